Background: an optimization exercise with open tools, aiming at small area. Do not read the settings as production practice. The RTL was checked by simulation tests, not by an equivalence proof against the original design. Order is by start time. A run may have started before the one above it ended, and the first run may already hold edits. Some runs may be left out. An edit can pass the tests and still lose a function that they never use. Power figures rest on the tool's default switching activity, not on a simulated workload.

==> design/flow/config.mk <==
export PLATFORM = sky130hd
export DESIGN_NAME = quick_spi
export DESIGN_NICKNAME = quick_spi
export VERILOG_FILES = /design/flow/design.v
export SDC_FILE = /design/flow/constraint.sdc
export NUM_CORES = 4
export LEC_CHECK = 0
export CAP_MARGIN = 20
export CORE_MARGIN = 2
export CORE_UTILIZATION = 40
export SLEW_MARGIN = 20
==> design/flow/constraint.sdc <==
create_clock -name core_clock -period 8.0 [get_ports {s_axi_aclk}]
set_input_delay 1.6000 -clock core_clock [delete_from_list [all_inputs] [get_ports {s_axi_aclk}]]
set_output_delay 1.6000 -clock core_clock [all_outputs]
set_load 0.01 [all_outputs]
==> design/flow/design.v <==
package quick_spi_pkg;
    typedef logic [8-1:0] axi_addr_t;
    typedef logic [32-1:0] axi_data_t;
    typedef logic [32/8-1:0] axi_strb_t;
    typedef logic [7:0] axi_len_t;
    typedef logic [$clog2(64/(32/8))-1:0] mem_word_addr_t;
    typedef logic [$clog2(64)-1:0] mem_byte_addr_t;
    typedef logic [15:0] bit_count_t;
    typedef logic [$clog2(2)-1:0] slave_sel_t;
    typedef enum logic [2:0] {
        IDLE,
        SELECT,
        SHIFT_OUT,
        SHIFT_IN,
        END_FRAME
    } engine_state_t;
endpackage
`timescale 1ns/1ps
module axi_write_slave (
    input  logic                           s_axi_aclk,
    input  logic                           s_axi_aresetn,
    input  quick_spi_pkg::axi_addr_t       awaddr,
    input  quick_spi_pkg::axi_len_t        awlen,
    input  logic [1:0]                     awburst,
    input  logic                           awvalid,
    output logic                           awready,
    input  quick_spi_pkg::axi_data_t       wdata,
    input  quick_spi_pkg::axi_strb_t       wstrb,
    input  logic                           wlast,
    input  logic                           wvalid,
    output logic                           wready,
    output logic [1:0]                     bresp,
    output logic                           bvalid,
    input  logic                           bready,
    input  logic                           read_busy,
    output logic                           write_busy,
    output logic                           mem_we,
    output quick_spi_pkg::mem_word_addr_t  mem_waddr,
    output quick_spi_pkg::axi_data_t       mem_wdata,
    output quick_spi_pkg::axi_strb_t       mem_wstrb
);
    quick_spi_pkg::axi_addr_t  addr_q;
    quick_spi_pkg::axi_len_t   len_q;
    quick_spi_pkg::axi_len_t   beat_cnt;
    logic [1:0] burst_q;
    logic       aw_accept;
    logic       w_beat;
    assign aw_accept = !awready && awvalid && !write_busy && !read_busy;
    assign w_beat = wready && wvalid;
    always_ff @(posedge s_axi_aclk) begin
        if (!s_axi_aresetn) begin
            awready <= 1'b0;
            write_busy <= 1'b0;
            wready <= 1'b0;
            bvalid <= 1'b0;
        end else begin
            awready <= aw_accept;
            if (aw_accept) begin
                write_busy <= 1'b1;
            end else if (w_beat && wlast) begin
                write_busy <= 1'b0;
            end
            if (!wready && wvalid && write_busy) begin
                wready <= 1'b1;
            end else if (w_beat && wlast) begin
                wready <= 1'b0;
            end
            if (w_beat && wlast) begin
                bvalid <= 1'b1;
            end else if (bready) begin
                bvalid <= 1'b0;
            end
        end
    end
    always_ff @(posedge s_axi_aclk) begin
        if (aw_accept) begin
            addr_q <= awaddr;
            len_q <= awlen;
            burst_q <= awburst;
            beat_cnt <= '0;
        end else if (w_beat) begin
            beat_cnt <= beat_cnt + 8'd1;
            if (burst_q == 2'b01) begin
                addr_q[8-1:2] <= addr_q[8-1:2] + 1'b1;
            end
        end
    end
    assign mem_we = w_beat && (beat_cnt <= len_q);
    assign mem_waddr = quick_spi_pkg::mem_word_addr_t'(addr_q[8-1:2]);
    assign mem_wdata = wdata;
    assign mem_wstrb = wstrb;
    assign bresp = 2'b00;
endmodule
`timescale 1ns/1ps
module axi_read_slave (
    input  logic                           s_axi_aclk,
    input  logic                           s_axi_aresetn,
    input  quick_spi_pkg::axi_addr_t       araddr,
    input  quick_spi_pkg::axi_len_t        arlen,
    input  logic [1:0]                     arburst,
    input  logic                           arvalid,
    output logic                           arready,
    output quick_spi_pkg::axi_data_t       rdata,
    output logic [1:0]                     rresp,
    output logic                           rlast,
    output logic                           rvalid,
    input  logic                           rready,
    input  logic                           write_busy,
    output logic                           read_busy,
    output quick_spi_pkg::mem_word_addr_t  mem_raddr,
    input  quick_spi_pkg::axi_data_t       mem_rdata
);
    quick_spi_pkg::axi_addr_t  addr_q;
    quick_spi_pkg::axi_len_t   len_q;
    quick_spi_pkg::axi_len_t   beat_cnt;
    logic [1:0] burst_q;
    logic       ar_accept;
    logic       r_beat;
    assign ar_accept = !arready && arvalid && !read_busy && !write_busy;
    assign r_beat = rvalid && rready;
    always_ff @(posedge s_axi_aclk) begin
        if (!s_axi_aresetn) begin
            arready <= 1'b0;
            read_busy <= 1'b0;
            rvalid <= 1'b0;
            rlast <= 1'b0;
        end else begin
            arready <= ar_accept;
            if (ar_accept) begin
                read_busy <= 1'b1;
            end else if (r_beat && rlast) begin
                read_busy <= 1'b0;
            end
            if (read_busy && !rvalid) begin
                rvalid <= 1'b1;
                rlast <= (beat_cnt == len_q);
            end else if (r_beat) begin
                rvalid <= 1'b0;
                rlast <= 1'b0;
            end
        end
    end
    always_ff @(posedge s_axi_aclk) begin
        if (ar_accept) begin
            addr_q <= araddr;
            len_q <= arlen;
            burst_q <= arburst;
            beat_cnt <= '0;
        end else if (r_beat) begin
            beat_cnt <= beat_cnt + 8'd1;
            if (burst_q == 2'b01) begin
                addr_q[8-1:2] <= addr_q[8-1:2] + 1'b1;
            end
        end
    end
    assign mem_raddr = quick_spi_pkg::mem_word_addr_t'(addr_q[8-1:2]);
    assign rdata = rvalid ? mem_rdata : '0;
    assign rresp = 2'b00;
endmodule
`timescale 1ns/1ps
module spi_buffer_ram (
    input  logic                           s_axi_aclk,
    input  logic                           s_axi_aresetn,
    input  logic                           mem_we,
    input  quick_spi_pkg::mem_word_addr_t  mem_waddr,
    input  quick_spi_pkg::axi_data_t       mem_wdata,
    input  quick_spi_pkg::axi_strb_t       mem_wstrb,
    input  quick_spi_pkg::mem_word_addr_t  mem_raddr,
    output quick_spi_pkg::axi_data_t       mem_rdata,
    input  quick_spi_pkg::mem_byte_addr_t  eng_byte_addr,
    output logic [7:0]                     eng_byte,
    input  logic                           rx_we,
    input  quick_spi_pkg::mem_byte_addr_t  rx_byte_addr,
    input  logic [2:0]                     rx_bit,
    input  logic                           rx_value,
    input  logic                           done,
    output logic                           cpol,
    output logic                           cpha,
    output logic                           start,
    output logic                           burst,
    output logic                           read_en,
    output quick_spi_pkg::slave_sel_t      slave_idx,
    output quick_spi_pkg::bit_count_t      out_elem_bits,
    output quick_spi_pkg::bit_count_t      num_out_elems,
    output quick_spi_pkg::bit_count_t      in_elem_bits
);
    logic [7:0] mem [64];
    always_ff @(posedge s_axi_aclk) begin
        for (int b = 0; b < 32 / 8; b++) begin
            if (mem_we && mem_wstrb[b]) begin
                mem[{mem_waddr, 2'(b)}] <= mem_wdata[8*b +: 8];
            end
        end
        if (rx_we) begin
            mem[rx_byte_addr][rx_bit] <= rx_value;
        end
        if (!s_axi_aresetn) begin
            mem[0] <= 8'h00;
        end else if (done) begin
            mem[0][2] <= 1'b0;
        end
    end
    always_ff @(posedge s_axi_aclk) begin
        mem_rdata <= {mem[{mem_raddr, 2'd3}], mem[{mem_raddr, 2'd2}],
                      mem[{mem_raddr, 2'd1}], mem[{mem_raddr, 2'd0}]};
    end
    assign eng_byte = mem[eng_byte_addr];
    assign cpol = mem[0][0];
    assign cpha = mem[0][1];
    assign start = mem[0][2];
    assign burst = mem[0][3];
    assign read_en = mem[0][4];
    assign slave_idx = quick_spi_pkg::slave_sel_t'(mem[1]);
    assign out_elem_bits = {mem[3], mem[2]};
    assign num_out_elems = {mem[5], mem[4]};
    assign in_elem_bits = {mem[7], mem[6]};
endmodule
`timescale 1ns/1ps
module spi_transfer_engine (
    input  logic                           s_axi_aclk,
    input  logic                           s_axi_aresetn,
    input  logic                           cpol,
    input  logic                           cpha,
    input  logic                           start,
    input  logic                           burst,
    input  logic                           read_en,
    input  quick_spi_pkg::slave_sel_t      slave_idx,
    input  quick_spi_pkg::bit_count_t      out_elem_bits,
    input  quick_spi_pkg::bit_count_t      num_out_elems,
    input  quick_spi_pkg::bit_count_t      in_elem_bits,
    input  logic                           write_busy,
    output quick_spi_pkg::mem_byte_addr_t  eng_byte_addr,
    input  logic [7:0]                     eng_byte,
    output logic                           rx_we,
    output quick_spi_pkg::mem_byte_addr_t  rx_byte_addr,
    output logic [2:0]                     rx_bit,
    output logic                           rx_value,
    output logic                           done,
    input  logic                           miso,
    output logic                           mosi,
    output logic                           sclk,
    output logic [2-1:0]    ss_n,
    output logic                           interrupt
);
    quick_spi_pkg::engine_state_t state;
    logic          ph;
    quick_spi_pkg::bit_count_t    slot_cnt;
    quick_spi_pkg::bit_count_t    elem_cnt;
    quick_spi_pkg::bit_count_t    out_pos;
    quick_spi_pkg::bit_count_t    in_pos;
    logic          slot_end;
    logic          out_done;
    logic          in_done;
    logic          last_elem;
    assign slot_end = (ph != cpha);
    assign out_done = slot_end && (slot_cnt == out_elem_bits - 16'd1);
    assign in_done = slot_end && (slot_cnt == in_elem_bits - 16'd1);
    assign last_elem = !burst || (elem_cnt == num_out_elems - 16'd1);
    assign eng_byte_addr = quick_spi_pkg::mem_byte_addr_t'(12) + quick_spi_pkg::mem_byte_addr_t'(out_pos[15:3]);
    assign rx_byte_addr = quick_spi_pkg::mem_byte_addr_t'(38) + quick_spi_pkg::mem_byte_addr_t'(in_pos[15:3]);
    assign rx_bit = in_pos[2:0];
    assign rx_value = miso;
    assign rx_we = (state == quick_spi_pkg::SHIFT_IN) && !ph;
    assign done = (state == quick_spi_pkg::END_FRAME) && last_elem;
    always_ff @(posedge s_axi_aclk) begin
        if (!s_axi_aresetn) begin
            state <= quick_spi_pkg::IDLE;
            ss_n <= '1;
            sclk <= 1'b0;
            mosi <= 1'b0;
            interrupt <= 1'b0;
            ph <= 1'b0;
            slot_cnt <= '0;
            elem_cnt <= '0;
            out_pos <= '0;
            in_pos <= '0;
        end else begin
            case (state)
                quick_spi_pkg::IDLE: begin
                    sclk <= cpol;
                    ph <= cpha;
                    if (start && !write_busy) begin
                        interrupt <= 1'b0;
                        ss_n[slave_idx] <= 1'b0;
                        slot_cnt <= '0;
                        elem_cnt <= '0;
                        out_pos <= '0;
                        in_pos <= '0;
                        state <= quick_spi_pkg::SELECT;
                    end
                end
                quick_spi_pkg::SELECT: begin
                    if (!cpha) begin
                        mosi <= eng_byte[out_pos[2:0]];
                        out_pos <= out_pos + 16'd1;
                    end
                    state <= quick_spi_pkg::SHIFT_OUT;
                end
                quick_spi_pkg::SHIFT_OUT: begin
                    sclk <= ~sclk;
                    ph <= ~ph;
                    if (out_done) begin
                        slot_cnt <= '0;
                        mosi <= 1'b0;
                        if (read_en) begin
                            state <= quick_spi_pkg::SHIFT_IN;
                        end else begin
                            ss_n <= '1;
                            state <= quick_spi_pkg::END_FRAME;
                        end
                    end else begin
                        if (slot_end) begin
                            slot_cnt <= slot_cnt + 16'd1;
                        end
                        if (ph) begin
                            mosi <= eng_byte[out_pos[2:0]];
                            out_pos <= out_pos + 16'd1;
                        end
                    end
                end
                quick_spi_pkg::SHIFT_IN: begin
                    sclk <= ~sclk;
                    ph <= ~ph;
                    if (!ph) begin
                        in_pos <= in_pos + 16'd1;
                    end
                    if (in_done) begin
                        slot_cnt <= '0;
                        ss_n <= '1;
                        state <= quick_spi_pkg::END_FRAME;
                    end else if (slot_end) begin
                        slot_cnt <= slot_cnt + 16'd1;
                    end
                end
                quick_spi_pkg::END_FRAME: begin
                    sclk <= cpol;
                    ph <= cpha;
                    elem_cnt <= elem_cnt + 16'd1;
                    if (last_elem) begin
                        interrupt <= 1'b1;
                        state <= quick_spi_pkg::IDLE;
                    end else begin
                        ss_n[slave_idx] <= 1'b0;
                        state <= quick_spi_pkg::SELECT;
                    end
                end
                default: state <= quick_spi_pkg::IDLE;
            endcase
        end
    end
endmodule
`timescale 1ns/1ps
module quick_spi (
    input  logic                         s_axi_aclk,
    input  logic                         s_axi_aresetn,
    input  quick_spi_pkg::axi_addr_t     awaddr,
    input  quick_spi_pkg::axi_len_t      awlen,
    input  logic [1:0]                   awburst,
    input  logic                         awvalid,
    output logic                         awready,
    input  quick_spi_pkg::axi_data_t     wdata,
    input  quick_spi_pkg::axi_strb_t     wstrb,
    input  logic                         wlast,
    input  logic                         wvalid,
    output logic                         wready,
    output logic [1:0]                   bresp,
    output logic                         bvalid,
    input  logic                         bready,
    input  quick_spi_pkg::axi_addr_t     araddr,
    input  quick_spi_pkg::axi_len_t      arlen,
    input  logic [1:0]                   arburst,
    input  logic                         arvalid,
    output logic                         arready,
    output quick_spi_pkg::axi_data_t     rdata,
    output logic [1:0]                   rresp,
    output logic                         rlast,
    output logic                         rvalid,
    input  logic                         rready,
    output logic                         mosi,
    input  logic                         miso,
    output logic                         sclk,
    output logic [2-1:0]  ss_n,
    output logic                         interrupt
);
    logic           write_busy;
    logic           read_busy;
    logic           mem_we;
    quick_spi_pkg::mem_word_addr_t mem_waddr;
    quick_spi_pkg::axi_data_t      mem_wdata;
    quick_spi_pkg::axi_strb_t      mem_wstrb;
    quick_spi_pkg::mem_word_addr_t mem_raddr;
    quick_spi_pkg::axi_data_t      mem_rdata;
    quick_spi_pkg::mem_byte_addr_t eng_byte_addr;
    logic [7:0]     eng_byte;
    logic           rx_we;
    quick_spi_pkg::mem_byte_addr_t rx_byte_addr;
    logic [2:0]     rx_bit;
    logic           rx_value;
    logic           done;
    logic           cpol;
    logic           cpha;
    logic           start;
    logic           burst;
    logic           read_en;
    quick_spi_pkg::slave_sel_t     slave_idx;
    quick_spi_pkg::bit_count_t     out_elem_bits;
    quick_spi_pkg::bit_count_t     num_out_elems;
    quick_spi_pkg::bit_count_t     in_elem_bits;
    axi_write_slave u_axi_write_slave (.*);
    axi_read_slave u_axi_read_slave (.*);
    spi_buffer_ram u_spi_buffer_ram (.*);
    spi_transfer_engine u_spi_transfer_engine (.*);
endmodule
==> design/flow/run.sh <==
#!/bin/bash
# synth_recipe.tcl (not shown) runs the flow's synth.tcl, then flattens the netlist and writes it again
# the make line also repeats each setting of config.mk as NAME=value (left out here)
make -C /OpenROAD-flow-scripts/flow DESIGN_CONFIG=/design/flow/config.mk WORK_HOME=/design/flow/orfs CLKGATE_MAP_FILE= SYNTH_SCRIPT=/design/flow/synth_recipe.tcl finish
==> results.cfg, run 1 <==
[timing]
max-slew-margin-rel = 0.0826
final_max_slew_viol_count = 0
tightestPinTransition_ps = 1370
fmax_mhz = 219
grt_setup_unrepaired = no
clock_skew_ps = 42.3
post-route-min-period_ps = 4560
final_hold_viol_count = 0
setup_viol = 0
tns_ps = 0
timing.final.crit_share = 0.570
layout_setup_ws_ps = 3440

[status]
status = timing/DRC/antenna clean

[final_layout]
layout-drive-gt1-share = 0.141
n_fill_cell = 9967
areaGrowthSynthToFinish_pct = 9.24
final_cell_area_um2 = 47400
final_nets = 4026
fin_util = 0.442

[routing]
drt_iter0_drc = 6337
firstDrtPassIters = 8
vias_per_cell = 7.19
drc = 0
vias = 38700
finalWirelength_um = 185000
routedWlPerCell_um = 34.3
ant_nets = 0

[power_and_ir_drop]
powerDensity_nw_per_um2 = 180
ir_drop_mv = 0.158
p_leak_nw = 13.7

[worst_setup_path]
r2r_setup_slack_ps = 3440
slowest_stage = o41ai_1
path_max_fanout = 81
cp-end-kind = register
worstSetupPathDepth = 6
timing.critical_path.required_ps = 8340
reg2reg_depth = 6
crit_chain = nor2b_1 -> nand2_1 -> nor3_2 -> nand2_4 -> buf_4 -> o41ai_1
r2r_end = u_spi_buffer_ram.mem[20][0]
start_kind = register
cp_num_buf_inv = 1
critPathMaxStageDelay_ps = 860
worst-setup-path-type = register to register
arrival_ps = 4900
critPathTopFamily = simple AND/OR/NAND/NOR gates
r2r-start = u_spi_transfer_engine.state[2]

[clock_network]
cts_inserted_buffers = 80
cts_tree = done
cts_sinks = 655
cts_hold_buffers = 0
cts_resized = 0
clock_latency_ps = 670
path_clk_slew_ps = 60
clk_path_buf_depth = 3
cts.htree.levels = 3
root_buffer = clkbuf_16
post-cts-setup-buffers = 0

[synthesis]
syn-instance-count = 4253
avgSynthCellArea_um2 = 10.2
synthMuxAreaShare = 0.158
syn_area_um2 = 43400
yosysWarnings = 4
async_flop_share = 0
yosysTopAreaCellShare = 0.368
synth_fa_ha_area_frac = 0.00835
synthSimpleGateAreaFrac = 0.0848
yosys.area.top_type = edfxtp_1
synth.distinct_cells = 86
yosysSeqAreaShare = 0.425
synth_compound_area_frac = 0.246
synthFlopType = edfxtp_1
synth_comb_area_leader = compound AO/OA/AOI/OAI gates
synth_top_cells_by_area = edfxtp_1 (37%), mux4_2 (14%), o31ai_1 (8.0%)
synth-xor-area-share = 0.0194
ys_ff_latch = 655
synth-edff-count = 532

[global_route]
grt_max_degree = 131
grt_pass1_wl_um = 258000
grt_pass1_vias = 34900
overflow = 0
antenna_found_initial = 16
grtUsageTotal = 0.322

[hold_path]
hold_depth = 2
hold_path.class = register to register
min_from = u_axi_write_slave.bvalid
min_to = u_axi_write_slave.bvalid

[floorplanning]
io_pins = 128
die_w_um = 334
dieArea_um2 = 111000
start_util = 0.405
num_rows = 120
core_um2 = 107000
die_h_um = 334

[place]
post-dp-hpwl_um = 119000
io_buffers = 115
place_congestion = 1.02
dpl_cell_area_um2 = 44900
post-place-ws_ps = 3050

[run]
max-cap-violations = 0
==> kinds of logic (layout without fill, tap and decap cells) <==
logic type                 Yosys count  in the layout
AOI/OAI and AO/OA                 1713           1713
xor gates and xnor gates            96             96
adders and majority gates           29             29
buffers and inverters              665            387
DFF                                655            655
muxes                              344            344
other                                1             11
and+or+nand+nor                    750            750
==> worst reg2reg max path: cells and delay by family, from the launching register on <==
family                 cells  cell delay (ps)
AO/OA/AOI/OAI              1              920
buffers and inverters      1              620
flip-flops                 1              480
AND/OR/NAND/NOR            4             2230
==> metrics by stage <==
stage	hold WS [ps]	total power, mW	std cells
finish	481	8.54	5388
global placement	461	4.93	5237
floorplan	462	4.44	4256
global route	522	8.70	5382
detailed placement	476	4.94	5237
CTS	488	8.49	5381
==> cell type report <==
type,instances,area (um^2),area share
sequential,655,18400,0.389
clock buffer,110,2290,0.0483
clock inverter,34,213,0.00448
tap,1403,1760,0.0370
multi-input combinational,2936,22700,0.479
inverter,39,146,0.00309
timing repair buffer,204,1870,0.0394
antenna,7,17.5,0.000369
==> where the power goes <==
| part | total, mW | switching (mW) | leakage [nW] | internal (mW) |
|---|---|---|---|---|
| Sequential | 3.80 | 0.0450 | 5.80 | 3.76 |
| Combinational | 1.12 | 0.717 | 6.64 | 0.408 |
| Clock | 3.61 | 1.57 | 1.23 | 2.04 |
| Total | 8.54 | 2.33 | 13.7 | 6.20 |
==> layer usage <==
layer | share of wire | global-route usage | vias to the layer above
met5 | 0.00093 | 0 | -
met4 | 0.078 | 0.217 | 20
met3 | 0.16 | 0.122 | 606
met2 | 0.42 | 0.464 | 2979
met1 | 0.35 | 0.400 | 19000
li1 | - | - | 16100
==> Yosys cell counts, drive strengths merged (65+ instances only) <==
library cell	instances
edfxtp	532
dfxtp	123
o21ai	667
a21oi	65
buf	118
mux4	273
clkbuf	508
and2	70
o22ai	384
o31ai	463
nand2	313
nand3	74
nor2	87
==> cells in the final DEF, fill, tap and decap left out, types with 11 or more instances in the layout <==
| master | instances |
|---|---|
| edfxtp_1 | 532 |
| and2_1 | 68 |
| a21oi_1 | 64 |
| nor3_1 | 34 |
| nor2b_1 | 16 |
| clkbuf_16 | 86 |
| o22ai_1 | 384 |
| clkbuf_1 | 19 |
| or3_1 | 15 |
| buf_4 | 83 |
| clkdlybuf4s50_1 | 112 |
| xnor2_1 | 40 |
| mux4_2 | 273 |
| and3_1 | 23 |
| nand4_1 | 28 |
| nor2_1 | 86 |
| a31oi_1 | 11 |
| or2_2 | 14 |
| nor4_1 | 15 |
| o31ai_1 | 462 |
| nand2b_1 | 11 |
| ha_1 | 29 |
| mux2i_1 | 59 |
| dfxtp_1 | 121 |
| nand3_1 | 64 |
| nand2_1 | 303 |
| mux2_2 | 12 |
| o21ai_0 | 666 |
| clkinv_1 | 13 |
| inv_1 | 38 |
| a22oi_1 | 16 |
| o221ai_1 | 31 |
| xor2_1 | 53 |
| clkinv_2 | 12 |
==> worst max-delay path by stage <==
| stage | start | end |
|---|---|---|
| 3_5_place_dp | wvalid | u_spi_buffer_ram.mem[17][2] |
| 6_report | u_spi_transfer_engine.state[2] | u_spi_buffer_ram.mem[20][0] |
| 3_3_place_gp | wvalid | u_spi_buffer_ram.mem[17][2] |
| 2_1_floorplan | u_spi_transfer_engine.out_pos[5] | u_spi_transfer_engine.mosi |
| 5_1_grt | u_spi_transfer_engine.state[2] | u_spi_buffer_ram.mem[20][0] |
| 4_1_cts | u_spi_transfer_engine.state[2] | u_spi_buffer_ram.mem[20][0] |
==> state kept, by name, indices dropped and copies added (netlist names), 8 cells and up <==
name,cells
u_axi_read_slave.beat_cnt,8
u_axi_read_slave.len_q,8
u_spi_buffer_ram.mem,512
u_spi_transfer_engine.in_pos,9
u_spi_transfer_engine.slot_cnt,16
u_spi_transfer_engine.elem_cnt,16
u_axi_write_slave.len_q,8
u_spi_buffer_ram.mem_rdata,32
u_spi_transfer_engine.out_pos,9
u_axi_write_slave.beat_cnt,8
==> run 2: changes to the inputs <==
==> design/flow/design.v (replaced) <==
package quick_spi_pkg;
    typedef logic [8-1:0] axi_addr_t;
    typedef logic [32-1:0] axi_data_t;
    typedef logic [32/8-1:0] axi_strb_t;
    typedef logic [7:0] axi_len_t;
    typedef logic [$clog2(64/(32/8))-1:0] mem_word_addr_t;
    typedef logic [$clog2(64)-1:0] mem_byte_addr_t;
    typedef logic [15:0] bit_count_t;
    typedef logic [$clog2(2)-1:0] slave_sel_t;
    typedef enum logic [2:0] {
        IDLE,
        SELECT,
        SHIFT_OUT,
        SHIFT_IN,
        END_FRAME
    } engine_state_t;
endpackage
`timescale 1ns/1ps
module axi_write_slave (
    input  logic                           s_axi_aclk,
    input  logic                           s_axi_aresetn,
    input  quick_spi_pkg::axi_addr_t       awaddr,
    input  quick_spi_pkg::axi_len_t        awlen,
    input  logic [1:0]                     awburst,
    input  logic                           awvalid,
    output logic                           awready,
    input  logic                           wlast,
    input  logic                           wvalid,
    output logic                           wready,
    output logic [1:0]                     bresp,
    output logic                           bvalid,
    input  logic                           bready,
    input  logic                           read_busy,
    output logic                           write_busy,
    output logic                           mem_we,
    output quick_spi_pkg::mem_word_addr_t  mem_waddr
);
    quick_spi_pkg::axi_len_t   len_q;
    quick_spi_pkg::axi_len_t   beat_cnt;
    logic       incr_q;
    logic       aw_accept;
    logic       w_beat;
    assign aw_accept = !awready && awvalid && !write_busy && !read_busy;
    assign w_beat = wready && wvalid;
    always_ff @(posedge s_axi_aclk) begin
        if (!s_axi_aresetn) begin
            awready <= 1'b0;
            write_busy <= 1'b0;
            wready <= 1'b0;
            bvalid <= 1'b0;
        end else begin
            awready <= aw_accept;
            if (aw_accept) begin
                write_busy <= 1'b1;
            end else if (w_beat && wlast) begin
                write_busy <= 1'b0;
            end
            if (!wready && wvalid && write_busy) begin
                wready <= 1'b1;
            end else if (w_beat && wlast) begin
                wready <= 1'b0;
            end
            if (w_beat && wlast) begin
                bvalid <= 1'b1;
            end else if (bready) begin
                bvalid <= 1'b0;
            end
        end
    end
    function automatic logic [7:0] step8(input logic [7:0] q, input logic en);
        logic t;
        t = en;
        for (int i = 0; i < 8; i++) begin
            step8[i] = q[i] ^ t;
            t = t && q[i];
        end
    endfunction
    function automatic logic [3:0] step4(input logic [3:0] q, input logic en);
        logic t;
        t = en;
        for (int i = 0; i < 4; i++) begin
            step4[i] = q[i] ^ t;
            t = t && q[i];
        end
    endfunction
    always_ff @(posedge s_axi_aclk) begin
        if (aw_accept) begin
            len_q <= awlen;
            incr_q <= (awburst == 2'b01);
        end
        beat_cnt <= aw_accept ? 8'd0 : step8(beat_cnt, w_beat);
        mem_waddr <= aw_accept ? awaddr[5:2] : step4(mem_waddr, w_beat && incr_q);
    end
    assign mem_we = w_beat && (beat_cnt <= len_q);
    assign bresp = 2'b00;
endmodule
`timescale 1ns/1ps
module axi_read_slave (
    input  logic                           s_axi_aclk,
    input  logic                           s_axi_aresetn,
    input  quick_spi_pkg::axi_addr_t       araddr,
    input  quick_spi_pkg::axi_len_t        arlen,
    input  logic [1:0]                     arburst,
    input  logic                           arvalid,
    output logic                           arready,
    output quick_spi_pkg::axi_data_t       rdata,
    output logic [1:0]                     rresp,
    output logic                           rlast,
    output logic                           rvalid,
    input  logic                           rready,
    input  logic                           write_busy,
    output logic                           read_busy,
    output logic                           rvalid_d,
    output quick_spi_pkg::mem_word_addr_t  mem_raddr,
    input  quick_spi_pkg::axi_data_t       mem_rdata
);
    quick_spi_pkg::axi_len_t   left_q;    
    logic       incr_q;
    logic       ar_accept;
    logic       r_beat;
    assign ar_accept = !arready && arvalid && !read_busy && !write_busy;
    assign r_beat = rvalid && rready;
    always_comb begin
        if (!s_axi_aresetn) begin
            rvalid_d = 1'b0;
        end else if (read_busy && !rvalid) begin
            rvalid_d = 1'b1;
        end else if (r_beat) begin
            rvalid_d = 1'b0;
        end else begin
            rvalid_d = rvalid;
        end
    end
    always_ff @(posedge s_axi_aclk) begin
        if (!s_axi_aresetn) begin
            arready <= 1'b0;
            read_busy <= 1'b0;
            rlast <= 1'b0;
        end else begin
            arready <= ar_accept;
            if (ar_accept) begin
                read_busy <= 1'b1;
            end else if (r_beat && rlast) begin
                read_busy <= 1'b0;
            end
            if (read_busy && !rvalid) begin
                rlast <= (left_q == 8'd0);
            end else if (r_beat) begin
                rlast <= 1'b0;
            end
        end
    end
    always_ff @(posedge s_axi_aclk) begin
        rvalid <= rvalid_d;
        rdata <= mem_rdata;
    end
    function automatic logic [7:0] down8(input logic [7:0] q, input logic en);
        logic t;
        t = en;
        for (int i = 0; i < 8; i++) begin
            down8[i] = q[i] ^ t;
            t = t && !q[i];
        end
    endfunction
    function automatic logic [3:0] step4(input logic [3:0] q, input logic en);
        logic t;
        t = en;
        for (int i = 0; i < 4; i++) begin
            step4[i] = q[i] ^ t;
            t = t && q[i];
        end
    endfunction
    always_ff @(posedge s_axi_aclk) begin
        if (ar_accept) begin
            incr_q <= (arburst == 2'b01);
        end
        left_q <= ar_accept ? arlen : down8(left_q, r_beat);
        mem_raddr <= ar_accept ? araddr[5:2] : step4(mem_raddr, r_beat && incr_q);
    end
    assign rresp = 2'b00;
endmodule
`timescale 1ns/1ps
module spi_aoi222 (
    input  logic a0, b0, a1, b1, a2, b2,
    output logic y
);
    assign y = !((a0 && b0) || (a1 && b1) || (a2 && b2));
endmodule
module spi_nand2 (
    input  logic a, b,
    output logic y
);
    assign y = !(a && b);
endmodule
module spi_nand3 (
    input  logic a, b, c,
    output logic y
);
    assign y = !(a && b && c);
endmodule
module spi_nand4 (
    input  logic a, b, c, d,
    output logic y
);
    assign y = !(a && b && c && d);
endmodule
module spi_nor3 (
    input  logic a, b, c,
    output logic y
);
    assign y = !(a || b || c);
endmodule
module spi_or2 (
    input  logic a, b,
    output logic y
);
    assign y = a || b;
endmodule
module spi_buffer_bit (
    input  logic s_axi_aclk,
    input  logic hold,
    input  logic wsel,
    input  logic wd,
    input  logic rsel,
    input  logic rd,
    output logic q
);
    always_ff @(posedge s_axi_aclk) begin
        q <= (hold && q) || (wsel && wd) || (rsel && rd);
    end
endmodule
module spi_buffer_ctrl (
    input  logic       s_axi_aclk,
    input  logic       s_axi_aresetn,
    input  logic       done,
    input  logic       hold,
    input  logic       wsel,
    input  logic [7:0] wd,
    input  logic       rsel,
    input  logic [7:0] rd,
    output logic [7:0] q
);
    logic [7:0] d;
    always_comb begin
        d = ({8{hold}} & q) | ({8{wsel}} & wd) | ({8{rsel}} & rd);
        if (done) begin
            d[2] = 1'b0;
        end
    end
    always_ff @(posedge s_axi_aclk) begin
        if (!s_axi_aresetn) begin
            q <= 8'h00;
        end else begin
            q <= d;
        end
    end
endmodule
module spi_sel16 (
    input  logic [15:0] s,
    input  logic [15:0] d,
    output logic        y
);
    logic [5:0] n;
    logic [1:0] p;
    for (genvar i = 0; i < 5; i++) begin : g_aoi
        spi_aoi222 u_aoi (
            .a0(s[3*i]), .b0(d[3*i]), .a1(s[3*i+1]), .b1(d[3*i+1]),
            .a2(s[3*i+2]), .b2(d[3*i+2]), .y(n[i])
        );
    end
    spi_nand2 u_last (.a(s[15]), .b(d[15]), .y(n[5]));
    spi_nand3 u_p0 (.a(n[0]), .b(n[1]), .c(n[2]), .y(p[0]));
    spi_nand3 u_p1 (.a(n[3]), .b(n[4]), .c(n[5]), .y(p[1]));
    spi_or2 u_y (.a(p[0]), .b(p[1]), .y(y));
endmodule
module spi_sel64 (
    input  logic [63:0] s,
    input  logic [63:0] d,
    output logic        y
);
    logic [21:0] n;
    logic [5:0]  p;
    logic [1:0]  m;
    for (genvar i = 0; i < 21; i++) begin : g_aoi
        spi_aoi222 u_aoi (
            .a0(s[3*i]), .b0(d[3*i]), .a1(s[3*i+1]), .b1(d[3*i+1]),
            .a2(s[3*i+2]), .b2(d[3*i+2]), .y(n[i])
        );
    end
    spi_nand2 u_last (.a(s[63]), .b(d[63]), .y(n[21]));
    for (genvar i = 0; i < 5; i++) begin : g_p
        spi_nand4 u_p (.a(n[4*i]), .b(n[4*i+1]), .c(n[4*i+2]), .d(n[4*i+3]), .y(p[i]));
    end
    spi_nand2 u_p5 (.a(n[20]), .b(n[21]), .y(p[5]));
    spi_nor3 u_m0 (.a(p[0]), .b(p[1]), .c(p[2]), .y(m[0]));
    spi_nor3 u_m1 (.a(p[3]), .b(p[4]), .c(p[5]), .y(m[1]));
    spi_nand2 u_y (.a(m[0]), .b(m[1]), .y(y));
endmodule
module spi_buffer_ram (
    input  logic                           s_axi_aclk,
    input  logic                           s_axi_aresetn,
    input  logic                           mem_we,
    input  quick_spi_pkg::mem_word_addr_t  mem_waddr,
    input  quick_spi_pkg::axi_data_t       wdata,
    input  quick_spi_pkg::axi_strb_t       wstrb,
    input  quick_spi_pkg::mem_word_addr_t  mem_raddr,
    input  logic                           rvalid_d,
    output quick_spi_pkg::axi_data_t       mem_rdata,
    input  logic [5:0]                     eng_row,
    output logic [7:0]                     eng_byte,
    input  logic                           rx_we,
    input  logic [8:0]                     rx_ptr,
    input  logic                           miso,
    input  logic                           done,
    output logic                           cpol,
    output logic                           cpha,
    output logic                           start,
    output logic                           burst,
    output logic                           read_en,
    output quick_spi_pkg::slave_sel_t      slave_idx,
    output quick_spi_pkg::bit_count_t      out_elem_bits,
    output quick_spi_pkg::bit_count_t      num_out_elems,
    output quick_spi_pkg::bit_count_t      in_elem_bits
);
    logic [511:0] mem;
    logic        collide;
    logic [31:0] wd;
    logic [7:0]  rd;
    logic [15:0] wdec;
    logic [63:0] esel, hold;
    for (genvar r = 0; r < 64; r++) begin : g_esel
        assign esel[r] = (eng_row == 6'(r));
    end
    for (genvar w = 0; w < 16; w++) begin : g_wdec
        assign wdec[w] = mem_we && (mem_waddr == 4'(w));
    end
    assign collide = rx_we && mem_we && (mem_waddr == rx_ptr[8:5]) && wstrb[rx_ptr[4:3]];
    for (genvar k = 0; k < 32; k++) begin : g_wd
        assign wd[k] = wstrb[k / 8] && wdata[k] && !(collide && (rx_ptr[4:0] == 5'(k)));
    end
    for (genvar j = 0; j < 8; j++) begin : g_rd
        assign rd[j] = rx_we && ((rx_ptr[2:0] == 3'(j)) ? miso : (eng_byte[j] && !collide));
    end
    for (genvar r = 0; r < 64; r++) begin : g_row
        assign hold[r] = !((wdec[r / 4] && wstrb[r % 4]) || (esel[r] && rx_we));
        if (r == 0) begin : g_ctrl
            spi_buffer_ctrl u_byte (
                .s_axi_aclk, .s_axi_aresetn, .done,
                .hold(hold[r]), .wsel(wdec[r / 4]), .wd(wd[8*(r%4) +: 8]),
                .rsel(esel[r]), .rd(rd), .q(mem[8*r +: 8])
            );
        end else begin : g_plain
            for (genvar j = 0; j < 8; j++) begin : g_bit
                spi_buffer_bit u_bit (
                    .s_axi_aclk,
                    .hold(hold[r]), .wsel(wdec[r / 4]), .wd(wd[8*(r%4) + j]),
                    .rsel(esel[r]), .rd(rd[j]), .q(mem[8*r + j])
                );
            end
        end
    end
    logic [15:0] wrsel;
    for (genvar w = 0; w < 16; w++) begin : g_wrsel
        assign wrsel[w] = rvalid_d && (mem_raddr == 4'(w));
    end
    for (genvar k = 0; k < 32; k++) begin : g_rd_word
        logic [15:0] col;
        for (genvar w = 0; w < 16; w++) begin : g_col
            assign col[w] = mem[32*w + k];
        end
        spi_sel16 u_sel (.s(wrsel), .d(col), .y(mem_rdata[k]));
    end
    for (genvar j = 0; j < 8; j++) begin : g_rd_byte
        logic [63:0] col;
        for (genvar r = 0; r < 64; r++) begin : g_col
            assign col[r] = mem[8*r + j];
        end
        spi_sel64 u_sel (.s(esel), .d(col), .y(eng_byte[j]));
    end
    assign cpol = mem[0];
    assign cpha = mem[1];
    assign start = mem[2];
    assign burst = mem[3];
    assign read_en = mem[4];
    assign slave_idx = mem[8];
    assign out_elem_bits = mem[16 +: 16];
    assign num_out_elems = mem[32 +: 16];
    assign in_elem_bits = mem[48 +: 16];
endmodule
`timescale 1ns/1ps
module spi_transfer_engine (
    input  logic                           s_axi_aclk,
    input  logic                           s_axi_aresetn,
    input  logic                           cpol,
    input  logic                           cpha,
    input  logic                           start,
    input  logic                           burst,
    input  logic                           read_en,
    input  quick_spi_pkg::slave_sel_t      slave_idx,
    input  quick_spi_pkg::bit_count_t      out_elem_bits,
    input  quick_spi_pkg::bit_count_t      num_out_elems,
    input  quick_spi_pkg::bit_count_t      in_elem_bits,
    input  logic                           write_busy,
    output logic [5:0]                     eng_row,
    input  logic [7:0]                     eng_byte,
    output logic                           rx_we,
    output logic [8:0]                     rx_ptr,
    output logic                           done,
    output logic                           mosi,
    output logic                           sclk,
    output logic [2-1:0]    ss_n,
    output logic                           interrupt
);
    localparam logic [2:0] IDLE      = 3'd0;
    localparam logic [2:0] SELECT    = 3'd1;
    localparam logic [2:0] SHIFT_OUT = 3'd2;
    localparam logic [2:0] SHIFT_IN  = 3'd3;
    localparam logic [2:0] END_FRAME = 3'd4;
    logic [2:0]  state;
    logic        ph;
    logic [15:0] slot1;      
    logic [15:0] elem1;      
    logic [8:0]  tx_ptr;     
    logic        slot_end;
    logic        out_done;
    logic        in_done;
    logic        last_elem;
    logic        tx_bit;
    assign slot_end = (ph != cpha);
    assign out_done = slot_end && (slot1 == out_elem_bits);
    assign in_done = slot_end && (slot1 == in_elem_bits);
    assign last_elem = !burst || (elem1 == num_out_elems);
    assign done = (state == END_FRAME) && last_elem;
    assign rx_we = (state == SHIFT_IN) && !ph;
    assign eng_row = (state == SHIFT_IN) ? rx_ptr[8:3] : tx_ptr[8:3];
    assign tx_bit = eng_byte[tx_ptr[2:0]];
    always_ff @(posedge s_axi_aclk) begin
        if (!s_axi_aresetn) begin
            state <= IDLE;
            ss_n <= '1;
            sclk <= 1'b0;
            mosi <= 1'b0;
            interrupt <= 1'b0;
        end else begin
            case (state)
                IDLE: begin
                    sclk <= cpol;
                    if (start && !write_busy) begin
                        interrupt <= 1'b0;
                        ss_n[slave_idx] <= 1'b0;
                        state <= SELECT;
                    end
                end
                SELECT: begin
                    if (!cpha) begin
                        mosi <= tx_bit;
                    end
                    state <= SHIFT_OUT;
                end
                SHIFT_OUT: begin
                    sclk <= ~sclk;
                    if (out_done) begin
                        mosi <= 1'b0;
                        if (read_en) begin
                            state <= SHIFT_IN;
                        end else begin
                            ss_n <= '1;
                            state <= END_FRAME;
                        end
                    end else if (ph) begin
                        mosi <= tx_bit;
                    end
                end
                SHIFT_IN: begin
                    sclk <= ~sclk;
                    if (in_done) begin
                        ss_n <= '1;
                        state <= END_FRAME;
                    end
                end
                END_FRAME: begin
                    sclk <= cpol;
                    if (last_elem) begin
                        interrupt <= 1'b1;
                        state <= IDLE;
                    end else begin
                        ss_n[slave_idx] <= 1'b0;
                        state <= SELECT;
                    end
                end
                default: state <= IDLE;
            endcase
        end
    end
    function automatic logic [15:0] step16(input logic [15:0] q, input logic en);
        logic t;
        t = en;
        for (int i = 0; i < 16; i++) begin
            step16[i] = q[i] ^ t;
            t = t && q[i];
        end
    endfunction
    function automatic logic [8:0] step9(input logic [8:0] q, input logic en);
        logic t;
        t = en;
        for (int i = 0; i < 9; i++) begin
            step9[i] = q[i] ^ t;
            t = t && q[i];
        end
    endfunction
    logic is_idle, is_select, is_out, is_in, is_end;
    assign is_idle = (state == IDLE);
    assign is_select = (state == SELECT);
    assign is_out = (state == SHIFT_OUT);
    assign is_in = (state == SHIFT_IN);
    assign is_end = (state == END_FRAME);
    logic slot_clr, slot_en, tx_en, rx_en;
    assign slot_clr = is_idle || (is_out && out_done) || (is_in && in_done);
    assign slot_en = (is_out || is_in) && slot_end;
    assign tx_en = (is_select && !cpha) || (is_out && !out_done && ph);
    assign rx_en = is_in && !ph;
    always_ff @(posedge s_axi_aclk) begin
        if (is_idle || is_end) begin
            ph <= cpha;
        end else if (is_out || is_in) begin
            ph <= ~ph;
        end
        slot1 <= slot_clr ? 16'd1 : step16(slot1, slot_en);
        elem1 <= is_idle ? 16'd1 : step16(elem1, is_end);
        tx_ptr <= is_idle ? 9'(8 * 12) : step9(tx_ptr, tx_en);
        rx_ptr <= is_idle ? 9'(8 * 38) : step9(rx_ptr, rx_en);
    end
endmodule
`timescale 1ns/1ps
module quick_spi (
    input  logic                         s_axi_aclk,
    input  logic                         s_axi_aresetn,
    input  quick_spi_pkg::axi_addr_t     awaddr,
    input  quick_spi_pkg::axi_len_t      awlen,
    input  logic [1:0]                   awburst,
    input  logic                         awvalid,
    output logic                         awready,
    input  quick_spi_pkg::axi_data_t     wdata,
    input  quick_spi_pkg::axi_strb_t     wstrb,
    input  logic                         wlast,
    input  logic                         wvalid,
    output logic                         wready,
    output logic [1:0]                   bresp,
    output logic                         bvalid,
    input  logic                         bready,
    input  quick_spi_pkg::axi_addr_t     araddr,
    input  quick_spi_pkg::axi_len_t      arlen,
    input  logic [1:0]                   arburst,
    input  logic                         arvalid,
    output logic                         arready,
    output quick_spi_pkg::axi_data_t     rdata,
    output logic [1:0]                   rresp,
    output logic                         rlast,
    output logic                         rvalid,
    input  logic                         rready,
    output logic                         mosi,
    input  logic                         miso,
    output logic                         sclk,
    output logic [2-1:0]  ss_n,
    output logic                         interrupt
);
    logic           write_busy;
    logic           read_busy;
    logic           mem_we;
    quick_spi_pkg::mem_word_addr_t mem_waddr;
    quick_spi_pkg::mem_word_addr_t mem_raddr;
    logic           rvalid_d;
    quick_spi_pkg::axi_data_t      mem_rdata;
    logic [5:0]     eng_row;
    logic [7:0]     eng_byte;
    logic           rx_we;
    logic [8:0]     rx_ptr;
    logic           done;
    logic           cpol;
    logic           cpha;
    logic           start;
    logic           burst;
    logic           read_en;
    quick_spi_pkg::slave_sel_t     slave_idx;
    quick_spi_pkg::bit_count_t     out_elem_bits;
    quick_spi_pkg::bit_count_t     num_out_elems;
    quick_spi_pkg::bit_count_t     in_elem_bits;
    axi_write_slave u_axi_write_slave (.*);
    axi_read_slave u_axi_read_slave (.*);
    spi_buffer_ram u_spi_buffer_ram (.*);
    spi_transfer_engine u_spi_transfer_engine (.*);
endmodule
==> design/flow/flow/run.sh (new file) <==
#!/bin/bash
# Layout flow: the standard flow with the standard synthesis unchanged.
# After synthesis it changes only which cells the layout steps may add:
# buf_1 cells as the port buffers, buf_1/buf_2 for repair buffers (the
# larger buffers and delay cells join the platform's don't-use list in
# dont_use.txt), and power recovery (downsizing of non-critical cells) after
# global routing. Each run's output goes to a log here; ORFS keeps its
# per-step logs under orfs/logs.
set -euo pipefail
bash standard.sh synth > synth.log 2>&1
export BUFFER_PORTS_ARGS="-buffer_cell sky130_fd_sc_hd__buf_1"
export RECOVER_POWER=100
DU="$(cat flow/dont_use.txt)"
bash standard.sh "DONT_USE_CELLS=$DU" finish > layout.log 2>&1
==> design/flow/flow/dont_use.txt (new file) <==
sky130_fd_sc_hd__buf_4 sky130_fd_sc_hd__buf_6 sky130_fd_sc_hd__buf_8 sky130_fd_sc_hd__buf_12 sky130_fd_sc_hd__buf_16 sky130_fd_sc_hd__bufbuf_8 sky130_fd_sc_hd__bufbuf_16 sky130_fd_sc_hd__dlygate4sd1_1 sky130_fd_sc_hd__dlygate4sd2_1 sky130_fd_sc_hd__dlygate4sd3_1 sky130_fd_sc_hd__clkdlybuf4s15_1 sky130_fd_sc_hd__clkdlybuf4s15_2 sky130_fd_sc_hd__clkdlybuf4s18_1 sky130_fd_sc_hd__clkdlybuf4s18_2 sky130_fd_sc_hd__clkdlybuf4s25_1 sky130_fd_sc_hd__clkdlybuf4s25_2 sky130_fd_sc_hd__clkdlybuf4s50_1 sky130_fd_sc_hd__clkdlybuf4s50_2 sky130_fd_sc_hd__dlymetal6s2s_1 sky130_fd_sc_hd__dlymetal6s4s_1 sky130_fd_sc_hd__dlymetal6s6s_1 sky130_fd_sc_hd__probe_p_8 sky130_fd_sc_hd__probec_p_8 sky130_fd_sc_hd__lpflow_bleeder_1 sky130_fd_sc_hd__lpflow_clkbufkapwr_1 sky130_fd_sc_hd__lpflow_clkbufkapwr_16 sky130_fd_sc_hd__lpflow_clkbufkapwr_2 sky130_fd_sc_hd__lpflow_clkbufkapwr_4 sky130_fd_sc_hd__lpflow_clkbufkapwr_8 sky130_fd_sc_hd__lpflow_clkinvkapwr_1 sky130_fd_sc_hd__lpflow_clkinvkapwr_16 sky130_fd_sc_hd__lpflow_clkinvkapwr_2 sky130_fd_sc_hd__lpflow_clkinvkapwr_4 sky130_fd_sc_hd__lpflow_clkinvkapwr_8 sky130_fd_sc_hd__lpflow_decapkapwr_12 sky130_fd_sc_hd__lpflow_decapkapwr_3 sky130_fd_sc_hd__lpflow_decapkapwr_4 sky130_fd_sc_hd__lpflow_decapkapwr_6 sky130_fd_sc_hd__lpflow_decapkapwr_8 sky130_fd_sc_hd__lpflow_inputiso0n_1 sky130_fd_sc_hd__lpflow_inputiso0p_1 sky130_fd_sc_hd__lpflow_inputiso1n_1 sky130_fd_sc_hd__lpflow_inputiso1p_1 sky130_fd_sc_hd__lpflow_inputisolatch_1 sky130_fd_sc_hd__lpflow_isobufsrc_1 sky130_fd_sc_hd__lpflow_isobufsrc_16 sky130_fd_sc_hd__lpflow_isobufsrc_2 sky130_fd_sc_hd__lpflow_isobufsrc_4 sky130_fd_sc_hd__lpflow_isobufsrc_8 sky130_fd_sc_hd__lpflow_isobufsrckapwr_16 sky130_fd_sc_hd__lpflow_lsbuf_lh_hl_isowell_tap_1 sky130_fd_sc_hd__lpflow_lsbuf_lh_hl_isowell_tap_2 sky130_fd_sc_hd__lpflow_lsbuf_lh_hl_isowell_tap_4 sky130_fd_sc_hd__lpflow_lsbuf_lh_isowell_4 sky130_fd_sc_hd__lpflow_lsbuf_lh_isowell_tap_1 sky130_fd_sc_hd__lpflow_lsbuf_lh_isowell_tap_2 sky130_fd_sc_hd__lpflow_lsbuf_lh_isowell_tap_4
==> design/flow/standard.sh (new file) <==
#!/bin/bash
# synth_recipe.tcl (not shown) runs the flow's synth.tcl, then flattens the netlist and writes it again
# the make line also repeats each setting of config.mk as NAME=value (left out here)
make -C /OpenROAD-flow-scripts/flow DESIGN_CONFIG=/design/flow/config.mk WORK_HOME=/design/flow/orfs CLKGATE_MAP_FILE= SYNTH_SCRIPT=/design/flow/synth_recipe.tcl "${@:-finish}"
--- a/design/flow/config.mk
+++ b/design/flow/config.mk
@@ -7,5 +7,11 @@
 export LEC_CHECK = 0
 export CAP_MARGIN = 20
+export CELL_PAD_IN_SITES_DETAIL_PLACEMENT = 1
+export CELL_PAD_IN_SITES_GLOBAL_PLACEMENT = 1
 export CORE_MARGIN = 2
 export CORE_UTILIZATION = 40
+export CTS_CLUSTER_DIAMETER = 70
+export CTS_CLUSTER_SIZE = 18
+export PLACE_DENSITY = 0.5
 export SLEW_MARGIN = 20
+export SYNTH_HIERARCHICAL = 1
removed: design/flow/run.sh
==> run 2 against run 1 <==
  * Now fails the layout checks on capacitance limit, slew limit
  * Sequential cell count shrank 10
  * Design area is 28% lower
  * Hold slack worse by 23 ps
  * Count of clock-buffer cells in the layout decreased by 54
  * Combinational power is 9% lower
  * Critical path type unchanged
  * Critical endpoint is now u_spi_buffer_ram.g_row[47].g_plain.g_bit[1].u_bit.q
==> results.cfg, run 2 <==
[status]
status = complete, but fails checks
failed_checks = capacitance limit, slew limit

[timing]
final_max_slew_viol_count = 49
setup_viol = 0
final_hold_viol_count = 0
grt_setup_unrepaired = no
post-route-min-period_ps = 7520
max-slew-margin-rel = -0.705
timing.final.crit_share = 0.940
clock_skew_ps = 29.1
tightestPinTransition_ps = 2520
tns_ps = 0
fmax_mhz = 133

[hold_path]
min_from = u_axi_read_slave.left_q[0]
hold_path.class = register to register

[final_layout]
final_nets = 3499
final_cells = 4342
areaGrowthSynthToFinish_pct = 13.7
layout-drive-gt1-share = 0.0807
regMostFlops = u_spi_buffer_ram.g_row.g_plain.g_bit.u_bit.q
n_fill_cell = 8443
largest_register_ffs = 504
top_regs = u_spi_buffer_ram.g_row.g_plain.g_bit.u_bit.q x504, u_axi_read_slave.rdata x32
final_cell_mix = a222oi_1 (840), dfxtp_1 (634), inv_1 (532)
final_cell_area_um2 = 34200
mostFrequentLayoutCell = a222oi_1

[worst_setup_path]
timing.critical_path.required_ps = 8560
worst-setup-path-type = register to register
start_kind = register
arrival_ps = 8080
path_max_fanout = 22
crit_start = u_spi_transfer_engine.state[1]
cp-end-kind = register
r2r-start = u_spi_transfer_engine.state[1]

[floorplanning]
dieArea_um2 = 77400
die_h_um = 278
die_w_um = 278
start_util = 0.404
num_rows = 100
core_um2 = 74400
io_pins = 128

[global_route]
overflow = 0
antenna_found_initial = 5
grt_pass1_wl_um = 230000
grt_pass1_vias = 31000
grtUsageTotal = 0.409
grt_max_degree = 33

[power_and_ir_drop]
p_sw_mw = 2.34
p_leak_nw = 15.7
ir_drop_mv = 0.204
combPwrFrac = 0.135
power_mw = 7.59
p_int_mw = 5.24
powerDensity_nw_per_um2 = 222
swShare = 0.309
seq_power_share = 0.521
clkPwrFrac = 0.344

[place]
io_buffers = 115
post-dp-hpwl_um = 122000
place_congestion = 1.02
place_inst = 4261
dpl_cell_area_um2 = 32700

[routing]
drc = 0
vias_per_cell = 7.51
routedWlPerCell_um = 38.0
ant_nets = 0
firstDrtPassIters = 15
drt_iter0_drc = 9617
vias = 32600
finalWirelength_um = 165000

[synthesis]
yosysSeqAreaShare = 0.433
synth_top_cells_by_area = dfxtp_1 (42%), a222oi_1 (28%), inv_1 (6.6%)
yosysTopAreaCellShare = 0.422
synth.distinct_cells = 72
yosys.area.top_type = dfxtp_1
yosysMostFrequentCell = a222oi_1
yosys-top-cells-count = a222oi_1 (840), dfxtp_1 (634), inv_1 (529)
async_flop_share = 0
synth-edff-count = 11
avgSynthCellArea_um2 = 9.97
syn_area_um2 = 30100
ys_ff_latch = 645
syn-instance-count = 3018
synthFlopType = dfxtp_1
yosysWarnings = 11

[clock_network]
clk_path_buf_depth = 3
clock_latency_ps = 650
cts_hold_buffers = 0
path_clk_slew_ps = 80
cts_tree = done
cts_inserted_buffers = 48
root_buffer = clkbuf_16
cts_sinks = 645
cts.htree.levels = 2
post-cts-setup-buffers = 0
cts_resized = 0

[run]
max-cap-violations = 3
[run 2: cell types whose count changed in the layout (fill, tap and decap cells not counted), moves of 169 or more]
cell | previous run | this run
nand2_1 | 303 | 134
o31ai_1 | 462 | 0
dfxtp_1 | 121 | 634
edfxtp_1 | 532 | 11
o22ai_1 | 384 | 0
buf_1 | 0 | 296
mux4_2 | 273 | 3
a222oi_1 | 0 | 840
o21ai_0 | 666 | 9
inv_1 | 38 | 532
[run 2: per-module statistics from Yosys, one instance, submodules excluded, excerpt]
module,copies in the design,cell area [um^2],flip-flops and latches
spi_or2,32,6.26,0
spi_transfer_engine,1,3220,59
spi_buffer_bit,504,33.8,1
spi_nand4,40,6.26,0
axi_read_slave,1,1450,49
spi_nor3,16,10.0,0
spi_nand3,64,5.00,0
spi_buffer_ctrl,1,314,8
spi_buffer_ram,1,2500,0
[run 2: worst max-delay path, cell delays in order (launching register included)]
cell and delay (ps):
dfxtp_1 550, inv_1 160, nor2_1 190, nand2_1 290
mux2_1 670, nor2_1 310, nand2_1 310, nor2_1 970
clkbuf_1 470, a222oi_1 230, nand4_1 310, nor3_2 130
nand2_1 300, mux2i_1 160, a211oi_2 1410, buf_2 630
a222oi_1 200, inv_1 110
[run 2: final timing paths]
kind | to | cells after the start | slack [ps]
setup / recovery | u_spi_buffer_ram.g_row[47].g_plain.g_bit[1].u_bit.q | 17 | 480
hold / removal | u_axi_read_slave.rlast | 1 | 460
hold reg to reg | u_axi_read_slave.rlast | 1 | 460
setup reg to reg | u_spi_buffer_ram.g_row[47].g_plain.g_bit[1].u_bit.q | 17 | 480
[run 2: layer usage]
metal,GRT usage,up-vias,part of all wire
met5,0,-,0.00023
met4,0.180,6,0.055
met3,0.136,406,0.15
met2,0.594,2664,0.41
met1,0.549,16400,0.38
li1,-,13200,-
[run 2: cell type report]
cell class	count	area [um^2]	area share
diodes	1	2.50	0.0000732
clock buffers	56	1280	0.0375
clock inverters	22	278	0.00812
inverters	533	2000	0.0585
multi-input cells	1740	14900	0.436
flip-flops and latches	645	13000	0.381
well taps	969	1210	0.0355
repair buffers	376	1490	0.0436
[run 2: cell families after synthesis]
| logic type | synth area share |
|---|---|
| compound gates | 0.317 |
| other cells | 0.000250 |
| buf+inv | 0.0883 |
| simple gates | 0.104 |
| fa+ha+maj | 0.0308 |
| xor+xnor | 0.0178 |
| mux | 0.00899 |
| flops | 0.433 |
[run 2: through the flow]
step           hold slack, ps  setup WS [ps]  utilization
6_report                  458            483        0.459
5_1_grt                   485            459        0.459
4_1_cts                   455           1460        0.461
3_5_place_dp              445           1550        0.440
3_3_place_gp              434           1570        0.439
2_1_floorplan             417           2170            -
[run 2: power by group through the flow]
stage | Clock (mW) | Sequential [mW] | Combinational (mW)
floorplan | 0 | 3.84 | 0.737
global placement | 0 | 3.99 | 0.973
detailed placement | 0 | 4.00 | 1.02
CTS | 2.64 | 3.93 | 1.02
global route | 2.76 | 3.98 | 1.11
finish | 2.61 | 3.95 | 1.02
==> run 3: changes to the inputs <==
==> design/flow/run.sh (new file) <==
#!/bin/bash
# synth_recipe.tcl (not shown) runs the flow's synth.tcl, then flattens the netlist and writes it again
# the make line also repeats each setting of config.mk as NAME=value (left out here)
make -C /OpenROAD-flow-scripts/flow DESIGN_CONFIG=/design/flow/config.mk WORK_HOME=/design/flow/orfs CLKGATE_MAP_FILE= SYNTH_SCRIPT=/design/flow/synth_recipe.tcl finish
--- a/design/flow/config.mk
+++ b/design/flow/config.mk
@@ -11,6 +11,6 @@
 export CORE_MARGIN = 2
 export CORE_UTILIZATION = 40
-export CTS_CLUSTER_DIAMETER = 70
-export CTS_CLUSTER_SIZE = 18
+export CTS_CLUSTER_DIAMETER = 80
+export CTS_CLUSTER_SIZE = 20
 export PLACE_DENSITY = 0.5
 export SLEW_MARGIN = 20
removed: design/flow/flow/run.sh
removed: design/flow/flow/dont_use.txt
removed: design/flow/standard.sh
==> run 3 against run 2 <==
  * Now clean on timing, DRC and antenna
  * Utilization up 1.3 points
  * Non-clock buffer count decreased by 100
  * Clock skew shrank 2.1 ps
  * Design area is 2.9% higher
  * Critical path type unchanged
==> results.cfg, run 3 <==
[status]
status = timing/DRC/antenna clean

[power_and_ir_drop]
swShare = 0.309
p_leak_nw = 16.3
power_mw = 7.50
p_int_mw = 5.19
combPwrFrac = 0.140
p_sw_mw = 2.32
ir_drop_mv = 0.147
clkPwrFrac = 0.330
powerDensity_nw_per_um2 = 213
seq_power_share = 0.530

[global_route]
grtUsageTotal = 0.409
antenna_found_initial = 9
overflow = 0
grt_pass1_wl_um = 230000
grt_max_degree = 65
grt_pass1_vias = 30800

[final_layout]
final_cell_mix = a222oi_1 (840), dfxtp_1 (634), inv_1 (529)
mostFrequentLayoutCell = a222oi_1
largest_register_ffs = 504
final_nets = 3395
n_fill_cell = 8180
layout-drive-gt1-share = 0.123
regMostFlops = u_spi_buffer_ram.g_row.g_plain.g_bit.u_bit.q
multi_input_comb_area_um2 = 15100
seq_area_um2 = 13000
top_regs = u_spi_buffer_ram.g_row.g_plain.g_bit.u_bit.q x504, u_axi_read_slave.rdata x32
areaGrowthSynthToFinish_pct = 16.9

[clock_network]
root_buffer = clkbuf_16
path_clk_slew_ps = 90
cts_resized = 0
cts.htree.levels = 2
clk_path_buf_depth = 3
cts_sinks = 645
cts_tree = done
cts_inserted_buffers = 44
cts_hold_buffers = 0
post-cts-setup-buffers = 0
clock_latency_ps = 630

[routing]
vias_per_cell = 7.63
finalWirelength_um = 165000
drt_iter0_drc = 8985
vias = 32300
firstDrtPassIters = 15
drc = 0
ant_nets = 0
routedWlPerCell_um = 38.8

[floorplanning]
start_util = 0.404
num_rows = 100
io_pins = 128
die_w_um = 278
core_um2 = 74400
die_h_um = 278
dieArea_um2 = 77400

[timing]
timing.final.crit_share = 0.790
fmax_mhz = 158
max-slew-margin-rel = 0.0933
grt_setup_unrepaired = no
layout_setup_ws_ps = 1680
setup_viol = 0
final_hold_viol_count = 0
clock_skew_ps = 26.9
post-route-min-period_ps = 6320
tns_ps = 0
hold_ws_ps = 470
tightestPinTransition_ps = 1360
final_max_slew_viol_count = 0

[synthesis]
synth.distinct_cells = 72
yosysTopAreaCellShare = 0.422
yosysMostFrequentCell = a222oi_1
synth_top_cells_by_area = dfxtp_1 (42%), a222oi_1 (28%), inv_1 (6.6%)
syn-instance-count = 3018
yosys.area.top_type = dfxtp_1
synth-xor-area-share = 0.0178
synthFlopType = dfxtp_1
ys_ff_latch = 645
synthMuxAreaShare = 0.00899
synth_compound_area_frac = 0.317
yosys-top-cells-count = a222oi_1 (840), dfxtp_1 (634), inv_1 (529)
synth_fa_ha_area_frac = 0.0308
synth-edff-count = 11
synthSimpleGateAreaFrac = 0.104
async_flop_share = 0
yosysSeqAreaShare = 0.433
yosysWarnings = 11
syn_area_um2 = 30100
synth_comb_area_leader = compound AO/OA/AOI/OAI gates
avgSynthCellArea_um2 = 9.97

[worst_setup_path]
path_max_fanout = 64
cp-end-kind = register
crit_chain = inv_2 -> nor2_1 -> nand2_1 -> mux2_2 -> nand2b_1 -> nor2_2 -> a222oi_1 -> nand4_1 -> nor3_2 -> nand2_1 -> mux2i_1 -> a211oi_4 -> buf_4 -> a222oi_1 -> inv_1
crit_start = u_spi_transfer_engine.state[1]
slowest_stage = nand2b_1
critPathMaxStageDelay_ps = 900
arrival_ps = 6810
start_kind = register
r2r-start = u_spi_transfer_engine.state[1]
timing.critical_path.required_ps = 8500
worst-setup-path-type = register to register

[place]
io_buffers = 115
place_congestion = 0.987
post-place-ws_ps = 2110
post-dp-hpwl_um = 108000

[hold_path]
hold_path.class = register to register
min_from = u_axi_read_slave.left_q[2]

[run]
max-cap-violations = 0
## run 3: path summary, 6_finish.rpt
kind              cells past startpoint  slack, ps                                                   to
setup / recovery                     15       1680  u_spi_buffer_ram.g_row[32].g_plain.g_bit[3].u_bit.q
hold / removal                        1        470                               u_axi_read_slave.rlast
setup reg to reg                     15       1680  u_spi_buffer_ram.g_row[32].g_plain.g_bit[3].u_bit.q
hold reg to reg                       1        470                               u_axi_read_slave.rlast
## run 3: modules after synthesis, one instance, submodules excluded, a selection
module,cells,cell area (um^2),flops+latches
spi_buffer_bit,3,33.8,1
axi_read_slave,116,1450,49
spi_or2,1,6.26,0
spi_aoi222,1,10.0,0
spi_nand2,1,3.75,0
spi_nand3,1,5.00,0
spi_buffer_ctrl,26,314,8
axi_write_slave,94,1150,25
spi_buffer_ram,427,2500,0
spi_nand4,1,6.26,0
spi_nor3,1,10.0,0
spi_transfer_engine,307,3220,59
## run 3: worst max-delay path: cells and delay by family, from the launching register on
| family | cells | cell delay [ps] |
|---|---|---|
| simple gates | 7 | 3040 |
| compound gates | 3 | 1020 |
| mux | 2 | 790 |
| buf+inv | 3 | 620 |
| flops | 1 | 570 |
## run 3: final cells by class
class                   count  share of cell area
diodes                      4            0.000285
clock buffers              50              0.0337
clock inverters            20             0.00690
inverters                 533              0.0570
multi-input cells        1740               0.428
flip-flops and latches    645               0.370
well taps                 969              0.0345
repair buffers            276              0.0694
## run 3: cells by family (layout without fill, tap and decap cells)
logic type,after synthesis,in the layout
AOI/OAI and AO/OA,996,996
DFF,645,645
buffers and inverters,635,879
and+or+nand+nor,583,583
adders and majority gates,74,74
xor gates and xnor gates,61,61
muxes,22,22
other,2,8
## run 3: metal layers
metal | track usage | part of all wire | wire, um | vias up
met5 | 0 | 0.00034 | 56 | -
met4 | 0.193 | 0.055 | 9100 | 10
met3 | 0.127 | 0.15 | 24700 | 401
met2 | 0.594 | 0.41 | 68300 | 2662
met1 | 0.549 | 0.38 | 62500 | 16300
li1 | - | - | - | 13000
## run 3: stage by stage
| stage | utilization | cells | instance area (um^2) |
|---|---|---|---|
| after global routing | 0.472 | 4234 | 35200 |
| after detailed placement | 0.451 | 4157 | 33600 |
| after floorplan | - | 3020 | 30100 |
| after CTS | 0.470 | 4227 | 35000 |
| after global placement | 0.450 | 4151 | 33500 |
| final | 0.472 | 4237 | 35200 |
## run 3: power by group through the flow
stage / combinational, mW / clock [mW] / sequential, mW
detailed placement: 1.02 / 0 / 4.02
floorplan: 0.737 / 0 / 3.84
global route: 1.14 / 2.61 / 4.00
CTS: 1.02 / 2.50 / 3.95
finish: 1.05 / 2.47 / 3.98
global placement: 0.975 / 0 / 4.01
==> run 4: changes to the inputs <==
==> design/flow/flow/run.sh (new file) <==
#!/bin/bash
# Layout flow: the standard flow with the standard synthesis unchanged.
# After synthesis it changes only two things: the port buffers are buf_1
# cells, and the clock sinks are clustered in groups of at most CLUSTER
# flip-flops with no dummy loads. Each run's output goes to a log here;
# ORFS keeps its per-step logs under orfs/logs.
set -euo pipefail
CLUSTER=18
DIAMETER=70
bash standard.sh synth > synth.log 2>&1
export BUFFER_PORTS_ARGS="-buffer_cell sky130_fd_sc_hd__buf_1"
export CTS_ARGS="-sink_clustering_enable -repair_clock_nets -sink_clustering_size $CLUSTER -sink_clustering_max_diameter $DIAMETER -dont_use_dummy_load"
bash standard.sh > layout.log 2>&1
==> design/flow/standard.sh (new file) <==
#!/bin/bash
# synth_recipe.tcl (not shown) runs the flow's synth.tcl, then flattens the netlist and writes it again
# the make line also repeats each setting of config.mk as NAME=value (left out here)
make -C /OpenROAD-flow-scripts/flow DESIGN_CONFIG=/design/flow/config.mk WORK_HOME=/design/flow/orfs CLKGATE_MAP_FILE= SYNTH_SCRIPT=/design/flow/synth_recipe.tcl "${@:-finish}"
--- a/design/flow/config.mk
+++ b/design/flow/config.mk
@@ -11,6 +11,4 @@
 export CORE_MARGIN = 2
 export CORE_UTILIZATION = 40
-export CTS_CLUSTER_DIAMETER = 80
-export CTS_CLUSTER_SIZE = 20
 export PLACE_DENSITY = 0.5
 export SLEW_MARGIN = 20
removed: design/flow/run.sh
==> run 4 against run 3 <==
  * Critical path depth increased by 1
  * Highest routed layer unchanged
  * Final cell count decreased by 0.17%
  * Design area decreased by 2.5%
  * Utilization decreased by 1.2 points
  * Still clean on timing, DRC and antenna
  * Register-to-register slack improved by 160 ps
  * Global-route usage about the same
==> results.cfg, run 4 <==
[status]
status = timing/DRC/antenna clean

[clock_network]
cts_resized = 0
cts_hold_buffers = 0
root_buffer = clkbuf_16
path_clk_slew_ps = 80
cts_tree = done
cts_sinks = 645
clock_latency_ps = 640
cts_inserted_buffers = 49
post-cts-setup-buffers = 0
cts.htree.levels = 2
clk_path_buf_depth = 3

[synthesis]
synthFlopType = dfxtp_1
ys_ff_latch = 645
synth_top_cells_by_area = dfxtp_1 (42%), a222oi_1 (28%), inv_1 (6.6%)
syn_area_um2 = 30100
avgSynthCellArea_um2 = 9.97
yosysWarnings = 11
yosysSeqAreaShare = 0.433
yosys-top-cells-count = a222oi_1 (840), dfxtp_1 (634), inv_1 (529)
syn-instance-count = 3018
synth.distinct_cells = 72
yosys.area.top_type = dfxtp_1
yosysTopAreaCellShare = 0.422
async_flop_share = 0
yosysMostFrequentCell = a222oi_1
synth-edff-count = 11

[final_layout]
mostFrequentLayoutCell = a222oi_1
final_cell_mix = a222oi_1 (840), dfxtp_1 (634), inv_1 (529)
layout-drive-gt1-share = 0.121
seq_area_um2 = 13000
top_regs = u_spi_buffer_ram.g_row.g_plain.g_bit.u_bit.q x504, u_axi_read_slave.rdata x32
n_fill_cell = 8395
final_cells = 4230
regMostFlops = u_spi_buffer_ram.g_row.g_plain.g_bit.u_bit.q
final_nets = 3415
areaGrowthSynthToFinish_pct = 14.0
multi_input_comb_area_um2 = 15000
largest_register_ffs = 504
final_cell_area_um2 = 34300

[timing]
final_hold_viol_count = 0
max-slew-margin-rel = 0.0942
tns_ps = 0
fmax_mhz = 162
post-route-min-period_ps = 6160
clock_skew_ps = 48.0
final_max_slew_viol_count = 0
layout_setup_ws_ps = 1840
tightestPinTransition_ps = 1360
setup_viol = 0
grt_setup_unrepaired = no
timing.final.crit_share = 0.770

[power_and_ir_drop]
powerDensity_nw_per_um2 = 212
p_leak_nw = 15.9
power_mw = 7.26
ir_drop_mv = 0.173

[global_route]
grt_pass1_wl_um = 230000
antenna_found_initial = 6
overflow = 0
grt_max_degree = 65
grt_pass1_vias = 31200
grtUsageTotal = 0.408

[worst_setup_path]
slowest_stage = nor2_2
critPathTopFamily = simple AND/OR/NAND/NOR gates
start_kind = register
cp_num_buf_inv = 3
worst-setup-path-type = register to register
crit_chain = inv_2 -> nor2_1 -> nand2_1 -> mux2_2 -> nor2b_1 -> nand3_1 -> nor2_2 -> a222oi_1 -> nand4_1 -> nor3_2 -> nand2_1 -> mux2i_1 -> a211oi_4 -> buf_4 -> a222oi_1 -> inv_1
arrival_ps = 6710
cp-end-kind = register
timing.critical_path.required_ps = 8550
path_max_fanout = 64
critPathMaxStageDelay_ps = 970

[place]
dpl_cell_area_um2 = 32900
post-place-ws_ps = 2280
post-dp-hpwl_um = 108000
place_congestion = 0.995
io_buffers = 115
place_inst = 4164

[run]
max-cap-violations = 0

[floorplanning]
die_w_um = 278
start_util = 0.404
num_rows = 100
core_um2 = 74400
io_pins = 128
dieArea_um2 = 77400
die_h_um = 278

[routing]
drc = 0
vias = 32100
drt_iter0_drc = 8859
finalWirelength_um = 165000
vias_per_cell = 7.59
routedWlPerCell_um = 39.0
ant_nets = 0
firstDrtPassIters = 17

[hold_path]
hold_path.class = register to register
## run 4: logic make-up after synthesis
logic type                 after synthesis  share of synthesized area
and+or+nand+nor                        583                      0.104
AOI/OAI and AO/OA                      996                      0.317
buffers and inverters                  635                     0.0883
muxes                                   22                    0.00899
adders and majority gates               74                     0.0308
xor gates and xnor gates                61                     0.0178
DFF                                    645                      0.433
other                                    2                   0.000250
## run 4: final cells by class
type                    instances  share of cell area
well taps                     969              0.0354
flip-flops and latches        645               0.380
diodes                          3            0.000219
repair buffers                291              0.0529
clock buffers                  49              0.0358
inverters                     533              0.0584
multi-input cells            1740               0.438
## run 4: routing by layer
layer | up-vias | wire [um] | GRT usage
met3 | 458 | 24500 | 0.144
met5 | - | 54 | 0
met2 | 2601 | 68200 | 0.595
met4 | 8 | 11000 | 0.245
li1 | 13000 | - | -
met1 | 16000 | 61100 | 0.518
## run 4: metrics by stage
| step | utilization | hold WS (ps) |
|---|---|---|
| 2_1_floorplan | - | 417 |
| 3_3_place_gp | 0.441 | 432 |
| 3_5_place_dp | 0.442 | 449 |
| 4_1_cts | 0.458 | 454 |
| 5_1_grt | 0.461 | 489 |
| 6_report | 0.461 | 459 |
## run 4: path summary, 6_finish.rpt
| kind | start | to | slack [ps] | cells past startpoint |
|---|---|---|---|---|
| worst max-delay path | u_spi_transfer_engine.state[1] | u_spi_buffer_ram.g_row[21].g_plain.g_bit[5].u_bit.q | 1840 | 16 |
| worst min-delay path | u_axi_read_slave.left_q[0] | u_axi_read_slave.rlast | 460 | 1 |
| worst max register to register | u_spi_transfer_engine.state[1] | u_spi_buffer_ram.g_row[21].g_plain.g_bit[5].u_bit.q | 1840 | 16 |
| worst min register to register | u_axi_read_slave.left_q[0] | u_axi_read_slave.rlast | 460 | 1 |
## run 4: modules after synthesis, one instance, submodules excluded, excerpt
module               cells inside  cell area (um^2)  flip-flops and latches
axi_write_slave                94              1150                      25
spi_transfer_engine           307              3220                      59
spi_nand2                       1              3.75                       0
spi_buffer_ctrl                26               314                       8
spi_buffer_bit                  3              33.8                       1
axi_read_slave                116              1450                      49
spi_buffer_ram                427              2500                       0
spi_nand4                       1              6.26                       0
spi_or2                         1              6.26                       0
spi_nor3                        1              10.0                       0
spi_aoi222                      1              10.0                       0
spi_nand3                       1              5.00                       0
## run 4: where the power goes
part / leakage, nW / switching [mW] / internal, mW
registers: 5.24 / 0.399 / 3.57
logic: 10.1 / 0.620 / 0.400
clock network: 0.604 / 1.19 / 1.08
==> run 5: changes to the inputs <==
==> design/flow/flow/run.sh (replaced) <==
#!/bin/bash
# Layout flow: the standard flow with the standard synthesis unchanged.
# After synthesis it changes only which cells the layout steps may add and
# how the clock tree is clustered: buf_1 cells as the port buffers, buf_1/
# buf_2 for repair buffers (the larger buffers and delay cells join the
# platform's don't-use list in dont_use.txt), and clock sinks clustered in
# groups of at most CLUSTER flip-flops with no dummy loads. Each run's
# output goes to a log here; ORFS keeps its per-step logs under orfs/logs.
set -euo pipefail
CLUSTER=18
DIAMETER=70
bash standard.sh synth > synth.log 2>&1
export BUFFER_PORTS_ARGS="-buffer_cell sky130_fd_sc_hd__buf_1"
export CTS_ARGS="-sink_clustering_enable -repair_clock_nets -sink_clustering_size $CLUSTER -sink_clustering_max_diameter $DIAMETER -dont_use_dummy_load"
DU="$(cat flow/dont_use.txt)"
bash standard.sh "DONT_USE_CELLS=$DU" finish > layout.log 2>&1
==> design/flow/flow/dont_use.txt (new file) <==
sky130_fd_sc_hd__buf_4 sky130_fd_sc_hd__buf_6 sky130_fd_sc_hd__buf_8 sky130_fd_sc_hd__buf_12 sky130_fd_sc_hd__buf_16 sky130_fd_sc_hd__bufbuf_8 sky130_fd_sc_hd__bufbuf_16 sky130_fd_sc_hd__dlygate4sd1_1 sky130_fd_sc_hd__dlygate4sd2_1 sky130_fd_sc_hd__dlygate4sd3_1 sky130_fd_sc_hd__clkdlybuf4s15_1 sky130_fd_sc_hd__clkdlybuf4s15_2 sky130_fd_sc_hd__clkdlybuf4s18_1 sky130_fd_sc_hd__clkdlybuf4s18_2 sky130_fd_sc_hd__clkdlybuf4s25_1 sky130_fd_sc_hd__clkdlybuf4s25_2 sky130_fd_sc_hd__clkdlybuf4s50_1 sky130_fd_sc_hd__clkdlybuf4s50_2 sky130_fd_sc_hd__dlymetal6s2s_1 sky130_fd_sc_hd__dlymetal6s4s_1 sky130_fd_sc_hd__dlymetal6s6s_1 sky130_fd_sc_hd__probe_p_8 sky130_fd_sc_hd__probec_p_8 sky130_fd_sc_hd__lpflow_bleeder_1 sky130_fd_sc_hd__lpflow_clkbufkapwr_1 sky130_fd_sc_hd__lpflow_clkbufkapwr_16 sky130_fd_sc_hd__lpflow_clkbufkapwr_2 sky130_fd_sc_hd__lpflow_clkbufkapwr_4 sky130_fd_sc_hd__lpflow_clkbufkapwr_8 sky130_fd_sc_hd__lpflow_clkinvkapwr_1 sky130_fd_sc_hd__lpflow_clkinvkapwr_16 sky130_fd_sc_hd__lpflow_clkinvkapwr_2 sky130_fd_sc_hd__lpflow_clkinvkapwr_4 sky130_fd_sc_hd__lpflow_clkinvkapwr_8 sky130_fd_sc_hd__lpflow_decapkapwr_12 sky130_fd_sc_hd__lpflow_decapkapwr_3 sky130_fd_sc_hd__lpflow_decapkapwr_4 sky130_fd_sc_hd__lpflow_decapkapwr_6 sky130_fd_sc_hd__lpflow_decapkapwr_8 sky130_fd_sc_hd__lpflow_inputiso0n_1 sky130_fd_sc_hd__lpflow_inputiso0p_1 sky130_fd_sc_hd__lpflow_inputiso1n_1 sky130_fd_sc_hd__lpflow_inputiso1p_1 sky130_fd_sc_hd__lpflow_inputisolatch_1 sky130_fd_sc_hd__lpflow_isobufsrc_1 sky130_fd_sc_hd__lpflow_isobufsrc_16 sky130_fd_sc_hd__lpflow_isobufsrc_2 sky130_fd_sc_hd__lpflow_isobufsrc_4 sky130_fd_sc_hd__lpflow_isobufsrc_8 sky130_fd_sc_hd__lpflow_isobufsrckapwr_16 sky130_fd_sc_hd__lpflow_lsbuf_lh_hl_isowell_tap_1 sky130_fd_sc_hd__lpflow_lsbuf_lh_hl_isowell_tap_2 sky130_fd_sc_hd__lpflow_lsbuf_lh_hl_isowell_tap_4 sky130_fd_sc_hd__lpflow_lsbuf_lh_isowell_4 sky130_fd_sc_hd__lpflow_lsbuf_lh_isowell_tap_1 sky130_fd_sc_hd__lpflow_lsbuf_lh_isowell_tap_2 sky130_fd_sc_hd__lpflow_lsbuf_lh_isowell_tap_4
==> run 5 against run 4 <==
  * Count of clock-buffer cells in the layout is 1 lower
  * Non-clock buffer count is 86 higher
  * Synthesized cell count stayed put
  * Sequential cell count stayed put
  * Sequential power hardly changed
  * Maximum frequency is 11% lower
  * Hold slack worse by 4.1 ps
  * Area after synthesis stayed put
  * Design area is 0.90% lower
  * First-iteration DRC count is 3.8% higher
  * Routed wire length is 0.23% higher
  * Die area stayed put
  * Largest power group unchanged
==> results.cfg, run 5 <==
[status]
status = timing/DRC/antenna clean

[worst_setup_path]
reg2reg_depth = 17
critPathTopFamily = simple AND/OR/NAND/NOR gates
timing.critical_path.required_ps = 8550
r2r-start = u_spi_transfer_engine.state[1]
start_kind = register
cp_num_buf_inv = 4
path_max_fanout = 22
cp_common_cell = nand2_1
worst-setup-path-type = register to register
slowest_stage = a211oi_4
worstSetupPathDepth = 17
arrival_ps = 7490
cp-end-kind = register
crit_chain = inv_2 -> nor2_1 -> nand2_1 -> mux2_2 -> nor2b_1 -> nand2_1 -> nor2_1 -> buf_1 -> a222oi_1 -> nand4_1 -> nor3_2 -> nand2_1 -> mux2i_1 -> a211oi_4 -> buf_2 -> a222oi_1 -> inv_1
critPathMaxStageDelay_ps = 970
crit_start = u_spi_transfer_engine.state[1]

[clock_network]
cts_hold_buffers = 0
clk_path_buf_depth = 3
cts_sinks = 645
clock_latency_ps = 650
cts_inserted_buffers = 48
cts.htree.levels = 2
cts_tree = done
post-cts-setup-buffers = 0
cts_resized = 0
path_clk_slew_ps = 80
root_buffer = clkbuf_16

[power_and_ir_drop]
p_leak_nw = 15.6
ir_drop_mv = 0.198
powerDensity_nw_per_um2 = 213

[place]
dpl_cell_area_um2 = 32700
io_buffers = 115
place_inst = 4261
place_congestion = 1.02
post-dp-hpwl_um = 122000

[global_route]
grt_max_degree = 33
antenna_found_initial = 4
overflow = 0
grtUsageTotal = 0.409
grt_pass1_wl_um = 230000
grt_pass1_vias = 31000

[final_layout]
final_cell_mix = a222oi_1 (840), dfxtp_1 (634), inv_1 (529)
areaGrowthSynthToFinish_pct = 13.0
top_regs = u_spi_buffer_ram.g_row.g_plain.g_bit.u_bit.q x504, u_axi_read_slave.rdata x32
mostFrequentLayoutCell = a222oi_1
final_nets = 3500
largest_register_ffs = 504
final_cell_area_um2 = 34000
final_cells = 4315
layout-drive-gt1-share = 0.0835
regMostFlops = u_spi_buffer_ram.g_row.g_plain.g_bit.u_bit.q
fin_util = 0.457

[synthesis]
async_flop_share = 0
synth.distinct_cells = 72
syn_area_um2 = 30100
ys_ff_latch = 645
yosysWarnings = 11
synthFlopType = dfxtp_1
yosysMostFrequentCell = a222oi_1
yosysTopAreaCellShare = 0.422
yosys.area.top_type = dfxtp_1
synth_top_cells_by_area = dfxtp_1 (42%), a222oi_1 (28%), inv_1 (6.6%)
synth-edff-count = 11
avgSynthCellArea_um2 = 9.97
yosys-top-cells-count = a222oi_1 (840), dfxtp_1 (634), inv_1 (529)
syn-instance-count = 3018
yosysSeqAreaShare = 0.433

[floorplanning]
num_rows = 100
core_um2 = 74400
start_util = 0.404
dieArea_um2 = 77400
die_h_um = 278
io_pins = 128
die_w_um = 278

[timing]
timing.final.crit_share = 0.868
max-slew-margin-rel = 0.134
final_hold_viol_count = 0
tns_ps = 0
clock_skew_ps = 59.7
final_max_slew_viol_count = 0
post-route-min-period_ps = 6940
hold_ws_ps = 455
grt_setup_unrepaired = no
tightestPinTransition_ps = 1300
fmax_mhz = 144
setup_viol = 0

[hold_path]
hold_depth = 1
hold_path.class = register to register
min_from = u_axi_read_slave.left_q[0]

[routing]
routedWlPerCell_um = 38.3
vias_per_cell = 7.54
finalWirelength_um = 165000
ant_nets = 0
drt_iter0_drc = 9197
vias = 32500
firstDrtPassIters = 17
drc = 0

[run]
max-cap-violations = 0
==> run 5: cell count changes in the layout (fill, tap and decap cells not counted), moves of 2 or more <==
cell | before | now
buf_16 | 3 | 0
nor2_2 | 40 | 31
buf_4 | 160 | 0
a21oi_4 | 9 | 14
nor2_1 | 77 | 87
clkbuf_4 | 11 | 0
buf_1 | 115 | 306
a31oi_2 | 5 | 3
buf_2 | 1 | 71
a21oi_2 | 14 | 9
a31oi_4 | 11 | 13
==> run 5: through the flow <==
step,setup slack [ps],power (mW)
6_report,1060,7.26
5_1_grt,917,7.51
3_5_place_dp,1550,5.02
3_3_place_gp,1570,4.96
2_1_floorplan,2170,4.58
4_1_cts,1440,7.23
==> run 5: kinds of logic (layout without fill, tap and decap cells) <==
| kind of cell | count (synthesis) | after routing | synth area share |
|---|---|---|---|
| AOI/OAI and AO/OA | 996 | 996 | 0.317 |
| xor gates and xnor gates | 61 | 61 | 0.0178 |
| adders and majority gates | 74 | 74 | 0.0308 |
| buffers and inverters | 635 | 958 | 0.0883 |
| DFF | 645 | 645 | 0.433 |
| muxes | 22 | 22 | 0.00899 |
| other | 2 | 7 | 0.000250 |
| and+or+nand+nor | 583 | 583 | 0.104 |
==> run 5: cell type report <==
class | count | area (um^2)
inverter | 533 | 2000
clock buffer | 48 | 1200
multi-input combinational | 1740 | 15000
fill | 8443 | 40500
timing repair buffer | 377 | 1500
tap | 969 | 1210
sequential | 645 | 13000
antenna | 3 | 7.51
==> run 5: worst paths after layout <==
check | endpoint | slack, ps
worst min-delay path | u_axi_read_slave.rlast | 460
worst max register to register | u_spi_buffer_ram.g_row[47].g_plain.g_bit[1].u_bit.q | 1060
worst min register to register | u_axi_read_slave.rlast | 460
worst max-delay path | u_spi_buffer_ram.g_row[47].g_plain.g_bit[1].u_bit.q | 1060
==> run 5: worst register-to-register path, cell delays in order, from the launching register on <==
cell	delay (ps)
dfxtp_1	550
inv_2	110
nor2_1	180
nand2_1	290
mux2_2	590
nor2b_1	360
nand2_1	330
nor2_1	950
buf_1	470
a222oi_1	220
nand4_1	320
nor3_2	130
nand2_1	290
mux2i_1	190
a211oi_4	970
buf_2	580
a222oi_1	210
inv_1	110
==> run 5: Yosys stat by module, one instance, submodules excluded, excerpt <==
| module | times used | cells | cell area (um^2) | flops+latches |
|---|---|---|---|---|
| axi_write_slave | 1 | 94 | 1150 | 25 |
| spi_buffer_ctrl | 1 | 26 | 314 | 8 |
| spi_nand3 | 64 | 1 | 5.00 | 0 |
| axi_read_slave | 1 | 116 | 1450 | 49 |
| spi_transfer_engine | 1 | 307 | 3220 | 59 |
| spi_aoi222 | 328 | 1 | 10.0 | 0 |
| spi_buffer_bit | 504 | 3 | 33.8 | 1 |
| spi_nor3 | 16 | 1 | 10.0 | 0 |
| spi_nand4 | 40 | 1 | 6.26 | 0 |
| spi_or2 | 32 | 1 | 6.26 | 0 |
| spi_nand2 | 56 | 1 | 3.75 | 0 |
| spi_buffer_ram | 1 | 427 | 2500 | 0 |
==> run 5: layer usage <==
layer	vias to the layer above	track usage	wire [um]
met5	-	0	23
met4	4	0.185	9300
met3	394	0.137	25100
met2	2692	0.591	67200
met1	16300	0.549	63600
li1	13200	-	-
==> run 5: where the power goes <==
group | switching (mW) | total (mW) | internal, mW
Combinational | 0.652 | 1.04 | 0.390
Clock | 1.20 | 2.26 | 1.06
Sequential | 0.387 | 3.96 | 3.57
Total | 2.24 | 7.26 | 5.02

static timing again, ports no longer ideal:
The flow's constraints put no driver on any port. The routed layouts listed below were extracted and timed again, unchanged, in two steps.
Step 1: set_driving_cell puts a clkbuf_16 on s_axi_aclk and a buf_2 on each other input, an assumption about the parent block.
Step 2 also shifts input and output timing later by t, the mid clock arrival at the registers, as if the neighbouring blocks saw the same clock.
Three values: no drivers, after step 1, after step 2; two values: the first two.
run | t, ns | setup WS [ns] | worst setup path after step 2 | worst slew at a driven data input, ns | pins driven straight from the clock port
run 1 | 0.722 | 3.437 / 3.437 / 2.989 | input to register | 0.06 | 1
run 2 | 0.702 | 0.483 / 0.483 / 0.483 | register to register | 0.08 | 1
run 3 | 0.685 | 1.680 / 1.680 / 1.680 | register to register | 0.09 | 1
run 4 | 0.696 | 1.843 / 1.843 / 1.843 | register to register | 0.08 | 1
run 5 | 0.699 | 1.058 / 1.058 / 1.058 | register to register | 0.08 | 1
For run 1, which loses most, drivers alone change the setup slack by 0.000 ns; drivers and shift together by -0.448 ns.
